Source: an optimization exercise on an open RTL-to-GDS flow (aim: a short achievable clock period and few clock cycles). Production flows keep margins and buffers that such runs may drop. Function was checked by simulation only, so behaviour that the tests miss may differ from the original. The runs stand in the order in which they began. Some may have run side by side, so a run need not build on the results above it, and the first need not be the original design. The series may have gaps, and a smaller design here may also do less where the tests do not look. Power figures rest on the tool's default switching activity, not on a simulated workload.

**flow/config.mk**
```make
export PLATFORM = sky130hd
export DESIGN_NAME = mem_cache_top
export DESIGN_NICKNAME = mem_cache_top
export VERILOG_FILES = /design/flow/design.v
export SDC_FILE = /design/flow/constraint.sdc
export NUM_CORES = 4
export LEC_CHECK = 0
export CAP_MARGIN = 20
export CORE_MARGIN = 2
export CORE_UTILIZATION = 40
export SLEW_MARGIN = 20
```
**flow/constraint.sdc**
```tcl
create_clock -name core_clock -period 6.0 [get_ports {ui_clk}]
set_input_delay 1.2000 -clock core_clock [delete_from_list [all_inputs] [get_ports {ui_clk}]]
set_output_delay 1.2000 -clock core_clock [all_outputs]
set_load 0.01 [all_outputs]
```
**flow/design.v**
```verilog
`timescale 1ns/1ps
`default_nettype none
package mem_cache_pkg;
    localparam int LINE_BYTES = 16;                
    localparam int APP_ADDR_W = 28;                
    localparam int LINE_W     = LINE_BYTES * 8;    
    typedef logic [LINE_W-1:0]     line_data_t;    
    typedef logic [APP_ADDR_W-1:0] line_addr_t;    
    typedef struct packed {
        logic [31:0] addr;     
        logic        lo;       
        logic        hi;       
        logic        we;       
        logic [15:0] wdata;    
    } host_req_t;
    typedef enum logic [2:0] {
        APP_CMD_WRITE = 3'd0,
        APP_CMD_READ  = 3'd1
    } app_cmd_e;
    typedef enum logic [3:0] {
        ST_START,          
        ST_IDLE,           
        ST_LOOKUP,         
        ST_EVICT_CHECK,    
        ST_WRITEBACK,      
        ST_FILL,           
        ST_RETURN          
    } cache_state_e;
    typedef struct packed {
        line_addr_t addr;
        app_cmd_e   cmd;
        logic       en;           
        line_data_t wdf_data;
        logic       wdf_wren;     
    } app_port_t;
    function automatic line_addr_t line_of(input logic [31:0] byte_addr);
        line_of = {byte_addr[28:4], 3'b000};
    endfunction
endpackage
`default_nettype wire
`timescale 1ns/1ps
`default_nettype none
module mem_cache_top (
    input  wire               ui_clk,
    input  wire               rst_n,
    input  wire               init_calib_complete,
    input  wire               cs,
    input  wire  [31:0]       host_addr,
    input  wire               host_lo,
    input  wire               host_hi,
    input  wire               host_we,
    input  wire  [15:0]       host_wdata,
    output logic [15:0]       rdata,
    output logic              busy,
    output logic              ready,
    output logic [27:0]       app_addr,
    output logic [2:0]        app_cmd,
    output logic              app_en,
    output logic [127:0]      app_wdf_data,
    output logic              app_wdf_wren,
    input  wire               app_rdy,
    input  wire               app_wdf_rdy,
    input  wire  [127:0]      app_rd_data,
    input  wire               app_rd_data_valid
);
    localparam int NB   = 16;    
    localparam int NBW  = 4;
    localparam int SQW  = 6;     
    localparam int AQ_D = 16;    
    localparam int AQ_W = 4;
    localparam int CQ_D = 8;     
    localparam int CQ_W = 3;
    localparam int PW_D = 8;     
    localparam int PW_W = 3;
    logic        calib_q;
    logic        busy_q;
    logic [1:0]  hq_cnt;
    logic [31:0] hq_addr [2];
    logic        hq_lo   [2];
    logic        hq_hi   [2];
    logic        hq_we   [2];
    logic [15:0] hq_wd   [2];
    logic        acc;
    logic        fe_pop;
    logic [1:0]  hq_cnt_nx;
    assign acc       = cs && !busy_q;
    assign hq_cnt_nx = hq_cnt + {1'b0, acc} - {1'b0, fe_pop};
    always_ff @(posedge ui_clk) begin
        if (!rst_n) begin
            calib_q <= 1'b0;
            busy_q  <= 1'b1;
            hq_cnt  <= '0;
        end else begin
            if (init_calib_complete) calib_q <= 1'b1;
            busy_q <= !(calib_q || init_calib_complete) || (hq_cnt_nx == 2'd2);
            hq_cnt <= hq_cnt_nx;
        end
    end
    always_ff @(posedge ui_clk) begin
        if (fe_pop) begin
            hq_addr[0] <= hq_addr[1];
            hq_lo[0]   <= hq_lo[1];
            hq_hi[0]   <= hq_hi[1];
            hq_we[0]   <= hq_we[1];
            hq_wd[0]   <= hq_wd[1];
        end
        if (acc) begin
            if (hq_cnt == 2'd0 || (hq_cnt == 2'd1 && fe_pop)) begin
                hq_addr[0] <= host_addr;
                hq_lo[0]   <= host_lo;
                hq_hi[0]   <= host_hi;
                hq_we[0]   <= host_we;
                hq_wd[0]   <= host_wdata;
            end else begin
                hq_addr[1] <= host_addr;
                hq_lo[1]   <= host_lo;
                hq_hi[1]   <= host_hi;
                hq_we[1]   <= host_we;
                hq_wd[1]   <= host_wdata;
            end
        end
    end
    logic [3:0]     vld;
    logic [3:0]     dty;
    logic [24:0]    tag   [4];
    logic [24:0]    tagm1 [4];    
    logic [NBW-1:0] bidx  [4];    
    logic [127:0]   ovl_d [4];    
    logic [15:0]    ovl_m [4];
    logic [1:0]     ptr;
    logic [SQW-1:0] rcnt;         
    logic [SQW-1:0] acnt;         
    logic [31:0] ha;
    logic [24:0] ln_lo;
    logic [24:0] ln_hi;
    logic        xln;
    logic [3:0]  off_lo, off_hi;
    logic [3:0]  lo_m;
    logic [3:0]  hi_m;
    logic        lo_hit, hi_hit, lo_miss, hi_miss, miss;
    logic        m_is_lo, m_is_hi;
    logic [24:0] m_line;
    logic [24:0] m_line_m1;
    logic        need_wb;
    logic        lo_ok, hi_ok, fin;
    logic [1:0]  lo_enc, hi_enc;
    logic        lo_new, hi_new;
    logic [1:0]  lo_slot, hi_slot;
    logic        lo_kn, hi_kn;
    logic [7:0]  lo_ob, hi_ob;
    logic [NBW-1:0] lo_buf, hi_buf;
    logic        fe_go;
    logic        aq_room, cq_room, pw_room, alloc_ok;
    assign ha     = hq_addr[0];
    assign ln_lo  = ha[28:4];
    assign xln    = &ha[3:0];
    assign ln_hi  = ln_lo + {24'd0, xln};
    assign off_lo = ha[3:0];
    assign off_hi = ha[3:0] + 4'd1;
    always_comb begin
        lo_enc = 2'd0;
        hi_enc = 2'd0;
        for (int i = 0; i < 4; i++) begin
            lo_m[i] = vld[i] && (tag[i] == ln_lo);
            hi_m[i] = vld[i] && (xln ? (tagm1[i] == ln_lo) : (tag[i] == ln_lo));
            if (lo_m[i]) lo_enc = i[1:0];
            if (hi_m[i]) hi_enc = i[1:0];
        end
    end
    assign lo_hit  = |lo_m;
    assign hi_hit  = |hi_m;
    assign lo_miss = hq_lo[0] && !lo_hit;
    assign hi_miss = hq_hi[0] && !hi_hit;
    assign miss    = lo_miss || hi_miss;
    assign m_is_lo = lo_miss || !xln;
    assign m_is_hi = !lo_miss || !xln;
    assign m_line    = lo_miss ? ln_lo : ln_hi;
    assign m_line_m1 = (!lo_miss && xln) ? ln_lo : (ln_lo - 25'd1);
    assign need_wb = miss && vld[ptr] && dty[ptr];
    assign lo_ok = !hq_lo[0] || (lo_hit && !(miss && lo_m[ptr])) || (miss && m_is_lo);
    assign hi_ok = !hq_hi[0] || (hi_hit && !(miss && hi_m[ptr])) || (miss && m_is_hi);
    assign fin   = lo_ok && hi_ok;
    assign lo_new  = miss && lo_miss;
    assign hi_new  = miss && m_is_hi && hi_miss;
    assign lo_slot = lo_new ? ptr : lo_enc;
    assign hi_slot = hi_new ? ptr : hi_enc;
    assign lo_kn  = !lo_new && ovl_m[lo_enc][off_lo];
    assign hi_kn  = !hi_new && ovl_m[hi_enc][off_hi];
    assign lo_ob  = ovl_d[lo_enc][{off_lo, 3'b000} +: 8];
    assign hi_ob  = ovl_d[hi_enc][{off_hi, 3'b000} +: 8];
    assign lo_buf = lo_new ? rcnt[NBW-1:0] : bidx[lo_enc];
    assign hi_buf = hi_new ? rcnt[NBW-1:0] : bidx[hi_enc];
    assign fe_go  = (hq_cnt != 2'd0) && aq_room && cq_room && pw_room && (!miss || alloc_ok);
    assign fe_pop = fe_go && fin;
    always_ff @(posedge ui_clk) begin
        if (!rst_n) begin
            vld  <= '0;
            dty  <= '0;
            ptr  <= '0;
            rcnt <= '0;
        end else if (fe_go) begin
            if (miss) begin
                vld[ptr] <= 1'b1;
                dty[ptr] <= 1'b0;
                ptr      <= ptr + 2'd1;
                rcnt     <= rcnt + 1'b1;
            end
            if (fin && hq_we[0]) begin
                if (hq_lo[0]) dty[lo_slot] <= 1'b1;
                if (hq_hi[0]) dty[hi_slot] <= 1'b1;
            end
        end
    end
    always_ff @(posedge ui_clk) begin
        if (fe_go) begin
            if (miss) begin
                tag[ptr]   <= m_line;
                tagm1[ptr] <= m_line_m1;
                bidx[ptr]  <= rcnt[NBW-1:0];
                ovl_m[ptr] <= '0;
            end
            if (fin && hq_we[0]) begin
                if (hq_lo[0]) begin
                    ovl_d[lo_slot][{off_lo, 3'b000} +: 8] <= hq_wd[0][7:0];
                    ovl_m[lo_slot][off_lo] <= 1'b1;
                end
                if (hq_hi[0]) begin
                    ovl_d[hi_slot][{off_hi, 3'b000} +: 8] <= hq_wd[0][15:8];
                    ovl_m[hi_slot][off_hi] <= 1'b1;
                end
            end
        end
    end
    logic [PW_D-1:0] pw_v;
    logic [24:0]     pw_a [PW_D];
    logic [PW_W-1:0] pw_wp;
    logic [PW_W:0]   pw_cnt;
    logic [4:0]      wb_cnt;        
    logic [4:0]      beat_cnt;      
    logic            raw_hit;       
    logic            beat_take;
    assign pw_room   = (pw_cnt != PW_D[PW_W:0]);
    always_comb begin
        raw_hit = 1'b0;
        for (int j = 0; j < PW_D; j++) begin
            if (pw_v[j] && pw_a[j] == m_line) raw_hit = 1'b1;
        end
    end
    always_ff @(posedge ui_clk) begin
        if (!rst_n) begin
            pw_v     <= '0;
            pw_wp    <= '0;
            pw_cnt   <= '0;
            wb_cnt   <= '0;
            beat_cnt <= '0;
        end else begin
            if (fe_go && need_wb) begin
                pw_v[pw_wp] <= 1'b1;
                pw_wp       <= pw_wp + 1'b1;
                wb_cnt      <= wb_cnt + 5'd1;
            end
            if (beat_take) begin
                pw_v[beat_cnt[PW_W-1:0]] <= 1'b0;
                beat_cnt <= beat_cnt + 5'd1;
            end
            pw_cnt <= pw_cnt + {{PW_W{1'b0}}, (fe_go && need_wb)} - {{PW_W{1'b0}}, beat_take};
        end
    end
    always_ff @(posedge ui_clk) begin
        if (fe_go && need_wb) pw_a[pw_wp] <= tag[ptr];
    end
    logic [CQ_D-1:0] cq_rd;
    logic [CQ_D-1:0] cq_wt;
    logic [4:0]      cq_tg [CQ_D];
    logic [24:0]     cq_ln [CQ_D];
    logic [CQ_W-1:0] cq_rp, cq_wp;
    logic [CQ_W:0]   cq_cnt;
    logic            cq_pop;
    logic [1:0]      cq_push_n;
    logic            cq_ok;
    logic [4:0]      wait_left;
    assign cq_room   = (cq_cnt <= CQ_D[CQ_W:0] - 2);
    assign cq_push_n = (fe_go && miss) ? (need_wb ? 2'd2 : 2'd1) : 2'd0;
    assign wait_left = cq_tg[cq_rp] - beat_cnt;    
    always_comb begin
        cq_ok = (cq_cnt != '0);
        if (cq_rd[cq_rp] && cq_wt[cq_rp] && !wait_left[4] && wait_left != 5'd0) begin
            if (!(wait_left == 5'd1 && beat_take)) cq_ok = 1'b0;
        end
    end
    assign cq_pop = cq_ok && (!app_en || app_rdy);
    always_ff @(posedge ui_clk) begin
        if (!rst_n) begin
            cq_rp  <= '0;
            cq_wp  <= '0;
            cq_cnt <= '0;
        end else begin
            cq_rp  <= cq_rp + {{(CQ_W-1){1'b0}}, cq_pop};
            cq_wp  <= cq_wp + {{(CQ_W-2){1'b0}}, cq_push_n};
            cq_cnt <= cq_cnt + {{(CQ_W-1){1'b0}}, cq_push_n} - {{CQ_W{1'b0}}, cq_pop};
        end
    end
    always_ff @(posedge ui_clk) begin
        if (fe_go && miss) begin
            if (need_wb) begin
                cq_rd[cq_wp]          <= 1'b0;
                cq_wt[cq_wp]          <= 1'b0;
                cq_ln[cq_wp]          <= tag[ptr];
                cq_rd[cq_wp + 1'b1]   <= 1'b1;
                cq_wt[cq_wp + 1'b1]   <= raw_hit;
                cq_tg[cq_wp + 1'b1]   <= wb_cnt;
                cq_ln[cq_wp + 1'b1]   <= m_line;
            end else begin
                cq_rd[cq_wp]          <= 1'b1;
                cq_wt[cq_wp]          <= raw_hit;
                cq_tg[cq_wp]          <= wb_cnt;
                cq_ln[cq_wp]          <= m_line;
            end
        end
    end
    logic        en_q;
    logic        rd_q;
    logic [24:0] ln_q;
    always_ff @(posedge ui_clk) begin
        if (!rst_n) begin
            en_q <= 1'b0;
        end else if (!en_q || app_rdy) begin
            en_q <= cq_ok;
        end
    end
    always_ff @(posedge ui_clk) begin
        if (cq_pop) begin
            rd_q <= cq_rd[cq_rp];
            ln_q <= cq_ln[cq_rp];
        end
    end
    assign app_en   = en_q;
    assign app_cmd  = {2'b00, rd_q};
    assign app_addr = {ln_q, 3'b000};
    logic [127:0]   raw [NB];
    logic [NB-1:0]  arrived;
    always_ff @(posedge ui_clk) begin
        if (!rst_n) begin
            acnt    <= '0;
            arrived <= '0;
        end else begin
            if (fe_go && miss) arrived[rcnt[NBW-1:0]] <= 1'b0;
            if (app_rd_data_valid) begin
                arrived[acnt[NBW-1:0]] <= 1'b1;
                acnt <= acnt + 1'b1;
            end
        end
    end
    always_ff @(posedge ui_clk) begin
        if (app_rd_data_valid) raw[acnt[NBW-1:0]] <= app_rd_data;
    end
    logic [NBW-1:0]  wq_buf [PW_D];
    logic [127:0]    wq_od  [PW_D];
    logic [15:0]     wq_om  [PW_D];
    logic [SQW-1:0]  wq_tg  [PW_D];
    logic [PW_W-1:0] wq_rp;
    logic [PW_W:0]   wq_cnt;
    logic            wq_pop;
    logic            wdf_q;
    logic [127:0]    wdf_d_q;
    logic [127:0]    wb_src;
    logic            wb_byp;
    assign wb_byp = app_rd_data_valid && (acnt[NBW-1:0] == wq_buf[wq_rp]);
    assign wq_pop = (wq_cnt != '0) && (arrived[wq_buf[wq_rp]] || wb_byp)
                 && (!wdf_q || app_wdf_rdy);
    assign beat_take = wdf_q && app_wdf_rdy;
    assign wb_src = arrived[wq_buf[wq_rp]] ? raw[wq_buf[wq_rp]] : app_rd_data;
    always_ff @(posedge ui_clk) begin
        if (!rst_n) begin
            wq_rp  <= '0;
            wq_cnt <= '0;
            wdf_q  <= 1'b0;
        end else begin
            wq_rp  <= wq_rp + {{(PW_W-1){1'b0}}, wq_pop};
            wq_cnt <= wq_cnt + {{PW_W{1'b0}}, (fe_go && need_wb)} - {{PW_W{1'b0}}, wq_pop};
            if (wq_pop)           wdf_q <= 1'b1;
            else if (app_wdf_rdy) wdf_q <= 1'b0;
        end
    end
    always_ff @(posedge ui_clk) begin
        if (fe_go && need_wb) begin
            wq_buf[pw_wp] <= bidx[ptr];
            wq_od[pw_wp]  <= ovl_d[ptr];
            wq_om[pw_wp]  <= ovl_m[ptr];
            wq_tg[pw_wp]  <= rcnt + 1'b1;
        end
        if (wq_pop) begin
            for (int b = 0; b < 16; b++) begin
                wdf_d_q[b*8 +: 8] <= wq_om[wq_rp][b] ? wq_od[wq_rp][b*8 +: 8] : wb_src[b*8 +: 8];
            end
        end
    end
    assign app_wdf_data = wdf_d_q;
    assign app_wdf_wren = wdf_q;
    logic [AQ_D-1:0] aq_lo, aq_hi, aq_lk, aq_hk;
    logic [7:0]      aq_lb  [AQ_D];
    logic [7:0]      aq_hb  [AQ_D];
    logic [NBW-1:0]  aq_lbf [AQ_D];
    logic [NBW-1:0]  aq_hbf [AQ_D];
    logic [3:0]      aq_lof [AQ_D];
    logic [SQW-1:0]  aq_tg  [AQ_D];
    logic [AQ_W-1:0] aq_rp, aq_wp;
    logic [AQ_W:0]   aq_cnt;
    logic            aq_pop;
    logic            aq_push;
    logic            lo_rdy, hi_rdy;
    logic [3:0]      h_lof, h_hof;
    logic [127:0]    h_lraw, h_hraw;
    logic [7:0]      h_lb, h_hb;
    logic            ready_q;
    logic [15:0]     rdata_q;
    assign aq_push = fe_go && fin;
    assign aq_room = (aq_cnt != AQ_D[AQ_W:0]);
    always_ff @(posedge ui_clk) begin
        if (aq_push) begin
            aq_lo[aq_wp]  <= hq_lo[0];
            aq_hi[aq_wp]  <= hq_hi[0];
            aq_lk[aq_wp]  <= lo_kn;
            aq_hk[aq_wp]  <= hi_kn;
            aq_lb[aq_wp]  <= lo_ob;
            aq_hb[aq_wp]  <= hi_ob;
            aq_lbf[aq_wp] <= lo_buf;
            aq_hbf[aq_wp] <= hi_buf;
            aq_lof[aq_wp] <= off_lo;
            aq_tg[aq_wp]  <= rcnt + {{(SQW-1){1'b0}}, miss};
        end
    end
    assign lo_rdy = !aq_lo[aq_rp] || aq_lk[aq_rp] || arrived[aq_lbf[aq_rp]];
    assign hi_rdy = !aq_hi[aq_rp] || aq_hk[aq_rp] || arrived[aq_hbf[aq_rp]];
    assign aq_pop = (aq_cnt != '0) && lo_rdy && hi_rdy;
    assign h_lof  = aq_lof[aq_rp];
    assign h_hof  = h_lof + 4'd1;
    assign h_lraw = raw[aq_lbf[aq_rp]];
    assign h_hraw = raw[aq_hbf[aq_rp]];
    assign h_lb   = aq_lk[aq_rp] ? aq_lb[aq_rp] : h_lraw[{h_lof, 3'b000} +: 8];
    assign h_hb   = aq_hk[aq_rp] ? aq_hb[aq_rp] : h_hraw[{h_hof, 3'b000} +: 8];
    always_ff @(posedge ui_clk) begin
        if (!rst_n) begin
            aq_rp   <= '0;
            aq_wp   <= '0;
            aq_cnt  <= '0;
            ready_q <= 1'b0;
        end else begin
            aq_wp   <= aq_wp + {{(AQ_W-1){1'b0}}, aq_push};
            aq_rp   <= aq_rp + {{(AQ_W-1){1'b0}}, aq_pop};
            aq_cnt  <= aq_cnt + {{AQ_W{1'b0}}, aq_push} - {{AQ_W{1'b0}}, aq_pop};
            ready_q <= aq_pop;
        end
    end
    always_ff @(posedge ui_clk) begin
        if (aq_pop) begin
            rdata_q <= {aq_hi[aq_rp] ? h_hb : 8'h00, aq_lo[aq_rp] ? h_lb : 8'h00};
        end
    end
    assign rdata = rdata_q;
    assign ready = ready_q;
    assign busy  = busy_q;
    localparam logic [SQW-1:0] LAG_MAX = NB - 6;
    localparam logic [SQW-1:0] NB_S    = NB;
    logic [SQW-1:0] d_arr, d_aq, d_wq;
    assign d_arr = rcnt - acnt;
    assign d_aq  = rcnt - aq_tg[aq_rp];
    assign d_wq  = rcnt - wq_tg[wq_rp];
    assign alloc_ok = (d_arr < NB_S)
                   && (aq_cnt == '0 || d_aq <= LAG_MAX)
                   && (wq_cnt == '0 || d_wq <= LAG_MAX);
endmodule
`default_nettype wire
```
**flow/run.sh**
```bash
#!/bin/bash
# synth_recipe.tcl (not shown) runs the flow's synth.tcl, then flattens the netlist and writes it again
# the make line also repeats each setting of config.mk as NAME=value (left out here)
make -C /OpenROAD-flow-scripts/flow DESIGN_CONFIG=/design/flow/config.mk WORK_HOME=/design/flow/orfs CLKGATE_MAP_FILE= SYNTH_SCRIPT=/design/flow/synth_recipe.tcl finish
```
==> results of run 1 <==
-- sequential cells by signal (all words and copies together) (netlist names), 58 cells and up, named ones only --
register,count
aq_lbf,64
aq_tg,96
aq_lof,64
cq_ln,200
pw_a,200
wq_od,1024
aq_lb,128
wdf_d_q,128
wq_om,128
hq_addr,58
ovl_m,64
tag,100
aq_hbf,64
ovl_d,512
aq_hb,128
raw,2048
tagm1,100
-- cell type report --
| cell class | instances | area, um2 |
|---|---|---|
| fill | 60000 | 373000 |
| sequential | 5504 | 164000 |
| multi-input combinational | 12200 | 108000 |
| timing repair buffer | 1692 | 17000 |
| clock buffer | 795 | 16400 |
| tap | 9240 | 11600 |
| clock inverter | 311 | 3150 |
| inverter | 177 | 667 |
| antenna | 65 | 163 |
-- cell families (layout without fill, tap and decap cells) --
| logic type | Yosys count | count (layout) | share of synthesized area |
|---|---|---|---|
| AOI/OAI and AO/OA | 3827 | 3827 | 0.0912 |
| xor gates and xnor gates | 501 | 501 | 0.0159 |
| adders and majority gates | 111 | 111 | 0.00522 |
| buffers and inverters | 1824 | 2975 | 0.0262 |
| DFF | 5504 | 5504 | 0.590 |
| muxes | 3064 | 3064 | 0.193 |
| other | 1 | 70 | 0.0000135 |
| and+or+nand+nor | 4740 | 4740 | 0.0787 |
-- report_power, final --
part | switching (mW) | internal, mW
Clock | 16.1 | 21.3
Sequential | 1.53 | 45.2
Combinational | 40.7 | 22.8
Total | 58.4 | 89.2
-- worst paths after layout --
| kind | from | to | slack (ns) |
|---|---|---|---|
| setup reg to reg | hq_addr[0][21] | ovl_d[3][32] | -0.01 |
| setup / recovery | hq_addr[0][21] | ovl_d[3][32] | -0.01 |
| hold / removal | dty[0] | dty[0] | 0.47 |
| hold reg to reg | dty[0] | dty[0] | 0.47 |
-- metrics by stage --
stage / setup TNS, ns / setup slack, ns / area (um2)
final: -0.0355 / -0.00968 / 321000
after global routing: -0.00827 / -0.00827 / 321000
after CTS: 0 / 0.214 / 320000
after detailed placement: 0 / 0.251 / 301000
after global placement: 0 / 0.176 / 301000
after floorplan: -8823.81 / -4.96 / 278000
-- Yosys cell counts, drive strengths merged, types with 138 or more instances --
| library cell | n | share of area |
|---|---|---|
| edfxtp | 5354 | 0.58 |
| nand2 | 2334 | 0.032 |
| mux4 | 1827 | 0.15 |
| clkbuf | 1122 | 0.015 |
| mux2i | 1113 | 0.040 |
| a211oi | 970 | 0.026 |
| o21ai | 785 | 0.014 |
| a21oi | 685 | 0.012 |
| and2 | 583 | 0.013 |
| nor2 | 535 | 0.0073 |
| buf | 525 | 0.0087 |
| nand3 | 447 | 0.0081 |
| a31oi | 343 | 0.0077 |
| a311oi | 276 | 0.0087 |
| nor3 | 260 | 0.0050 |
| xnor2 | 251 | 0.0079 |
| xor2 | 248 | 0.0078 |
| nor2b | 179 | 0.0040 |
| inv | 166 | 0.0022 |
| a22oi | 153 | 0.0041 |
| dfxtp | 150 | 0.011 |
| o22ai | 138 | 0.0031 |
-- routing by layer --
metal,track usage,vias up,share of wire
li1,-,79600,-
met1,0.384,100000,0.37
met2,0.447,13000,0.45
met3,0.0741,2536,0.12
met4,0.147,44,0.059
met5,0,-,0.00027
-- critical path, stage by stage, from the launching register on --
cell     delay [ns]
dfxtp_1        1.00
buf_4          0.32
xnor2_1        0.13
nand4_1        0.10
nor3_1         0.41
nand4_1        0.34
a21oi_4        0.31
buf_4          0.28
nor4_2         0.11
a21oi_1        0.34
buf_4          0.22
o211a_4        0.18
inv_2          0.16
buf_4          0.31
nor3_1         0.53
nand2_1        0.40
o21ai_0        0.28
buf_4          0.22
-- repair_timing --
| item | 4_1_cts | 5_1_grt |
|---|---|---|
| gates resized for setup | 0 | 5 |
| setup endpoints to repair | 0 | 72 |
| hold endpoints to repair | 0 | 0 |
==> flow_metrics.env, run 1 <==
export IMPL_outcome="finished with violations"
export IMPL_so_faults="negative setup slack"
export IMPL_hp_class="flop to flop"
export IMPL_initial_core_util=0.401
export IMPL_skew_ns=0.0679
export IMPL_avgSynthCellArea_um2=14.2
export IMPL_p_leak_nw=102
export IMPL_power_mw=148
export IMPL_area_delta_synth_final_pct=15.5
export IMPL_drive_gt1_frac=0.211
export IMPL_grt_max_degree=165
export IMPL_overflow=0
export IMPL_clock_path_buffers=4
export IMPL_ir_drop_mv=0.405
export IMPL_final_common_cell="edfxtp_1"
export IMPL_dr_pass1_iters=10
export IMPL_period_share=1.00
export IMPL_cp_end_kind="flop"
export IMPL_synthCells=19600
export IMPL_io_buffers=356
export IMPL_ys_seq_area_frac=0.590
export IMPL_rsz0062_at_grt="yes"
export IMPL_cts_tree="done"
export IMPL_tightest_slew_ns=1.30
export IMPL_ys_ff_latch=5504
export IMPL_critPathLaunchType="flop"
export IMPL_finalMaxSlewViolations=0
export IMPL_first_iter_violations=29300
export IMPL_cts_root_buffer="clkbuf_16"
export IMPL_ctsHtreeMaxLevel=6
export IMPL_holdPathStages=2
export IMPL_max_slew_margin=0.128
export IMPL_finalSetupViolCount=4
export IMPL_ios=365
export IMPL_finalNonFillerCells=30000
export IMPL_cts_sink_count=5504
export IMPL_viasPerCell=6.50
export IMPL_drc=0
export IMPL_hpwlAfterDp_um=691000
export IMPL_rows=306
export IMPL_totalWireLength_um=1060000
export IMPL_wire_per_inst_um=35.2
export IMPL_ys_types=100
export IMPL_mostFrequentLayoutCells="edfxtp_1 (5354), nand2_1 (2325), mux4_2 (1823), mux2i_1 (1093), buf_4 (1062)"
export IMPL_core_um2=693000
export IMPL_place_congestion=1.02
export IMPL_synthFlopType="edfxtp_1"
export IMPL_whs_ns=0.469
export IMPL_reg2reg_depth=17
export IMPL_drtAntennaViolNets=0
export IMPL_fmax_ghz=0.166
export IMPL_cap_violations=0
export IMPL_post_cts_buffers=0
export IMPL_cts_made_buffers=614
export IMPL_die_area_um2=701000
export IMPL_synth_edf_count=5354
export IMPL_clkTransAtPathRegs_ns=0.06
export IMPL_fin_ws_ns=-0.00968
export IMPL_hold_viol=0
export IMPL_powerDensity_nw_per_um2=460
export IMPL_antenna_found_initial=113
export IMPL_grt_pass1_wl_um=1460000
export IMPL_grt_pass1_vias=187000
export IMPL_crit_type="flop to flop"
export IMPL_worstSkewPairLatency_ns=1.16
export IMPL_async_flop_share=0
export IMPL_placed_cells=28900
export IMPL_arrival_ns=6.80
export IMPL_synthesis_area_um2=278000
export IMPL_ctsHoldBuffers=0
export IMPL_die_h_um=837
export IMPL_fin_util=0.463
export IMPL_crit_required_ns=6.79
export IMPL_grt_usage=0.291
export IMPL_fin_nets=20500
export IMPL_fp_dieW_um=837
export IMPL_worst_path_max_fanout=20
export IMPL_yosys_warnings=6
export IMPL_vias=195000
export IMPL_fin_crit_ns=6.01
Testbench counts, summed over its fixed seeds: cycles 4,765.
==> run 2, diff against run 1 <==
==> flow/design.v (replaced) <==
`timescale 1ns/1ps
`default_nettype none
package mem_cache_pkg;
    localparam int LINE_BYTES = 16;                
    localparam int APP_ADDR_W = 28;                
    localparam int LINE_W     = LINE_BYTES * 8;    
    typedef logic [LINE_W-1:0]     line_data_t;    
    typedef logic [APP_ADDR_W-1:0] line_addr_t;    
    typedef struct packed {
        logic [31:0] addr;     
        logic        lo;       
        logic        hi;       
        logic        we;       
        logic [15:0] wdata;    
    } host_req_t;
    typedef enum logic [2:0] {
        APP_CMD_WRITE = 3'd0,
        APP_CMD_READ  = 3'd1
    } app_cmd_e;
    typedef enum logic [3:0] {
        ST_START,          
        ST_IDLE,           
        ST_LOOKUP,         
        ST_EVICT_CHECK,    
        ST_WRITEBACK,      
        ST_FILL,           
        ST_RETURN          
    } cache_state_e;
    typedef struct packed {
        line_addr_t addr;
        app_cmd_e   cmd;
        logic       en;           
        line_data_t wdf_data;
        logic       wdf_wren;     
    } app_port_t;
    function automatic line_addr_t line_of(input logic [31:0] byte_addr);
        line_of = {byte_addr[28:4], 3'b000};
    endfunction
endpackage
`default_nettype wire
`timescale 1ns/1ps
`default_nettype none
module mem_cache_top (
    input  wire               ui_clk,
    input  wire               rst_n,
    input  wire               init_calib_complete,
    input  wire               cs,
    input  wire  [31:0]       host_addr,
    input  wire               host_lo,
    input  wire               host_hi,
    input  wire               host_we,
    input  wire  [15:0]       host_wdata,
    output logic [15:0]       rdata,
    output logic              busy,
    output logic              ready,
    output logic [27:0]       app_addr,
    output logic [2:0]        app_cmd,
    output logic              app_en,
    output logic [127:0]      app_wdf_data,
    output logic              app_wdf_wren,
    input  wire               app_rdy,
    input  wire               app_wdf_rdy,
    input  wire  [127:0]      app_rd_data,
    input  wire               app_rd_data_valid
);
    localparam int NB   = 16;    
    localparam int NBW  = 4;
    localparam int SQW  = 6;     
    localparam int AQ_D = 16;    
    localparam int AQ_W = 4;
    localparam int CQ_D = 8;     
    localparam int CQ_W = 3;
    localparam int PW_D = 4;     
    localparam int PW_W = 2;
    logic        calib_q;
    logic        busy_q;
    logic [1:0]  hq_cnt;
    logic [24:0] hq_L   [2];     
    logic [24:0] hq_Lh  [2];     
    logic [24:0] hq_Lm  [2];     
    logic        hq_x   [2];     
    logic [3:0]  hq_off [2];
    logic [15:0] hq_ol  [2];     
    logic [15:0] hq_oh  [2];     
    logic        hq_lo  [2];
    logic        hq_hi  [2];
    logic        hq_we  [2];
    logic [15:0] hq_wd  [2];
    logic        acc;
    logic        fe_pop;
    logic [1:0]  hq_cnt_nx;
    logic [24:0] in_L, in_Lh, in_Lm;
    logic        in_x;
    logic [15:0] in_ol;
    logic        hd_keep, hd_from1, hd_fromin, s1_load;
    assign acc       = cs && !busy_q;
    assign hq_cnt_nx = hq_cnt + {1'b0, acc} - {1'b0, fe_pop};
    assign in_L  = host_addr[28:4];
    assign in_x  = &host_addr[3:0];
    assign in_Lh = in_L + {24'd0, in_x};
    assign in_Lm = in_L - 25'd1;
    assign in_ol = 16'd1 << host_addr[3:0];
    assign hd_keep   = (hq_cnt != 2'd0) && !fe_pop;
    assign hd_from1  = (hq_cnt == 2'd2) && fe_pop;
    assign hd_fromin = acc && ((hq_cnt == 2'd0) || (hq_cnt == 2'd1 && fe_pop));
    assign s1_load   = acc && (hq_cnt == 2'd1) && !fe_pop;
    always_ff @(posedge ui_clk) begin
        if (!rst_n) begin
            calib_q <= 1'b0;
            busy_q  <= 1'b1;
            hq_cnt  <= '0;
        end else begin
            if (init_calib_complete) calib_q <= 1'b1;
            busy_q <= !(calib_q || init_calib_complete) || (hq_cnt_nx == 2'd2);
            hq_cnt <= hq_cnt_nx;
        end
    end
    always_ff @(posedge ui_clk) begin
        if (hd_from1) begin
            hq_L[0]   <= hq_L[1];
            hq_Lh[0]  <= hq_Lh[1];
            hq_Lm[0]  <= hq_Lm[1];
            hq_x[0]   <= hq_x[1];
            hq_off[0] <= hq_off[1];
            hq_ol[0]  <= hq_ol[1];
            hq_oh[0]  <= hq_oh[1];
            hq_lo[0]  <= hq_lo[1];
            hq_hi[0]  <= hq_hi[1];
            hq_we[0]  <= hq_we[1];
            hq_wd[0]  <= hq_wd[1];
        end else if (hd_fromin) begin
            hq_L[0]   <= in_L;
            hq_Lh[0]  <= in_Lh;
            hq_Lm[0]  <= in_Lm;
            hq_x[0]   <= in_x;
            hq_off[0] <= host_addr[3:0];
            hq_ol[0]  <= in_ol;
            hq_oh[0]  <= {in_ol[14:0], in_ol[15]};
            hq_lo[0]  <= host_lo;
            hq_hi[0]  <= host_hi;
            hq_we[0]  <= host_we;
            hq_wd[0]  <= host_wdata;
        end
        if (s1_load) begin
            hq_L[1]   <= in_L;
            hq_Lh[1]  <= in_Lh;
            hq_Lm[1]  <= in_Lm;
            hq_x[1]   <= in_x;
            hq_off[1] <= host_addr[3:0];
            hq_ol[1]  <= in_ol;
            hq_oh[1]  <= {in_ol[14:0], in_ol[15]};
            hq_lo[1]  <= host_lo;
            hq_hi[1]  <= host_hi;
            hq_we[1]  <= host_we;
            hq_wd[1]  <= host_wdata;
        end
    end
    logic [3:0]     vld;
    logic [3:0]     dty;
    logic [24:0]    tag   [4];
    logic [24:0]    tagm1 [4];    
    logic [NBW-1:0] bidx  [4];    
    logic [127:0]   ovl_d [4];    
    logic [15:0]    ovl_m [4];
    logic [127:0]   eov_d [4];    
    logic [15:0]    eov_m [4];
    logic           pv_lo, pv_hi;
    logic [3:0]     ps_lo, ps_hi;
    logic [15:0]    po_lo, po_hi;
    logic [15:0]    p_wd;
    logic [3:0]     ptr;          
    logic [SQW-1:0] rcnt;         
    logic [SQW-1:0] acnt;         
    logic [3:0]     mlo, mhi;     
    logic [NB-1:0]  r_oh;         
    logic [NB-1:0]  a_oh;         
    logic [3:0]  off_lo, off_hi;
    logic        lo_hit, hi_hit, lo_miss, hi_miss, miss;
    logic        m_is_lo, m_is_hi;
    logic [24:0] m_line;
    logic [24:0] m_line_m1;
    logic        need_wb;
    logic        lo_ok, hi_ok, fin;
    logic        lo_new, hi_new;
    logic [3:0]  lo_slot, hi_slot;    
    logic        lo_kn, hi_kn;
    logic [7:0]  lo_ob, hi_ob;
    logic [15:0] lo_mk, hi_mk;
    logic [127:0] lo_ln, hi_ln;
    logic [NBW-1:0] lo_buf, hi_buf, lo_bsel, hi_bsel;
    logic        p_vd, p_lo, p_hi;
    logic [24:0] p_tag;
    logic [NBW-1:0] p_bidx;
    logic [127:0] p_ovd;
    logic [15:0] p_ovm;
    logic        fe_go, fill;
    logic        aq_room, cq_room, pw_room, alloc_ok;
    assign off_lo = hq_off[0];
    always_comb begin
        for (int i = 0; i < 4; i++) begin
            eov_m[i] = ovl_m[i];
            eov_d[i] = ovl_d[i];
            for (int b = 0; b < 16; b++) begin
                if (pv_lo && ps_lo[i] && po_lo[b]) begin
                    eov_m[i][b]       = 1'b1;
                    eov_d[i][b*8 +: 8] = p_wd[7:0];
                end
                if (pv_hi && ps_hi[i] && po_hi[b]) begin
                    eov_m[i][b]       = 1'b1;
                    eov_d[i][b*8 +: 8] = p_wd[15:8];
                end
            end
        end
    end
    always_comb begin
        lo_mk  = '0;
        hi_mk  = '0;
        lo_ln  = '0;
        hi_ln  = '0;
        lo_bsel = '0;
        hi_bsel = '0;
        p_vd   = 1'b0;
        p_lo   = 1'b0;
        p_hi   = 1'b0;
        p_tag  = '0;
        p_bidx = '0;
        p_ovd  = '0;
        p_ovm  = '0;
        for (int i = 0; i < 4; i++) begin
            if (mlo[i]) begin
                lo_mk  = lo_mk  | eov_m[i];
                lo_ln  = lo_ln  | eov_d[i];
                lo_bsel = lo_bsel | bidx[i];
            end
            if (mhi[i]) begin
                hi_mk  = hi_mk  | eov_m[i];
                hi_ln  = hi_ln  | eov_d[i];
                hi_bsel = hi_bsel | bidx[i];
            end
            if (ptr[i]) begin
                p_vd   = p_vd | (vld[i] && dty[i]);
                p_lo   = p_lo | mlo[i];
                p_hi   = p_hi | mhi[i];
                p_tag  = p_tag  | tag[i];
                p_bidx = p_bidx | bidx[i];
                p_ovd  = p_ovd  | eov_d[i];
                p_ovm  = p_ovm  | eov_m[i];
            end
        end
        lo_ob = '0;
        hi_ob = '0;
        for (int b = 0; b < 16; b++) begin
            if (hq_ol[0][b]) lo_ob = lo_ob | lo_ln[b*8 +: 8];
            if (hq_oh[0][b]) hi_ob = hi_ob | hi_ln[b*8 +: 8];
        end
    end
    assign lo_hit  = |mlo;
    assign hi_hit  = |mhi;
    assign lo_miss = hq_lo[0] && !lo_hit;
    assign hi_miss = hq_hi[0] && !hi_hit;
    assign miss    = lo_miss || hi_miss;
    assign m_is_lo = lo_miss || !hq_x[0];
    assign m_is_hi = !lo_miss || !hq_x[0];
    assign m_line    = lo_miss ? hq_L[0] : hq_Lh[0];
    assign m_line_m1 = (!lo_miss && hq_x[0]) ? hq_L[0] : hq_Lm[0];
    assign need_wb = miss && p_vd;
    assign lo_ok = !hq_lo[0] || (lo_hit && !(miss && p_lo)) || (miss && m_is_lo);
    assign hi_ok = !hq_hi[0] || (hi_hit && !(miss && p_hi)) || (miss && m_is_hi);
    assign fin   = lo_ok && hi_ok;
    assign lo_new  = miss && lo_miss;
    assign hi_new  = miss && m_is_hi && hi_miss;
    assign lo_buf  = lo_new ? rcnt[NBW-1:0] : lo_bsel;
    assign hi_buf  = hi_new ? rcnt[NBW-1:0] : hi_bsel;
    assign lo_slot = lo_new ? ptr : mlo;
    assign hi_slot = hi_new ? ptr : mhi;
    assign lo_kn  = !lo_new && |(lo_mk & hq_ol[0]);
    assign hi_kn  = !hi_new && |(hi_mk & hq_oh[0]);
    assign fe_go  = (hq_cnt != 2'd0) && aq_room && cq_room && pw_room && (!miss || alloc_ok);
    assign fe_pop = fe_go && fin;
    assign fill   = fe_go && miss;
    always_ff @(posedge ui_clk) begin
        if (!rst_n) begin
            vld  <= '0;
            dty  <= '0;
            ptr  <= 4'b0001;
            rcnt <= '0;
        end else if (fe_go) begin
            if (miss) begin
                vld  <= vld | ptr;
                ptr  <= {ptr[2:0], ptr[3]};
                rcnt <= rcnt + 1'b1;
            end
            dty <= (dty & ~(miss ? ptr : 4'b0000))
                 | ((fin && hq_we[0] && hq_lo[0]) ? lo_slot : 4'b0000)
                 | ((fin && hq_we[0] && hq_hi[0]) ? hi_slot : 4'b0000);
        end
    end
    always_ff @(posedge ui_clk) begin
        for (int i = 0; i < 4; i++) begin
            if (fill && ptr[i]) begin
                tag[i]   <= m_line;
                tagm1[i] <= m_line_m1;
                bidx[i]  <= rcnt[NBW-1:0];
            end
            ovl_d[i] <= eov_d[i];
            ovl_m[i] <= (fill && ptr[i]) ? 16'd0 : eov_m[i];
        end
        ps_lo <= lo_slot;
        ps_hi <= hi_slot;
        po_lo <= hq_ol[0];
        po_hi <= hq_oh[0];
        p_wd  <= hq_wd[0];
    end
    always_ff @(posedge ui_clk) begin
        if (!rst_n) begin
            pv_lo <= 1'b0;
            pv_hi <= 1'b0;
        end else begin
            pv_lo <= fe_go && fin && hq_we[0] && hq_lo[0];
            pv_hi <= fe_go && fin && hq_we[0] && hq_hi[0];
        end
    end
    logic [3:0] t1_lo, t1_hi, tin_lo, tin_hi;
    logic       o1_lo, o1_hi, oin_lo, oin_hi;
    logic       e1_L_L, e1_L_Lh, e1_Lh_L, e1_Lh_Lh;
    logic       ein_L, ein_Lm, ein_Lh, ein_Lhm;
    always_comb begin
        for (int i = 0; i < 4; i++) begin
            t1_lo[i]  = vld[i] && (tag[i] == hq_L[1]);
            t1_hi[i]  = vld[i] && (tag[i] == hq_Lh[1]);
            tin_lo[i] = vld[i] && (tag[i] == in_L);
            tin_hi[i] = vld[i] && (in_x ? (tagm1[i] == in_L) : (tag[i] == in_L));
        end
    end
    assign e1_L_L   = (hq_L[1]  == hq_L[0]);
    assign e1_L_Lh  = (hq_L[1]  == hq_Lh[0]);
    assign e1_Lh_L  = (hq_Lh[1] == hq_L[0]);
    assign e1_Lh_Lh = (hq_Lh[1] == hq_Lh[0]);
    assign o1_lo    = lo_miss ? e1_L_L  : e1_L_Lh;
    assign o1_hi    = lo_miss ? e1_Lh_L : e1_Lh_Lh;
    assign ein_L   = (in_L == hq_L[0]);
    assign ein_Lm  = (in_L == hq_Lm[0]);
    assign ein_Lh  = (in_L == hq_Lh[0]);
    assign ein_Lhm = hq_x[0] ? ein_L : ein_Lm;      
    assign oin_lo  = lo_miss ? ein_L : ein_Lh;
    assign oin_hi  = lo_miss ? (in_x ? ein_Lm : ein_L) : (in_x ? ein_Lhm : ein_Lh);
    always_ff @(posedge ui_clk) begin
        for (int i = 0; i < 4; i++) begin
            if (hd_keep) begin
                if (fill && ptr[i]) begin
                    mlo[i] <= m_is_lo;
                    mhi[i] <= m_is_hi;
                end
            end else if (hd_from1) begin
                if (fill && ptr[i]) begin
                    mlo[i] <= o1_lo;
                    mhi[i] <= o1_hi;
                end else begin
                    mlo[i] <= t1_lo[i];
                    mhi[i] <= t1_hi[i];
                end
            end else begin
                if (fill && ptr[i]) begin
                    mlo[i] <= oin_lo;
                    mhi[i] <= oin_hi;
                end else begin
                    mlo[i] <= tin_lo[i];
                    mhi[i] <= tin_hi[i];
                end
            end
        end
    end
    logic [PW_D-1:0] pw_v;
    logic [24:0]     pw_a [PW_D];
    logic [PW_W-1:0] pw_wp;
    logic [PW_W:0]   pw_cnt;
    logic [4:0]      wb_cnt;        
    logic [4:0]      beat_cnt;      
    logic            raw_lo, raw_hi, raw_hit;
    logic            beat_take;
    assign pw_room = (pw_cnt != PW_D[PW_W:0]);
    always_comb begin
        raw_lo = 1'b0;
        raw_hi = 1'b0;
        for (int j = 0; j < PW_D; j++) begin
            if (pw_v[j] && pw_a[j] == hq_L[0])  raw_lo = 1'b1;
            if (pw_v[j] && pw_a[j] == hq_Lh[0]) raw_hi = 1'b1;
        end
    end
    assign raw_hit = lo_miss ? raw_lo : raw_hi;
    always_ff @(posedge ui_clk) begin
        if (!rst_n) begin
            pw_v     <= '0;
            pw_wp    <= '0;
            pw_cnt   <= '0;
            wb_cnt   <= '0;
            beat_cnt <= '0;
        end else begin
            if (fe_go && need_wb) begin
                pw_v[pw_wp] <= 1'b1;
                pw_wp       <= pw_wp + 1'b1;
                wb_cnt      <= wb_cnt + 5'd1;
            end
            if (beat_take) begin
                pw_v[beat_cnt[PW_W-1:0]] <= 1'b0;
                beat_cnt <= beat_cnt + 5'd1;
            end
            pw_cnt <= pw_cnt + {{PW_W{1'b0}}, (fe_go && need_wb)} - {{PW_W{1'b0}}, beat_take};
        end
    end
    always_ff @(posedge ui_clk) begin
        if (fe_go && need_wb) pw_a[pw_wp] <= p_tag;
    end
    logic [CQ_D-1:0] cq_v;
    logic [CQ_D-1:0] cq_rd;
    logic [CQ_D-1:0] cq_wt;
    logic [4:0]      cq_tg [CQ_D];
    logic [24:0]     cq_ln [CQ_D];
    logic [CQ_D-1:0] cq_p1, cq_p2;     
    logic            cq_pop;
    logic            cq_ok;
    logic            hw_q, hw1_q;      
    logic [4:0]      bc_nx;
    logic [4:0]      ow0, ow1, owp;
    logic            hw0, hw10, hw1, hw11, hwp, hw1p;
    assign cq_room   = !cq_v[CQ_D-2];
    assign bc_nx = beat_cnt + {4'd0, beat_take};
    assign ow0   = cq_tg[0] - bc_nx;
    assign ow1   = cq_tg[1] - bc_nx;
    assign owp   = wb_cnt - bc_nx;
    assign hw0   = cq_rd[0] && cq_wt[0] && !ow0[4] && ow0 != 5'd0;
    assign hw10  = cq_rd[0] && cq_wt[0] && ow0 == 5'd1;
    assign hw1   = cq_rd[1] && cq_wt[1] && !ow1[4] && ow1 != 5'd0;
    assign hw11  = cq_rd[1] && cq_wt[1] && ow1 == 5'd1;
    assign hwp   = !need_wb && raw_hit && !owp[4] && owp != 5'd0;
    assign hw1p  = !need_wb && raw_hit && owp == 5'd1;
    always_ff @(posedge ui_clk) begin
        if (!rst_n) begin
            hw_q  <= 1'b0;
            hw1_q <= 1'b0;
        end else if (cq_pop ? cq_v[1] : cq_v[0]) begin
            hw_q  <= cq_pop ? hw1  : hw0;
            hw1_q <= cq_pop ? hw11 : hw10;
        end else begin
            hw_q  <= fill && hwp;
            hw1_q <= fill && hw1p;
        end
    end
    always_comb begin
        cq_ok = cq_v[0] && !(hw_q && !(hw1_q && beat_take));
    end
    assign cq_pop = cq_ok && (!app_en || app_rdy);
    always_comb begin
        for (int k = 0; k < CQ_D; k++) begin
            if (cq_pop) cq_p1[k] = cq_v[k] && (k == CQ_D - 1 || !cq_v[(k + 1) % CQ_D]);
            else        cq_p1[k] = (k == 0 || cq_v[(k + CQ_D - 1) % CQ_D]) && !cq_v[k];
        end
        cq_p2 = {cq_p1[CQ_D-2:0], 1'b0};
    end
    always_ff @(posedge ui_clk) begin
        if (!rst_n) begin
            cq_v <= '0;
        end else begin
            cq_v <= (cq_pop ? {1'b0, cq_v[CQ_D-1:1]} : cq_v)
                  | (fill ? cq_p1 : '0)
                  | ((fill && need_wb) ? cq_p2 : '0);
        end
    end
    always_ff @(posedge ui_clk) begin
        for (int k = 0; k < CQ_D - 1; k++) begin
            if (cq_pop) begin
                cq_rd[k] <= cq_rd[k+1];
                cq_wt[k] <= cq_wt[k+1];
                cq_tg[k] <= cq_tg[k+1];
                cq_ln[k] <= cq_ln[k+1];
            end
        end
        for (int k = 0; k < CQ_D; k++) begin
            if (fill && cq_p1[k]) begin
                cq_rd[k] <= !need_wb;
                cq_wt[k] <= !need_wb && raw_hit;
                cq_tg[k] <= wb_cnt;
                cq_ln[k] <= need_wb ? p_tag : m_line;
            end
            if (fill && need_wb && cq_p2[k]) begin
                cq_rd[k] <= 1'b1;
                cq_wt[k] <= raw_hit;
                cq_tg[k] <= wb_cnt;
                cq_ln[k] <= m_line;
            end
        end
    end
    logic        en_q;
    logic        rd_q;
    logic [24:0] ln_q;
    always_ff @(posedge ui_clk) begin
        if (!rst_n) begin
            en_q <= 1'b0;
        end else if (!en_q || app_rdy) begin
            en_q <= cq_ok;
        end
    end
    always_ff @(posedge ui_clk) begin
        if (cq_pop) begin
            rd_q <= cq_rd[0];
            ln_q <= cq_ln[0];
        end
    end
    assign app_en   = en_q;
    assign app_cmd  = {2'b00, rd_q};
    assign app_addr = {ln_q, 3'b000};
    logic [127:0]   raw [NB];
    logic [NB-1:0]  arrived;
    logic [NB-1:0]  arr_nx;       
    always_ff @(posedge ui_clk) begin
        if (!rst_n) begin
            acnt    <= '0;
            arrived <= '0;
            r_oh    <= {{(NB-1){1'b0}}, 1'b1};
            a_oh    <= {{(NB-1){1'b0}}, 1'b1};
        end else begin
            arrived <= (arrived & ~(fill ? r_oh : '0))
                     | (app_rd_data_valid ? a_oh : '0);
            if (fill) r_oh <= {r_oh[NB-2:0], r_oh[NB-1]};
            if (app_rd_data_valid) begin
                a_oh <= {a_oh[NB-2:0], a_oh[NB-1]};
                acnt <= acnt + 1'b1;
            end
        end
    end
    assign arr_nx = arrived | (app_rd_data_valid ? a_oh : '0);
    always_ff @(posedge ui_clk) begin
        for (int b = 0; b < NB; b++) begin
            if (app_rd_data_valid && a_oh[b]) raw[b] <= app_rd_data;
        end
    end
    logic [PW_D-1:0] wq_v;
    logic [NBW-1:0]  wq_buf [PW_D];
    logic [NB-1:0]   wq_boh;           
    logic [127:0]    wq_od  [PW_D];
    logic [15:0]     wq_om  [PW_D];
    logic [SQW-1:0]  wq_tg  [PW_D];
    logic [PW_D-1:0] wq_p;
    logic            wq_push;
    logic            wq_pop;
    logic            wq_arr;           
    logic            arr0, arr1;
    logic            wdf_q;
    logic [127:0]    wdf_d_q;
    logic [127:0]    wq_raw;
    logic [127:0]    wb_src;
    logic            wb_byp;
    assign wq_push = fe_go && need_wb;
    assign wq_boh  = {{(NB-1){1'b0}}, 1'b1} << wq_buf[0];
    assign arr0    = |(arr_nx & ({{(NB-1){1'b0}}, 1'b1} << wq_buf[0]));
    assign arr1    = |(arr_nx & ({{(NB-1){1'b0}}, 1'b1} << wq_buf[1]));
    assign wb_byp  = app_rd_data_valid && |(a_oh & wq_boh);
    assign wq_pop  = wq_v[0] && (wq_arr || wb_byp) && (!wdf_q || app_wdf_rdy);
    assign beat_take = wdf_q && app_wdf_rdy;
    always_comb begin
        wq_raw = '0;
        for (int b = 0; b < NB; b++) begin
            if (wq_boh[b]) wq_raw = wq_raw | raw[b];
        end
        wb_src = wq_arr ? wq_raw : app_rd_data;
        for (int k = 0; k < PW_D; k++) begin
            if (wq_pop) wq_p[k] = wq_v[k] && (k == PW_D - 1 || !wq_v[(k + 1) % PW_D]);
            else        wq_p[k] = (k == 0 || wq_v[(k + PW_D - 1) % PW_D]) && !wq_v[k];
        end
    end
    always_ff @(posedge ui_clk) begin
        if (!rst_n) begin
            wq_v   <= '0;
            wdf_q  <= 1'b0;
            wq_arr <= 1'b0;
        end else begin
            wq_arr <= wq_pop ? (wq_v[1] && arr1) : (wq_v[0] && arr0);
            wq_v <= (wq_pop ? {1'b0, wq_v[PW_D-1:1]} : wq_v) | (wq_push ? wq_p : '0);
            if (wq_pop)           wdf_q <= 1'b1;
            else if (app_wdf_rdy) wdf_q <= 1'b0;
        end
    end
    always_ff @(posedge ui_clk) begin
        for (int k = 0; k < PW_D - 1; k++) begin
            if (wq_pop) begin
                wq_buf[k] <= wq_buf[k+1];
                wq_od[k]  <= wq_od[k+1];
                wq_om[k]  <= wq_om[k+1];
                wq_tg[k]  <= wq_tg[k+1];
            end
        end
        for (int k = 0; k < PW_D; k++) begin
            if (wq_push && wq_p[k]) begin
                wq_buf[k] <= p_bidx;
                wq_od[k]  <= p_ovd;
                wq_om[k]  <= p_ovm;
                wq_tg[k]  <= rcnt + 1'b1;
            end
        end
        if (wq_pop) begin
            for (int b = 0; b < 16; b++) begin
                wdf_d_q[b*8 +: 8] <= wq_om[0][b] ? wq_od[0][b*8 +: 8] : wb_src[b*8 +: 8];
            end
        end
    end
    assign app_wdf_data = wdf_d_q;
    assign app_wdf_wren = wdf_q;
    logic [AQ_D-1:0] aq_v;
    logic [AQ_D-1:0] aq_lo, aq_hi, aq_lk, aq_hk;
    logic [7:0]      aq_lb  [AQ_D];
    logic [7:0]      aq_hb  [AQ_D];
    logic [NBW-1:0]  aq_lbf [AQ_D];
    logic [NBW-1:0]  aq_hbf [AQ_D];
    logic [NB-1:0]   h_lboh, h_hboh;   
    logic [15:0]     h_loh, h_hoh;     
    logic [3:0]      aq_lof [AQ_D];
    logic [SQW-1:0]  aq_tg  [AQ_D];
    logic [AQ_D-1:0] aq_p;
    logic            aq_pop;
    logic            aq_push;
    logic            h_rdy;            
    logic            rd0, rd1;
    logic [7:0]      h_lraw, h_hraw;
    logic [7:0]      h_lb, h_hb;
    logic            ready_q;
    logic [15:0]     rdata_q;
    assign aq_push = fe_go && fin;
    assign aq_room = !aq_v[AQ_D-1];
    assign h_lboh = {{(NB-1){1'b0}}, 1'b1} << aq_lbf[0];
    assign h_hboh = {{(NB-1){1'b0}}, 1'b1} << aq_hbf[0];
    assign h_loh  = 16'd1 << aq_lof[0];
    assign h_hoh  = {h_loh[14:0], h_loh[15]};
    assign rd0 = (!aq_lo[0] || aq_lk[0] || |(arr_nx & h_lboh))
              && (!aq_hi[0] || aq_hk[0] || |(arr_nx & h_hboh));
    assign rd1 = (!aq_lo[1] || aq_lk[1] || |(arr_nx & ({{(NB-1){1'b0}}, 1'b1} << aq_lbf[1])))
              && (!aq_hi[1] || aq_hk[1] || |(arr_nx & ({{(NB-1){1'b0}}, 1'b1} << aq_hbf[1])));
    assign aq_pop = aq_v[0] && h_rdy;
    always_comb begin
        for (int k = 0; k < AQ_D; k++) begin
            if (aq_pop) aq_p[k] = aq_v[k] && (k == AQ_D - 1 || !aq_v[(k + 1) % AQ_D]);
            else        aq_p[k] = (k == 0 || aq_v[(k + AQ_D - 1) % AQ_D]) && !aq_v[k];
        end
    end
    always_ff @(posedge ui_clk) begin
        for (int k = 0; k < AQ_D - 1; k++) begin
            if (aq_pop) begin
                aq_lo[k]  <= aq_lo[k+1];
                aq_hi[k]  <= aq_hi[k+1];
                aq_lk[k]  <= aq_lk[k+1];
                aq_hk[k]  <= aq_hk[k+1];
                aq_lb[k]  <= aq_lb[k+1];
                aq_hb[k]  <= aq_hb[k+1];
                aq_lbf[k] <= aq_lbf[k+1];
                aq_hbf[k] <= aq_hbf[k+1];
                aq_lof[k] <= aq_lof[k+1];
                aq_tg[k]  <= aq_tg[k+1];
            end
        end
        for (int k = 0; k < AQ_D; k++) begin
            if (aq_push && aq_p[k]) begin
                aq_lo[k]  <= hq_lo[0];
                aq_hi[k]  <= hq_hi[0];
                aq_lk[k]  <= lo_kn;
                aq_hk[k]  <= hi_kn;
                aq_lb[k]  <= lo_ob;
                aq_hb[k]  <= hi_ob;
                aq_lbf[k] <= lo_buf;
                aq_hbf[k] <= hi_buf;
                aq_lof[k] <= off_lo;
                aq_tg[k]  <= rcnt + {{(SQW-1){1'b0}}, miss};
            end
        end
    end
    always_comb begin
        h_lraw = '0;
        h_hraw = '0;
        for (int b = 0; b < NB; b++) begin
            for (int y = 0; y < 16; y++) begin
                if (h_lboh[b] && h_loh[y]) h_lraw = h_lraw | raw[b][y*8 +: 8];
                if (h_hboh[b] && h_hoh[y]) h_hraw = h_hraw | raw[b][y*8 +: 8];
            end
        end
    end
    assign h_lb = aq_lk[0] ? aq_lb[0] : h_lraw;
    assign h_hb = aq_hk[0] ? aq_hb[0] : h_hraw;
    always_ff @(posedge ui_clk) begin
        if (!rst_n) begin
            aq_v    <= '0;
            ready_q <= 1'b0;
            h_rdy   <= 1'b0;
        end else begin
            h_rdy   <= aq_pop ? (aq_v[1] && rd1) : (aq_v[0] && rd0);
            aq_v    <= (aq_pop ? {1'b0, aq_v[AQ_D-1:1]} : aq_v) | (aq_push ? aq_p : '0);
            ready_q <= aq_pop;
        end
    end
    always_ff @(posedge ui_clk) begin
        if (aq_pop) begin
            rdata_q <= {aq_hi[0] ? h_hb : 8'h00, aq_lo[0] ? h_lb : 8'h00};
        end
    end
    assign rdata = rdata_q;
    assign ready = ready_q;
    assign busy  = busy_q;
    localparam logic [SQW-1:0] LAG_MAX = NB - 6;
    localparam logic [SQW-1:0] NB_S    = NB;
    logic [SQW-1:0] rc1;
    logic           ok0, ok1;
    logic           alloc_ok_q;
    function automatic logic lag_ok(input logic [SQW-1:0] rc);
        lag_ok = ((rc - acnt) < NB_S)
              && (!aq_v[0] || (rc - aq_tg[0]) <= LAG_MAX)
              && (!wq_v[0] || (rc - wq_tg[0]) <= LAG_MAX);
    endfunction
    assign rc1 = rcnt + 1'b1;
    assign ok0 = lag_ok(rcnt);
    assign ok1 = lag_ok(rc1);
    always_ff @(posedge ui_clk) begin
        if (!rst_n) alloc_ok_q <= 1'b1;
        else        alloc_ok_q <= fill ? ok1 : ok0;
    end
    assign alloc_ok = alloc_ok_q;
endmodule
`default_nettype wire
==> flow/flow/run.sh (new file) <==
#!/bin/bash
# Layout flow: the standard flow (standard.sh), with the standard
# synthesis unchanged. The one difference: the port buffers that global
# placement inserts use sky130_fd_sc_hd__buf_4 instead of the default pick
# (a clkdlybuf4s50_1 delay cell), so they do not slow the paths to and from
# the ports. Each step's full output goes to its own log here.
set -euo pipefail
bash standard.sh synth > synth.log 2>&1
bash standard.sh "BUFFER_PORTS_ARGS=-buffer_cell sky130_fd_sc_hd__buf_4" finish > layout.log 2>&1
==> flow/standard.sh (new file) <==
#!/bin/bash
# synth_recipe.tcl (not shown) runs the flow's synth.tcl, then flattens the netlist and writes it again
# the make line also repeats each setting of config.mk as NAME=value (left out here)
make -C /OpenROAD-flow-scripts/flow DESIGN_CONFIG=/design/flow/config.mk WORK_HOME=/design/flow/orfs CLKGATE_MAP_FILE= SYNTH_SCRIPT=/design/flow/synth_recipe.tcl "${@:-finish}"
--- a/flow/config.mk
+++ b/flow/config.mk
@@ -7,5 +7,7 @@
 export LEC_CHECK = 0
 export CAP_MARGIN = 20
 export CORE_MARGIN = 2
-export CORE_UTILIZATION = 40
+export CORE_UTILIZATION = 50
+export SETUP_SLACK_MARGIN = 2.5
 export SLEW_MARGIN = 20
+export TNS_END_PERCENT = 5
removed: flow/run.sh
==> run 2 against run 1 <==
  * The flow now stops in 5_1_grt
  * Synthesized cell count increased by 4.9%
  * Synthesized area fell by 13%
==> flow_metrics.env, run 2 <==
export IMPL_initial_core_util=0.502
export IMPL_synthesis_area_um2=242000
export IMPL_cts_sink_count=5001
export IMPL_placed_cell_area_um2=262000
export IMPL_ys_ff_latch=5001
export IMPL_cts_made_buffers=547
export IMPL_ios=365
export IMPL_hpwlAfterDp_um=1300000
export IMPL_pre_cts_ws_ns=0.562
export IMPL_synth_top_cells_by_area="edfxtp_1 (53%), a22oi_1 (6.9%), dfxtp_1 (6.3%)"
export IMPL_grt_max_degree=116
export IMPL_yosysTopAreaCell="edfxtp_1"
export IMPL_outcome="aborted with a tool error"
export IMPL_cts_root_buffer="clkbuf_16"
export IMPL_overflow=939
export IMPL_yosys_warnings=32
export IMPL_grt_usage=0.784
export IMPL_avgSynthCellArea_um2=11.8
export IMPL_ys_types=98
export IMPL_netlist_top_cells_count="edfxtp_1 (4245), a22oi_1 (2225), nand2_1 (1586), nor2_1 (1546), clkbuf_1 (1324)"
export IMPL_clock_path_buffers=4
export IMPL_synth_edf_count=4245
export IMPL_firstError="[ERROR GRT-0116] Global routing finished with congestion. Check the congestion regions in the DRC Viewer."
export IMPL_die_h_um=699
export IMPL_synth_top_area_frac=0.527
export IMPL_ys_seq_area_frac=0.590
export IMPL_fp_dieW_um=699
export IMPL_grt_pass1_vias=250000
export IMPL_synthFlopType="edfxtp_1"
export IMPL_synthCells=20500
export IMPL_place_congestion=1.42
export IMPL_rows=255
export IMPL_grt_pass1_wl_um=2550000
export IMPL_ctsHtreeMaxLevel=6
export IMPL_async_flop_share=0
export IMPL_io_buffers=356
export IMPL_yosysMostFrequentCell="edfxtp_1"
export IMPL_placed_cells=27100
export IMPL_haltStage="5_1_grt"
## run 2: changes by cell type after synthesis, moves of 606 or more
cell      change
a22oi_1    +2072
mux4_2     -1814
edfxtp_1   -1109
nor2_1     +1018
a211oi_1    -823
nand2_1     -742
mux2i_1     -656
dfxtp_1     +606
## run 2: per-stage QoR
stage	hold WS [ns]	utilization	power (mW)
floorplan	0.323	-	64.6
global placement	0.325	0.542	95.1
detailed placement	0.327	0.543	95.6
CTS	0.221	0.601	135
## run 2: cell families after synthesis
kind of cell | share of synthesized area
adder cells (fa/ha/maj) | 0.00397
other | 0.0000155
multiplexers | 0.0448
XOR/XNOR | 0.0295
flip-flops | 0.590
buffers and inverters | 0.0338
AND/OR/NAND/NOR | 0.105
AO/OA/AOI/OAI | 0.193
## run 2: repair_timing
action | 4_1_cts
setup endpoints to repair | 3730
setup buffers | 483
pin swaps | 186
hold buffers | 0
gates resized for setup | 885
cloned | 45
## run 2: routing by layer
layer,global-route usage,GRT overflow
met1,0.824,134
met2,0.883,390
met4,0.679,217
met5,0.557,13
met3,0.687,185
## run 2: power by group through the flow
stage / Clock (mW) / Sequential (mW) / Combinational, mW
after detailed placement: 0 / 47.4 / 48.2
after global placement: 0 / 47.3 / 47.8
after floorplan: 0 / 44.2 / 20.5
after CTS: 34.2 / 46.3 / 54.3
## run 2: worst min path at each step
stage / startpoint / end / slack, ns / cells after the start
4_1_cts: host_hi / hq_hi[1] / 0.22 / 1
3_3_place_gp: hq_wd[0][0] / p_wd[0] / 0.33 / 0
2_1_floorplan: hq_wd[0][0] / p_wd[0] / 0.32 / 0
3_5_place_dp: hq_wd[0][2] / p_wd[2] / 0.33 / 0
Testbench counts for the RTL of run 2, summed over its fixed seeds: cycles 4,793.
==> run 3, diff against run 2 <==
==> flow/design.v: back to that of run 1 <==
==> flow/run.sh (new file) <==
#!/bin/bash
# synth_recipe.tcl (not shown) runs the flow's synth.tcl, then flattens the netlist and writes it again
# the make line also repeats each setting of config.mk as NAME=value (left out here)
make -C /OpenROAD-flow-scripts/flow DESIGN_CONFIG=/design/flow/config.mk WORK_HOME=/design/flow/orfs CLKGATE_MAP_FILE= SYNTH_SCRIPT=/design/flow/synth_recipe.tcl finish
--- a/flow/config.mk
+++ b/flow/config.mk
@@ -7,7 +7,7 @@
 export LEC_CHECK = 0
 export CAP_MARGIN = 20
 export CORE_MARGIN = 2
-export CORE_UTILIZATION = 50
+export CORE_UTILIZATION = 40
 export SETUP_SLACK_MARGIN = 2.5
 export SLEW_MARGIN = 20
 export TNS_END_PERCENT = 5
removed: flow/flow/run.sh
removed: flow/standard.sh
==> run 3 against run 2 <==
  * Now clean on timing, DRC and antenna
  * Synthesized area is 15% higher
  * Synthesized cell count shrank 4.7%
==> flow_metrics.env, run 3 <==
export IMPL_ctsHoldBuffers=0
export IMPL_power_frac_seq=0.307
export IMPL_synth_edf_count=5354
export IMPL_mostFrequentLayoutCells="edfxtp_1 (5354), nand2_1 (2307), mux4_2 (1823), buf_4 (1153), mux2i_1 (1082)"
export IMPL_cap_violations=0
export IMPL_ios=365
export IMPL_outcome="no timing/DRC/antenna violations"
export IMPL_critPathSlowestCell="a31oi_1"
export IMPL_r2r_start="aq_rp[0]"
export IMPL_hp_class="flop to flop"
export IMPL_viasPerCell=6.57
export IMPL_first_iter_violations=29800
export IMPL_synthesis_area_um2=278000
export IMPL_synthFlopType="edfxtp_1"
export IMPL_synthCells=19600
export IMPL_ctsHtreeMaxLevel=6
export IMPL_async_flop_share=0
export IMPL_die_h_um=837
export IMPL_final_common_cell="edfxtp_1"
export IMPL_p_int_mw=91.4
export IMPL_cp_end_kind="flop"
export IMPL_skew_ns=0.122
export IMPL_die_area_um2=701000
export IMPL_clock_path_buffers=4
export IMPL_place_congestion=1.02
export IMPL_hpwlAfterDp_um=699000
export IMPL_cts_sink_count=5504
export IMPL_timing_critical_path_mode_cell="buf_12"
export IMPL_finalInstanceArea_um2=330000
export IMPL_rows=306
export IMPL_rr_endpoint="rdata_q[1]"
export IMPL_worstSkewPairLatency_ns=1.15
export IMPL_critPathLaunchType="flop"
export IMPL_r2r_setup_slack_ns=0.88
export IMPL_p_clk_frac=0.248
export IMPL_drtAntennaViolNets=0
export IMPL_rsz0062_at_grt="yes"
export IMPL_overflow=0
export IMPL_period_share=0.854
export IMPL_core_um2=693000
export IMPL_cts_tree="done"
export IMPL_tightest_slew_ns=1.32
export IMPL_initial_core_util=0.401
export IMPL_clkTransAtPathRegs_ns=0.06
export IMPL_combPwrFrac=0.446
export IMPL_yosysTopAreaCell="edfxtp_1"
export IMPL_arrival_ns=6.10
export IMPL_finalSetupViolCount=0
export IMPL_totalNegativeSetupSlack_ns=0
export IMPL_largest_register_ffs=2048
export IMPL_cts_made_buffers=612
export IMPL_fin_nets=20900
export IMPL_yosysMostFrequentCell="edfxtp_1"
export IMPL_crit_required_ns=6.98
export IMPL_min_from="dty[0]"
export IMPL_io_buffers=356
export IMPL_finalNonFillerCells=30400
export IMPL_grt_max_degree=169
export IMPL_drive_gt1_frac=0.243
export IMPL_powerDensity_nw_per_um2=462
export IMPL_avgSynthCellArea_um2=14.2
export IMPL_grt_usage=0.297
export IMPL_grt_pass1_wl_um=1490000
export IMPL_antenna_found_initial=138
export IMPL_synth_top_cells_by_area="edfxtp_1 (58%), mux4_2 (15%), mux2i_1 (4.0%)"
export IMPL_crit_type="flop to flop"
export IMPL_ys_seq_area_frac=0.590
export IMPL_p_leak_nw=106
export IMPL_fmax_ghz=0.195
export IMPL_hold_viol=0
export IMPL_drc=0
export IMPL_vias=200000
export IMPL_reg2reg_depth=16
export IMPL_register_area_um2=164000
export IMPL_cp_startpoint="aq_rp[0]"
export IMPL_ir_drop_mv=0.457
export IMPL_yosys_warnings=6
export IMPL_synth_top_area_frac=0.579
export IMPL_switching_share=0.400
export IMPL_fp_dieW_um=837
export IMPL_grt_pass1_vias=189000
export IMPL_fin_crit_ns=5.12
export IMPL_path_cells="buf_12 > buf_12 > buf_16 > buf_8 > mux4_2 > mux2_2 > o21ai_4 > buf_4 > buf_12 > a211oi_1 > a31oi_1 > a32oi_1 > a21oi_1 > nor2_1 > buf_4 > o21ai_0"
export IMPL_p_switching_mw=60.9
export IMPL_ys_ff_latch=5504
export IMPL_num_fill_cells=59200
export IMPL_finalMaxSlewViolations=0
export IMPL_cts_root_buffer="clkbuf_16"
export IMPL_netlist_top_cells_count="edfxtp_1 (5354), nand2_1 (2328), mux4_2 (1827), clkbuf_1 (1121), mux2i_1 (1113)"
export IMPL_wire_per_inst_um=36.2
export IMPL_multi_input_area_um2=110000
export IMPL_dr_pass1_iters=9
export IMPL_area_delta_synth_final_pct=18.7
export IMPL_slowest_delay_ns=0.77
export IMPL_placed_cells=28900
export IMPL_crit_end="rdata_q[1]"
export IMPL_ys_types=100
export IMPL_worst_path_max_fanout=45
export IMPL_totalWireLength_um=1100000
export IMPL_placed_cell_area_um2=301000
export IMPL_max_slew_margin=0.120
## run 3: timing repair
action / 4_1_cts / 5_1_grt
setup buffers: 197 / 97
resized for setup: 703 / 236
pin swaps: 126 / 27
setup endpoints to repair: 5122 / 5078
cloned: 51 / 48
## run 3: per-layer routing
layer / wire length, um / track usage / vias up
li1: - / - / 80500
met1: 403000 / 0.391 / 103000
met2: 494000 / 0.459 / 14200
met3: 134000 / 0.0730 / 2866
met4: 71400 / 0.156 / 66
met5: 421 / 0 / -
## run 3: area by class of cell
class,instances,share of cell area
flip-flops and latches,5504,0.497
multi-input cells,12300,0.333
repair buffers,2097,0.0719
clock buffers,779,0.0491
well taps,9240,0.0351
clock inverters,323,0.0110
inverters,177,0.00211
diodes,70,0.000531
## run 3: cell families after synthesis
logic type | share of synthesized area
fa+ha+maj | 0.00522
mux | 0.193
compound gates | 0.0912
xor+xnor | 0.0159
other cells | 0.0000135
simple gates | 0.0787
buf+inv | 0.0262
flops | 0.590
## run 3: how the worst min path moves through the flow
stage                   end  slack, ns  cells past startpoint
CTS                  dty[0]       0.47                      2
floorplan            dty[0]       0.43                      2
finish               dty[0]       0.47                      2
global placement     dty[0]       0.46                      2
detailed placement  calib_q       0.46                      2
global route        calib_q       0.49                      2
## run 3: worst max-delay path: cells and delay by family, from the launching register on
family                 cells  cell delay, ns
flip-flops                 1            0.38
AND/OR/NAND/NOR            1            0.07
AO/OA/AOI/OAI              6            2.02
multiplexers               2            0.87
buffers and inverters      7            1.44
## run 3: power groups by stage
stage | clock network, mW | registers [mW] | logic [mW]
global route | 39.5 | 46.8 | 69.5
floorplan | 0 | 46.8 | 34.1
finish | 37.7 | 46.7 | 67.9
global placement | 0 | 47.5 | 61.5
CTS | 38.0 | 46.7 | 64.8
detailed placement | 0 | 47.6 | 61.7
## run 3: stage by stage
| stage | util | setup slack, ns | hold WS [ns] | total power, mW |
|---|---|---|---|---|
| after floorplan | - | -4.96 | 0.432 | 80.9 |
| after global placement | 0.434 | 0.0670 | 0.460 | 109 |
| after detailed placement | 0.434 | 0.0368 | 0.461 | 109 |
| after CTS | 0.471 | 1.02 | 0.470 | 149 |
| after global routing | 0.475 | 0.855 | 0.492 | 156 |
| final | 0.475 | 0.878 | 0.471 | 152 |
Testbench counts for the RTL of run 3, summed over its fixed seeds: cycles 4,765.

-- port drivers added, routing unchanged --
The results above use ideal ports. As a check the final layouts listed here were re-extracted and re-timed, cells and wires unchanged.
Step 1: set_driving_cell puts a clkbuf_16 on ui_clk and a buf_2 on each other input, an assumption about the parent block.
Step 2 times the ports against the registers' clock, not the clock port: input delays grow and output delays shrink by t, the midpoint of the rising clock arrivals with the driver on.
Slacks: ideal ports / drivers / drivers and shift; pairs: ideal ports / drivers.
| run | t, ns | setup WS [ns] | hold slack, ns | worst setup path after step 2 | worst register clock-pin slew, ns |
|---|---|---|---|---|---|
| run 1 | 1.248 | -0.010 / -0.010 / -0.010 | 0.469 / 0.469 / 0.469 | register to register | 0.08 / 0.08 |
| run 3 | 1.228 | 0.878 / 0.878 / 0.878 | 0.471 / 0.402 / 0.471 | register to register | 0.07 / 0.07 |
